Context: an optimization exercise on an open-source flow, tuned for small area. The choices shown serve that exercise and are no tape-out recipe. Only simulation tests tie the RTL to the original design; equivalence was not proved. Order is by start time. A run may have started before the one above it ended, and the first run may already hold edits. Some runs may be left out. An edit can pass the tests and still lose a function that they never use.

==> design/flow/design.v <==
module aes_key_expander #(
    parameter int unsigned NK_MAX = 8
) (
    input  logic                 clk,
    input  logic                 rst,
    input  logic                 start,
    input  logic [1:0]           key_len,
    input  logic [32*NK_MAX-1:0] key,
    output logic                 busy,
    output logic                 done,
    output logic                 err,
    output logic [3:0]           ready_cnt,
    input  logic                 rd_en,
    input  logic [3:0]           rd_idx,
    input  logic                 rd_inv,
    output logic                 rd_valid,
    output logic                 rd_hit,
    output logic [127:0]         rd_data
);
    localparam int unsigned NSLOT = 15;
    function automatic logic [7:0] xtime(input logic [7:0] a);
        xtime = {a[6:0], 1'b0} ^ (a[7] ? 8'h1b : 8'h00);
    endfunction
    function automatic logic [7:0] sbox(input logic [7:0] a);
        logic U0, U1, U2, U3, U4, U5, U6, U7;
        logic S0, S1, S2, S3, S4, S5, S6, S7;
        logic T1, T2, T3, T4, T5, T6, T7, T8, T9, T10, T11, T12;
        logic T13, T14, T15, T16, T17, T18, T19, T20, T21, T22, T23, T24;
        logic T25, T26, T27, M1, M2, M3, M4, M5, M6, M7, M8, M9;
        logic M10, M11, M12, M13, M14, M15, M16, M17, M18, M19, M20, M21;
        logic M22, M23, M24, M25, M26, M27, M28, M29, M30, M31, M32, M33;
        logic M34, M35, M36, M37, M38, M39, M40, M41, M42, M43, M44, M45;
        logic M46, M47, M48, M49, M50, M51, M52, M53, M54, M55, M56, M57;
        logic M58, M59, M60, M61, M62, M63, L0, L1, L2, L3, L4, L5;
        logic L6, L7, L8, L9, L10, L11, L12, L13, L14, L15, L16, L17;
        logic L18, L19, L20, L21, L22, L23, L24, L25, L26, L27, L28, L29;
        {U0, U1, U2, U3, U4, U5, U6, U7} = a;
        T1 = U0 ^ U3;
        T2 = U0 ^ U5;
        T3 = U0 ^ U6;
        T4 = U3 ^ U5;
        T5 = U4 ^ U6;
        T6 = T1 ^ T5;
        T7 = U1 ^ U2;
        T8 = U7 ^ T6;
        T9 = U7 ^ T7;
        T10 = T6 ^ T7;
        T11 = U1 ^ U5;
        T12 = U2 ^ U5;
        T13 = T3 ^ T4;
        T14 = T6 ^ T11;
        T15 = T5 ^ T11;
        T16 = T5 ^ T12;
        T17 = T9 ^ T16;
        T18 = U3 ^ U7;
        T19 = T7 ^ T18;
        T20 = T1 ^ T19;
        T21 = U6 ^ U7;
        T22 = T7 ^ T21;
        T23 = T2 ^ T22;
        T24 = T2 ^ T10;
        T25 = T20 ^ T17;
        T26 = T3 ^ T16;
        T27 = T1 ^ T12;
        M1 = T13 & T6;
        M2 = T23 & T8;
        M3 = T14 ^ M1;
        M4 = T19 & U7;
        M5 = M4 ^ M1;
        M6 = T3 & T16;
        M7 = T22 & T9;
        M8 = T26 ^ M6;
        M9 = T20 & T17;
        M10 = M9 ^ M6;
        M11 = T1 & T15;
        M12 = T4 & T27;
        M13 = M12 ^ M11;
        M14 = T2 & T10;
        M15 = M14 ^ M11;
        M16 = M3 ^ M2;
        M17 = M5 ^ T24;
        M18 = M8 ^ M7;
        M19 = M10 ^ M15;
        M20 = M16 ^ M13;
        M21 = M17 ^ M15;
        M22 = M18 ^ M13;
        M23 = M19 ^ T25;
        M24 = M22 ^ M23;
        M25 = M22 & M20;
        M26 = M21 ^ M25;
        M27 = M20 ^ M21;
        M28 = M23 ^ M25;
        M29 = M28 & M27;
        M30 = M26 & M24;
        M31 = M20 & M23;
        M32 = M27 & M31;
        M33 = M27 ^ M25;
        M34 = M21 & M22;
        M35 = M24 & M34;
        M36 = M24 ^ M25;
        M37 = M21 ^ M29;
        M38 = M32 ^ M33;
        M39 = M23 ^ M30;
        M40 = M35 ^ M36;
        M41 = M38 ^ M40;
        M42 = M37 ^ M39;
        M43 = M37 ^ M38;
        M44 = M39 ^ M40;
        M45 = M42 ^ M41;
        M46 = M44 & T6;
        M47 = M40 & T8;
        M48 = M39 & U7;
        M49 = M43 & T16;
        M50 = M38 & T9;
        M51 = M37 & T17;
        M52 = M42 & T15;
        M53 = M45 & T27;
        M54 = M41 & T10;
        M55 = M44 & T13;
        M56 = M40 & T23;
        M57 = M39 & T19;
        M58 = M43 & T3;
        M59 = M38 & T22;
        M60 = M37 & T20;
        M61 = M42 & T1;
        M62 = M45 & T4;
        M63 = M41 & T2;
        L0 = M61 ^ M62;
        L1 = M50 ^ M56;
        L2 = M46 ^ M48;
        L3 = M47 ^ M55;
        L4 = M54 ^ M58;
        L5 = M49 ^ M61;
        L6 = M62 ^ L5;
        L7 = M46 ^ L3;
        L8 = M51 ^ M59;
        L9 = M52 ^ M53;
        L10 = M53 ^ L4;
        L11 = M60 ^ L2;
        L12 = M48 ^ M51;
        L13 = M50 ^ L0;
        L14 = M52 ^ M61;
        L15 = M55 ^ L1;
        L16 = M56 ^ L0;
        L17 = M57 ^ L1;
        L18 = M58 ^ L8;
        L19 = M63 ^ L4;
        L20 = L0 ^ L1;
        L21 = L1 ^ L7;
        L22 = L3 ^ L12;
        L23 = L18 ^ L2;
        L24 = L15 ^ L9;
        L25 = L6 ^ L10;
        L26 = L7 ^ L9;
        L27 = L8 ^ L10;
        L28 = L11 ^ L14;
        L29 = L11 ^ L17;
        S0 = L6 ^ L24;
        S1 = ~(L16 ^ L26);
        S2 = ~(L19 ^ L28);
        S3 = L6 ^ L21;
        S4 = L20 ^ L22;
        S5 = L25 ^ L29;
        S6 = ~(L13 ^ L27);
        S7 = ~(L6 ^ L23);
        sbox = {S0, S1, S2, S3, S4, S5, S6, S7};
    endfunction
    function automatic logic [31:0] sub_word(input logic [31:0] x);
        sub_word = {sbox(x[31:24]), sbox(x[23:16]), sbox(x[15:8]), sbox(x[7:0])};
    endfunction
    logic unused_rd_inv;
    assign unused_rd_inv = rd_inv;
    logic          busy_q, busy_d;
    logic [1:0]    mode_q, mode_d;      
    logic [5:0]    idx_q, idx_d;
    logic [2:0]    kpos_q, kpos_d;      
    logic [7:0]    rcon_q, rcon_d;
    logic [3:0]    ready_q, ready_d;
    logic          done_q, done_d;
    logic          err_q, err_d;
    logic          rd_valid_q, rd_hit_q, rd_hit_d;
    logic [3:0]    ph_q, ph_d;
    logic [NSLOT-1:0][127:0] ring_q, ring_d;
    logic [127:0]  rd_data_q, rd_data_d;
    logic          load_en;
    logic [1:0]    j;
    logic [31:0]   prev, tap, sw, tmp, wr_word;
    logic [3:0]    rpos;
    logic [NSLOT-1:0] rsel;
    function automatic logic [31:0] slot_word(input logic [127:0] s, input int k);
        slot_word = s[127-32*k -: 32];
    endfunction
    always_comb begin
        busy_d  = busy_q;
        mode_d  = mode_q;
        idx_d   = idx_q;
        kpos_d  = kpos_q;
        rcon_d  = rcon_q;
        ready_d = ready_q;
        done_d  = done_q;
        err_d   = 1'b0;
        load_en = 1'b0;
        ph_d    = (ph_q == 4'd14) ? 4'd0 : ph_q + 4'd1;
        if (!busy_q) begin
            if (start && key_len != 2'd3) begin
                load_en = 1'b1;
                mode_d  = key_len;
                idx_d   = (key_len == 2'd0) ? 6'd4 : (key_len == 2'd1) ? 6'd6 : 6'd8;
                kpos_d  = 3'd0;
                rcon_d  = 8'h01;
                ready_d = (key_len == 2'd2) ? 4'd2 : 4'd1;
                done_d  = 1'b0;
                busy_d  = 1'b1;
                ph_d    = {1'b0, key_len, 1'b0};
            end else if (start) begin
                err_d = 1'b1;
            end
        end
        j = idx_q[1:0];
        case (j)
            2'd0: prev = slot_word(ring_q[0], 3);
            2'd1: prev = slot_word(ring_q[12], 0);
            2'd2: prev = slot_word(ring_q[13], 1);
            default: prev = slot_word(ring_q[14], 2);
        endcase
        case (mode_q)
            2'd0: case (j)
                2'd0: tap = slot_word(ring_q[0], 0);
                2'd1: tap = slot_word(ring_q[1], 1);
                2'd2: tap = slot_word(ring_q[2], 2);
                default: tap = slot_word(ring_q[3], 3);
            endcase
            2'd1: case (j)
                2'd0: tap = slot_word(ring_q[4], 2);
                2'd1: tap = slot_word(ring_q[5], 3);
                2'd2: tap = slot_word(ring_q[2], 0);
                default: tap = slot_word(ring_q[3], 1);
            endcase
            default: case (j)
                2'd0: tap = slot_word(ring_q[4], 0);
                2'd1: tap = slot_word(ring_q[5], 1);
                2'd2: tap = slot_word(ring_q[6], 2);
                default: tap = slot_word(ring_q[7], 3);
            endcase
        endcase
        sw = sub_word(prev);
        if (kpos_q == 3'd0)
            tmp = {sw[23:0], sw[31:24]} ^ {rcon_q, 24'h0};
        else if (mode_q == 2'd2 && kpos_q == 3'd4)
            tmp = sw;
        else
            tmp = prev;
        wr_word = tap ^ tmp;
        if (busy_q) begin
            if (kpos_q == 3'd0) rcon_d = xtime(rcon_q);
            kpos_d = ((mode_q == 2'd0 && kpos_q == 3'd3) || (mode_q == 2'd1 && kpos_q == 3'd5) ||
                      kpos_q == 3'd7) ? 3'd0 : kpos_q + 3'd1;
            if (j == 2'd3) ready_d = ready_q + 4'd1;
            if ((mode_q == 2'd0 && idx_q == 6'd43) || (mode_q == 2'd1 && idx_q == 6'd51) ||
                idx_q == 6'd59) begin
                busy_d = 1'b0;
                done_d = 1'b1;
            end else begin
                idx_d = idx_q + 6'd1;
            end
        end
    end
    always_comb begin
        for (int p = 0; p < int'(NSLOT); p++)
            ring_d[p] = ring_q[(p + int'(NSLOT) - 1) % int'(NSLOT)];
        if (busy_q) begin
            case (j)
                2'd0: ring_d[12][127:96] = wr_word;
                2'd1: ring_d[13][95:64]  = wr_word;
                2'd2: ring_d[14][63:32]  = wr_word;
                default: ring_d[0][31:0] = wr_word;
            endcase
        end
        if (load_en) begin
            case (key_len)
                2'd0: ring_d[0] = key[255:128];
                2'd1: begin
                    ring_d[2] = key[255:128];
                    ring_d[13][127:64] = key[127:64];
                end
                default: begin
                    ring_d[4] = key[255:128];
                    ring_d[0] = key[127:0];
                end
            endcase
        end
    end
    always_comb begin
        logic [3:0] off;
        logic [4:0] diff;
        case (rd_idx)    
            4'd0: off = 4'd0;   4'd1: off = 4'd4;   4'd2: off = 4'd8;   4'd3: off = 4'd12;
            4'd4: off = 4'd1;   4'd5: off = 4'd5;   4'd6: off = 4'd9;   4'd7: off = 4'd13;
            4'd8: off = 4'd2;   4'd9: off = 4'd6;   4'd10: off = 4'd10; 4'd11: off = 4'd14;
            4'd12: off = 4'd3;  4'd13: off = 4'd7;  4'd14: off = 4'd11; default: off = 4'd0;
        endcase
        diff = {1'b0, ph_q} - {1'b0, off};
        rpos = diff[4] ? diff[3:0] + 4'd15 : diff[3:0];
        rd_hit_d = rd_en && (rd_idx < ready_q);
        for (int p = 0; p < int'(NSLOT); p++)
            rsel[p] = rd_hit_d && !rst && (rpos == 4'(p));
        rd_data_d = '0;
        for (int p = 0; p < int'(NSLOT); p++)
            rd_data_d = rd_data_d | ({128{rsel[p]}} & ring_q[p]);
    end
    always_ff @(posedge clk) begin
        if (rst) begin
            busy_q     <= 1'b0;
            ready_q    <= 4'd0;
            done_q     <= 1'b0;
            err_q      <= 1'b0;
            rd_valid_q <= 1'b0;
            rd_hit_q   <= 1'b0;
        end else begin
            busy_q     <= busy_d;
            ready_q    <= ready_d;
            done_q     <= done_d;
            err_q      <= err_d;
            rd_valid_q <= rd_en;
            rd_hit_q   <= rd_hit_d;
        end
    end
    always_ff @(posedge clk) begin
        mode_q    <= mode_d;
        idx_q     <= idx_d;
        kpos_q    <= kpos_d;
        rcon_q    <= rcon_d;
        ph_q      <= ph_d;
        ring_q    <= ring_d;
        rd_data_q <= rd_data_d;
    end
    assign busy      = busy_q;
    assign done      = done_q;
    assign err       = err_q;
    assign ready_cnt = ready_q;
    assign rd_valid  = rd_valid_q;
    assign rd_hit    = rd_hit_q;
    assign rd_data   = rd_data_q;
endmodule
==> design/flow/run.sh <==
#!/bin/bash
# synth_recipe.tcl (not shown) runs the flow's synth.tcl, then flattens the netlist and writes it again
# the make line also repeats each setting of config.mk as NAME=value (left out here)
make -C /OpenROAD-flow-scripts/flow DESIGN_CONFIG=/design/flow/config.mk WORK_HOME=/design/flow/orfs CLKGATE_MAP_FILE= SYNTH_SCRIPT=/design/flow/synth_recipe.tcl finish
==> design/flow/config.mk <==
export PLATFORM = sky130hd
export DESIGN_NAME = aes_key_expander
export DESIGN_NICKNAME = aes_key_expander
export VERILOG_FILES = /design/flow/design.v
export SDC_FILE = /design/flow/constraint.sdc
export NUM_CORES = 4
export LEC_CHECK = 0
export CAP_MARGIN = 20
export CORE_MARGIN = 2
export CORE_UTILIZATION = 40
export SLEW_MARGIN = 20
==> design/flow/constraint.sdc <==
create_clock -name core_clock -period 30.0 [get_ports {clk}]
set_input_delay 6.0000 -clock core_clock [delete_from_list [all_inputs] [get_ports {clk}]]
set_output_delay 6.0000 -clock core_clock [all_outputs]
set_load 0.01 [all_outputs]
==> results of run 1 <==
==> path summary, 6_finish.rpt <==
check,startpoint,to,depth (start not counted)
worst max-delay path,rd_idx[2],rd_data_q[96],21
worst min-delay path,ring_q[1441],ring_q[1569],0
worst max register to register,idx_q[0],ring_q[1833],25
worst min register to register,ring_q[1441],ring_q[1569],0
==> synth_stat cells (54+ instances only) <==
library cell and number:
sky130_fd_sc_hd__a21oi_1 208, sky130_fd_sc_hd__a221o_1 62, sky130_fd_sc_hd__a221oi_1 138, sky130_fd_sc_hd__a222oi_1 188
sky130_fd_sc_hd__a22o_1 166, sky130_fd_sc_hd__a22oi_1 622, sky130_fd_sc_hd__and3_1 204, sky130_fd_sc_hd__buf_1 68
sky130_fd_sc_hd__clkbuf_1 416, sky130_fd_sc_hd__dfxtp_1 2075, sky130_fd_sc_hd__inv_1 72, sky130_fd_sc_hd__mux2i_1 79
sky130_fd_sc_hd__nand2_1 1250, sky130_fd_sc_hd__nand3_1 137, sky130_fd_sc_hd__nand4_1 147, sky130_fd_sc_hd__nor2_1 145
sky130_fd_sc_hd__nor3_1 54, sky130_fd_sc_hd__o21ai_0 249, sky130_fd_sc_hd__xnor2_1 206, sky130_fd_sc_hd__xor2_1 84
==> final cells by class <==
| type | instances | area, um^2 |
|---|---|---|
| Multi-Input combinational cell | 4560 | 29500 |
| Tap cell | 2385 | 2980 |
| Clock buffer | 293 | 5960 |
| Antenna cell | 23 | 57.6 |
| Inverter | 74 | 279 |
| Fill cell | 16800 | 95900 |
| Timing Repair Buffer | 538 | 5150 |
| Clock inverter | 74 | 931 |
| Sequential cell | 2080 | 41700 |
==> cells by family after synthesis <==
kind of cell	Yosys count	share of synthesized area, %
AOI/OAI and AO/OA	2026	20.7
xor gates and xnor gates	324	4.45
adders and majority gates	30	0.517
buffers and inverters	603	3.24
DFF	2080	56.9
muxes	96	1.36
and+or+nand+nor	2084	12.9
==> metrics by stage <==
stage	hold WS (ns)	area, um^2	setup WS [ns]
6_report	0.305	86500	17.83
5_1_grt	0.300	86500	17.69
4_1_cts	0.300	86400	18.01
3_5_place_dp	0.336	79500	17.13
3_3_place_gp	0.331	79500	17.18
2_1_floorplan	0.323	73300	20.14
==> critical path, cell delays in order <==
cell,delay [ns]
sky130_fd_sc_hd__clkdlybuf4s50_1,0.56
sky130_fd_sc_hd__inv_1,0.06
sky130_fd_sc_hd__a31oi_1,0.20
sky130_fd_sc_hd__ha_1,0.19
sky130_fd_sc_hd__inv_1,0.07
sky130_fd_sc_hd__fa_1,0.43
sky130_fd_sc_hd__a21o_1,0.19
sky130_fd_sc_hd__a21oi_1,0.35
sky130_fd_sc_hd__nand2_1,0.12
sky130_fd_sc_hd__or3_1,0.37
sky130_fd_sc_hd__xnor2_2,0.13
sky130_fd_sc_hd__buf_4,0.34
sky130_fd_sc_hd__nand2_1,0.34
sky130_fd_sc_hd__nor2b_4,0.65
sky130_fd_sc_hd__buf_4,0.76
sky130_fd_sc_hd__buf_4,0.84
sky130_fd_sc_hd__buf_4,0.67
sky130_fd_sc_hd__a22o_1,0.25
sky130_fd_sc_hd__a221oi_1,0.05
sky130_fd_sc_hd__and3_1,0.21
sky130_fd_sc_hd__nand4_1,0.08
==> registers in the layout, indices dropped and copies added (netlist names), 2 cells and up <==
| signal | flops |
|---|---|
| mode_q | 2 |
| idx_q | 6 |
| ring_q | 1920 |
| ready_q | 4 |
| rd_data_q | 128 |
| rcon_q | 8 |
| ph_q | 4 |
| kpos_q | 3 |
==> per-layer routing <==
layer / vias up / track usage (%) / share of wire (%)
met5: - / 0 / 0.011
met4: 6 / 17.4 / 5.9
met3: 739 / 6.00 / 9.5
met2: 3758 / 48.4 / 45
met1: 30700 / 40.4 / 40
li1: 27100 / - / -
==> out/qor_table.md, run 1 <==
| Quantity | Reported | Unit |
|:---|:---|:---|
| Result of the run | timing/DRC/antenna clean | - |
| WL final | 301000 | um |
| Hold Fails Final Rpt | 0 | - |
| Number of vias per cell | 6.21 | - |
| Cell Area, Synth | 73300 | um^2 |
| Commonest cells after routing, fill and taps aside | sky130_fd_sc_hd__dfxtp_1 (2075), sky130_fd_sc_hd__nand2_1 (1243), sky130_fd_sc_hd__a22oi_1 (622), sky130_fd_sc_hd__clkdlybuf4s50_1 (401), sky130_fd_sc_hd__o21ai_0 (249) | - |
| Worst setup EP type | register | - |
| Main synth FF type | sky130_fd_sc_hd__dfxtp_1 | - |
| Cell type contributing the most total cell area after synthesis | sky130_fd_sc_hd__dfxtp_1 | - |
| Drt initial violations | 8823 | - |
| Warnings from Yosys | 1 | - |
| Tmin final | 12.17 | ns |
| Sequential cell area fraction in the yosys report | 56.9 | % |
| Number of clock sinks | 2080 | - |
| Initial Util | 40.2 | % |
| Post-CTS setup-driven buffer insertion count | 0 | - |
| I/O Buffers | 402 | - |
| Average wire length per cell after detail routing | 30.1 | um |
| Share of cells above drive strength 1 | 7.73 | % |
| Worst rel slew slack | 17.5 | % |
| Area enclosed by the die boundary | 187000 | um^2 |
| Unrepaired setup endpoints after global routing | no | - |
| Area grow syn2layout | 18.1 | % |
| X dimension of the die | 432 | um |
| Post-Syn Area per Cell | 10.1 | um^2 |
| Max-capacitance violation count | 0 | - |
| Maximum clock frequency | 82.1 | MHz |
| Type of origin of the critical path | input port | - |
| Residual overflow from global routing | 0 | - |
| Final non-filler cell total | 10000 | - |
| GR Util All Layers | 31.1 | % |
| Flops & latches, synth | 2080 | - |
| Type of the setup path with the least slack | in -> reg | - |
| Final setup vio count | 0 | - |
| Half-perimeter wire length after placement | 184000 | um |
| Core Util, Final | 47.4 | % |
| Synth Net Count | 7538 | - |
| Number of rows created at floorplan | 157 | - |
| # resized after CTS | 0 | - |
| Number of buffers created by CTS | 201 | - |
| Number of cells after detailed placement | 9632 | - |
| Number of hold buffers added after CTS | 0 | - |
| Final worst path period share | 40.6 | % |
| TritonCTS clock tree | built | - |
| Proportion of register bits with asynchronous set or reset after synthesis | 0 | % |
| Register-to-register setup slack | 20.46 | ns |
| Post-route antenna net violation count | 0 | - |
| Maximum number of pins on one net before global-route repair | 117 | - |
| Setup TNS | 0 | ns |
| Arrival @ worst endpoint | 12.94 | ns |
| Commonest non-fill, non-tap cell in the layout | sky130_fd_sc_hd__dfxtp_1 | - |
| Core ar. | 182000 | um^2 |
| Number of distinct library cells after synthesis | 107 | - |
| Final Wtd Congestion | 0.967 | - |
| DRC Markers | 0 | - |
| Number of optimization iterations in the first detailed-route pass | 10 | - |
| Vias in the first global route | 60400 | - |
| I/O pin cnt | 404 | - |
| Number of enable-type register cells in the synthesized netlist | 5 | - |
| Setup skew after layout | 0.0732 | ns |
| First-pass GRT wire length | 428000 | um |
| CP Max Fanout | 44 | - |
| Via Count | 62300 | - |
| Final Slew Violations | 0 | - |
| Top cells by area, synth | sky130_fd_sc_hd__dfxtp_1 (57%), sky130_fd_sc_hd__nand2_1 (6.4%), sky130_fd_sc_hd__a22oi_1 (6.4%) | - |
| Clock latency of the later-clocked register in the worst-skew pair | 0.89 | ns |
| Clock root buffer | sky130_fd_sc_hd__clkbuf_16 | - |
| Hold WC Path Type | reg -> reg | - |
| Number of antenna violations at the first check in global routing | 36 | - |
| Longest Clk Path Bufs | 3 | - |
| H-tree depth | 4 | - |
| Layout net count | 7750 | - |
| Cell count after synthesis | 7243 | - |
| Reg clk slew, reported paths | 0.06 | ns |
| Post-synth top area share | 56.7 | % |
| Required time of the critical path | 30.77 | ns |
| Transition time of the tightest slew-check pin | 1.24 | ns |
| DIE HEIGHT | 432 | um |
Power of run 1 is not shown: default switching activity piles up to over one toggle a cycle in this logic, so the estimate is an artifact.
==> run 2, diff against run 1 <==
==> design/flow/design.v (replaced) <==
module aes_key_expander #(
    parameter int unsigned NK_MAX = 8
) (
    input  logic                 clk,
    input  logic                 rst,
    input  logic                 start,
    input  logic [1:0]           key_len,
    input  logic [32*NK_MAX-1:0] key,
    output logic                 busy,
    output logic                 done,
    output logic                 err,
    output logic [3:0]           ready_cnt,
    input  logic                 rd_en,
    input  logic [3:0]           rd_idx,
    input  logic                 rd_inv,
    output logic                 rd_valid,
    output logic                 rd_hit,
    output logic [127:0]         rd_data
);
    localparam int NSLOT = 22;
    function automatic logic [7:0] xtime(input logic [7:0] a);
        xtime = {a[6:0], 1'b0} ^ (a[7] ? 8'h1b : 8'h00);
    endfunction
    logic unused_rd_inv;
    assign unused_rd_inv = rd_inv;
    logic          busy_q, busy_d;
    logic [1:0]    mode_q, mode_d;      
    logic [5:0]    idx_q, idx_d;        
    logic [3:0]    ready_q, ready_d;
    logic          done_q, done_d;
    logic          err_q, err_d;
    logic          rd_valid_q, rd_hit_q, rd_hit_d;
    logic          load_en;
    always_comb begin
        busy_d  = busy_q;
        mode_d  = mode_q;
        idx_d   = idx_q;
        ready_d = ready_q;
        done_d  = done_q;
        err_d   = 1'b0;
        load_en = 1'b0;
        if (!busy_q) begin
            if (start && key_len != 2'd3) begin
                load_en = 1'b1;
                mode_d  = key_len;
                idx_d   = (key_len == 2'd0) ? 6'd4 : (key_len == 2'd1) ? 6'd6 : 6'd8;
                ready_d = (key_len == 2'd2) ? 4'd2 : 4'd1;
                done_d  = 1'b0;
                busy_d  = 1'b1;
            end else if (start) begin
                err_d = 1'b1;
            end
        end else begin
            if (idx_q[1:0] == 2'b11) ready_d = ready_q + 4'd1;
            if ((mode_q == 2'd0 && idx_q == 6'd43) || (mode_q == 2'd1 && idx_q == 6'd51) ||
                idx_q == 6'd59) begin
                busy_d = 1'b0;
                done_d = 1'b1;
            end else begin
                idx_d = idx_q + 6'd1;
            end
        end
    end
    logic [NSLOT-1:0][31:0] slot_q;
    logic [NSLOT-1:0]       slot_we;
    logic [NSLOT-1:0][31:0] slot_wd;
    always_ff @(posedge clk) begin
        for (int p = 0; p < NSLOT; p++)
            if (slot_we[p]) slot_q[p] <= slot_wd[p];
    end
    logic          pa_q, pa_d;          
    logic [1:0]    st_q, st_d;          
    logic          ph_q, ph_d;          
    logic [4:0]    wa_q, wa_d;          
    logic [4:0]    wb_q, wb_d;          
    logic [7:0]    rcon_q, rcon_d;
    logic [31:0]   prev_q, prev_d;      
    logic [15:0]   sb_q, sbi, sbo;      
    logic [4:0]    ws, ts;              
    logic          use_b, wr;
    logic          rot_step, sub_step;
    logic [31:0]   sw, rotw, tap, nw;
    logic [2:0]    tsl;                 
    logic [4:0]    ssl;                 
    logic [4:0]    psl;                 
    logic [18:0]   tpsl;                
    logic [31:0]   k0, k1, k2, k3, k4, k5, k6, k7;
    assign {k0, k1, k2, k3, k4, k5, k6, k7} = key;
    always_comb begin
        pa_d   = pa_q;
        st_d   = st_q;
        ph_d   = ph_q;
        wa_d   = wa_q;
        wb_d   = wb_q;
        rcon_d = rcon_q;
        use_b = (mode_q == 2'd2 && ph_q) || (mode_q == 2'd1 && !ph_q);
        ws = use_b ? wb_q : wa_q;
        ts = (mode_q == 2'd1 && !ph_q) ? wb_q - 5'd2 : ws - 5'd4;
        wr = pa_q && st_q != 2'd0;
        rot_step = (mode_q == 2'd0) || !ph_q;
        sub_step = !(mode_q == 2'd1 && ph_q);
        if (load_en) begin
            pa_d   = 1'b1;
            st_d   = 2'd1;
            ph_d   = 1'b0;
            wa_d   = 5'd4;
            wb_d   = (key_len == 2'd1) ? 5'd14 : 5'd15;
            rcon_d = 8'h01;
        end else if (pa_q && st_q == 2'd0) begin
            st_d = 2'd1;
        end else if (pa_q) begin
            st_d = (mode_q == 2'd1 && !ph_q) ? 2'd2 : 2'd0;
            if (rot_step && sub_step) rcon_d = xtime(rcon_q);
            if (mode_q != 2'd0) ph_d = !ph_q;
            if (use_b) wb_d = wb_q + 5'd1;
            else       wa_d = wa_q + 5'd1;
            if (!use_b && ((mode_q == 2'd0 && wa_q == 5'd13) || (mode_q == 2'd1 && wa_q == 5'd11) ||
                           (mode_q == 2'd2 && wa_q == 5'd10)))
                pa_d = 1'b0;
        end
        if (rst) pa_d = 1'b0;
        ssl = '0;
        if (load_en) ssl[key_len == 2'd0 ? 0 : key_len == 2'd1 ? 1 : 2] = 1'b1;
        else if (st_q == 2'd1) ssl[3] = 1'b1;
        else ssl[4] = 1'b1;
        tsl = {!sub_step, sub_step && !rot_step, sub_step && rot_step};
        psl = '0;
        if (load_en) psl[key_len == 2'd0 ? 0 : key_len == 2'd1 ? 1 : 2] = 1'b1;
        else if (wr) psl[3] = 1'b1;
        else psl[4] = 1'b1;
        for (int p = 0; p < 19; p++)
            tpsl[p] = (ts == 5'(p < 10 ? p : p + 1));
        for (int p = 0; p < NSLOT; p++)
            slot_we[p] = wr && (ws == 5'(p));
        if (load_en) begin
            slot_we[3:0] = '1;
            if (key_len == 2'd2) slot_we[14:11] = '1;
            if (key_len == 2'd1) slot_we[13:12] = '1;
        end
    end
    always_comb begin
        sw   = {sb_q, sbo};
        rotw = {sw[23:16] ^ rcon_q, sw[15:0], sw[31:24]};
    end
    generate
        for (genvar i = 0; i < 16; i++) begin : g_sbi
            aes_sel5 u_s (.d({prev_q[16+i], prev_q[i], k7[16+i], k5[16+i], k3[16+i]}), .s(ssl), .y(sbi[i]));
        end
    endgenerate
    aes_sbox u_sb_hi (.a(sbi[15:8]), .y(sbo[15:8]));
    aes_sbox u_sb_lo (.a(sbi[7:0]),  .y(sbo[7:0]));
    logic [NSLOT*32-1:0] slot_flat;
    always_comb
        for (int p = 0; p < NSLOT; p++) slot_flat[32*p +: 32] = slot_q[p];
    generate
        for (genvar i = 0; i < 32; i++) begin : g_mk
            logic tmp0, tmp;
            logic [18:0] td;
            for (genvar p = 0; p < 19; p++) begin : g_td
                assign td[p] = slot_flat[32*(p < 10 ? p : p + 1) + i];
            end
            aes_sel19 u_tap (.d(td), .s(tpsl), .y(tap[i]));
            aes_g_a22o u_tm0 (.a1(rotw[i]), .b1(tsl[0]), .a2(sw[i]), .b2(tsl[1]), .y(tmp0));
            aes_g_a21o u_tm1 (.a1(prev_q[i]), .a2(tsl[2]), .b(tmp0), .y(tmp));
            aes_g_xor  u_nw (.a(tmp), .b(tap[i]), .y(nw[i]));
            aes_sel5 u_pv (.d({prev_q[i], nw[i], k7[i], k5[i], k3[i]}), .s(psl), .y(prev_d[i]));
        end
    endgenerate
    logic [3:0] s12, s13;
    logic       s11k, s14k;
    always_comb begin
        s11k = load_en && key_len == 2'd2;
        s14k = load_en && key_len == 2'd2;
        s12  = {1'b0, slot_we[12] && !load_en, load_en && key_len == 2'd1, load_en && key_len == 2'd2};
        s13  = {1'b0, slot_we[13] && !load_en, load_en && key_len == 2'd1, load_en && key_len == 2'd2};
    end
    generate
        for (genvar i = 0; i < 32; i++) begin : g_ld
            logic na, nb, nc, nd, ab, cd, e01, e23, e45, e67, e4567, e57, e01b;
            aes_g_mux2i u_a (.a(k0[i]), .b(k2[i]), .s(key_len == 2'd1), .y(na));
            aes_g_mux2i u_b (.a(k1[i]), .b(k3[i]), .s(key_len == 2'd1), .y(nb));
            aes_g_mux2i u_c (.a(k2[i]), .b(k4[i]), .s(key_len == 2'd1), .y(nc));
            aes_g_mux2i u_d (.a(k3[i]), .b(k5[i]), .s(key_len == 2'd1), .y(nd));
            aes_g_xor  u_ab (.a(na), .b(nb), .y(ab));
            aes_g_xor  u_cd (.a(nc), .b(nd), .y(cd));
            aes_g_xor  u_t0 (.a(ab), .b(cd), .y(slot_wd[0][i]));
            aes_g_xor  u_t1 (.a(nb), .b(nd), .y(slot_wd[1][i]));
            assign slot_wd[2][i] = cd;
            aes_g_inv  u_t3 (.a(nd), .y(slot_wd[3][i]));
            aes_g_xor  u_45 (.a(k4[i]), .b(k5[i]), .y(e45));
            aes_g_xor  u_67 (.a(k6[i]), .b(k7[i]), .y(e67));
            aes_g_xor  u_47 (.a(e45), .b(e67), .y(e4567));
            aes_g_xor  u_57 (.a(k5[i]), .b(k7[i]), .y(e57));
            aes_g_xor  u_01 (.a(k0[i]), .b(k1[i]), .y(e01));
            aes_g_sel2 u_w11 (.a(e4567), .sa(s11k), .b(nw[i]), .sb(!s11k), .y(slot_wd[11][i]));
            aes_g_sel3 u_w12 (.a(e57), .sa(s12[0]), .b(e01), .sb(s12[1]), .c(nw[i]), .sc(s12[2]),
                              .y(slot_wd[12][i]));
            aes_g_sel3 u_w13 (.a(e67), .sa(s13[0]), .b(k1[i]), .sb(s13[1]), .c(nw[i]), .sc(s13[2]),
                              .y(slot_wd[13][i]));
            aes_g_sel2 u_w14 (.a(k7[i]), .sa(s14k), .b(nw[i]), .sb(!s14k), .y(slot_wd[14][i]));
            for (genvar p = 4; p < NSLOT; p++) begin : g_nw
                if (p < 11 || p > 14) begin : g_one
                    assign slot_wd[p][i] = nw[i];
                end
            end
        end
    endgenerate
    logic [4:0]    top;                 
    logic [4:0]    hq;                  
    logic [1:0]    cls;                 
    logic [1:0]    rho;
    logic          g;                   
    logic [5:0]    bs0, bs1;            
    logic [4:0]    bs2, bs3, hse, hso;
    logic [5:0]    os0, os2;            
    logic [7:0]    os1, os3;
    logic          htop_od;
    always_comb begin
        cls = 2'd0;
        hq  = 5'd0;
        case (mode_q)
            2'd0: top = 5'(rd_idx) + 5'd3;
            2'd1: begin
                case (rd_idx)
                    4'd0:  begin hq = 5'd0; cls = 2'd1; end
                    4'd1:  begin hq = 5'd1; cls = 2'd2; end
                    4'd2:  begin hq = 5'd1; cls = 2'd0; end
                    4'd3:  begin hq = 5'd2; cls = 2'd1; end
                    4'd4:  begin hq = 5'd3; cls = 2'd2; end
                    4'd5:  begin hq = 5'd3; cls = 2'd0; end
                    4'd6:  begin hq = 5'd4; cls = 2'd1; end
                    4'd7:  begin hq = 5'd5; cls = 2'd2; end
                    4'd8:  begin hq = 5'd5; cls = 2'd0; end
                    4'd9:  begin hq = 5'd6; cls = 2'd1; end
                    4'd10: begin hq = 5'd7; cls = 2'd2; end
                    4'd11: begin hq = 5'd7; cls = 2'd0; end
                    default: begin hq = 5'd8; cls = 2'd1; end
                endcase
                top = hq + 5'd3;
            end
            default: top = rd_idx[0] ? 5'(rd_idx >> 1) + 5'd14 : 5'(rd_idx >> 1) + 5'd3;
        endcase
        rho = top[1:0];
        rd_hit_d = rd_en && (rd_idx < ready_q);
        g = rd_hit_d && !rst;
        for (int r = 0; r < 6; r++) begin
            bs0[r] = (top - 5'(2'(rho - 2'd0)) == 5'(4*r + 0));
            bs1[r] = (top - 5'(2'(rho - 2'd1)) == 5'(4*r + 1));
        end
        for (int r = 0; r < 5; r++) begin
            bs2[r] = (top - 5'(2'(rho - 2'd2)) == 5'(4*r + 2));
            bs3[r] = (top - 5'(2'(rho - 2'd3)) == 5'(4*r + 3));
            hse[r] = (hq + 5'd12 == 5'(12 + 2*r)) || (hq + 5'd13 == 5'(12 + 2*r));
            hso[r] = (hq + 5'd12 == 5'(13 + 2*r)) || (hq + 5'd13 == 5'(13 + 2*r));
        end
        htop_od = !hq[0];    
        os0 = '0; os1 = '0; os2 = '0; os3 = '0;
        case (cls)
            2'd1: begin                                    
                os0[1] = 1'b1;
                os1[htop_od ? 3 : 2] = 1'b1;
                os2[4] = 1'b1;
                os3[rho[0] ? 5 : 4] = 1'b1;
            end
            2'd2: begin                                    
                os0[2 + 32'(2'(rho))] = 1'b1;              
                os1[4 + 32'(2'(rho - 2'd1))] = 1'b1;       
                os2[5] = 1'b1;
                os3[htop_od ? 7 : 6] = 1'b1;
            end
            default: begin
                os0[0] = 1'b1;
                os1[rho[0] ? 1 : 0] = 1'b1;                
                os2[32'(rho)] = 1'b1;                      
                os3[32'(rho)] = 1'b1;                      
            end
        endcase
        os0 = g ? os0 : '0;
        os1 = g ? os1 : '0;
        os2 = g ? os2 : '0;
        os3 = g ? os3 : '0;
    end
    logic [127:0] rd_data_d, rd_data_q;
    generate
        for (genvar i = 0; i < 32; i++) begin : g_rd
            logic b0, b1, b2, b3, hev, hod, x01, x12, x23, x30, x02, x13, xall, hh;
            aes_sel6 u_b0 (.d({slot_q[20][i], slot_q[16][i], slot_q[12][i], slot_q[8][i], slot_q[4][i], slot_q[0][i]}),
                           .s(bs0), .y(b0));
            aes_sel6 u_b1 (.d({slot_q[21][i], slot_q[17][i], slot_q[13][i], slot_q[9][i], slot_q[5][i], slot_q[1][i]}),
                           .s(bs1), .y(b1));
            aes_sel5 u_b2 (.d({slot_q[18][i], slot_q[14][i], slot_q[10][i], slot_q[6][i], slot_q[2][i]}),
                           .s(bs2), .y(b2));
            aes_sel5 u_b3 (.d({slot_q[19][i], slot_q[15][i], slot_q[11][i], slot_q[7][i], slot_q[3][i]}),
                           .s(bs3), .y(b3));
            aes_sel5 u_he (.d({slot_q[20][i], slot_q[18][i], slot_q[16][i], slot_q[14][i], slot_q[12][i]}),
                           .s(hse), .y(hev));
            aes_sel5 u_ho (.d({slot_q[21][i], slot_q[19][i], slot_q[17][i], slot_q[15][i], slot_q[13][i]}),
                           .s(hso), .y(hod));
            aes_g_xor u_01 (.a(b0), .b(b1), .y(x01));
            aes_g_xor u_12 (.a(b1), .b(b2), .y(x12));
            aes_g_xor u_23 (.a(b2), .b(b3), .y(x23));
            aes_g_xor u_30 (.a(b3), .b(b0), .y(x30));
            aes_g_xor u_02 (.a(b0), .b(b2), .y(x02));
            aes_g_xor u_13 (.a(b1), .b(b3), .y(x13));
            aes_g_xor u_al (.a(x02), .b(x13), .y(xall));
            aes_g_xor u_hh (.a(hev), .b(hod), .y(hh));
            aes_sel6 u_o0 (.d({x12, x01, x30, x23, hh, xall}), .s(os0), .y(rd_data_d[96 + i]));
            aes_sel8 u_o1 (.d({b3, b2, b1, b0, hod, hev, x13, x02}), .s(os1), .y(rd_data_d[64 + i]));
            aes_sel6 u_o2 (.d({hh, xall, x23, x12, x01, x30}), .s(os2), .y(rd_data_d[32 + i]));
            aes_sel8 u_o3 (.d({hod, hev, x13, x02, b3, b2, b1, b0}), .s(os3), .y(rd_data_d[i]));
        end
    endgenerate
    always_ff @(posedge clk) begin
        if (rst) begin
            busy_q     <= 1'b0;
            ready_q    <= 4'd0;
            done_q     <= 1'b0;
            err_q      <= 1'b0;
            rd_valid_q <= 1'b0;
            rd_hit_q   <= 1'b0;
        end else begin
            busy_q     <= busy_d;
            ready_q    <= ready_d;
            done_q     <= done_d;
            err_q      <= err_d;
            rd_valid_q <= rd_en;
            rd_hit_q   <= rd_hit_d;
        end
    end
    always_ff @(posedge clk) begin
        rd_data_q <= rd_data_d;
        mode_q    <= mode_d;
        idx_q     <= idx_d;
        pa_q      <= pa_d;
        st_q      <= st_d;
        ph_q      <= ph_d;
        wa_q      <= wa_d;
        wb_q      <= wb_d;
        rcon_q    <= rcon_d;
        prev_q    <= prev_d;
        sb_q      <= sbo;
    end
    assign busy      = busy_q;
    assign done      = done_q;
    assign err       = err_q;
    assign ready_cnt = ready_q;
    assign rd_valid  = rd_valid_q;
    assign rd_hit    = rd_hit_q;
    assign rd_data   = rd_data_q;
endmodule
module aes_sel5 (input logic [4:0] d, input logic [4:0] s, output logic y);
    logic x0, x1, n0, n1;
    aes_g_a22o  u0 (.a1(d[0]), .b1(s[0]), .a2(d[1]), .b2(s[1]), .y(x0));
    aes_g_a22o  u1 (.a1(d[2]), .b1(s[2]), .a2(d[3]), .b2(s[3]), .y(x1));
    aes_g_nor2  u2 (.a(x0), .b(x1), .y(n0));
    aes_g_nand2 u3 (.a(d[4]), .b(s[4]), .y(n1));
    aes_g_nand2 u4 (.a(n0), .b(n1), .y(y));
endmodule
module aes_sel6 (input logic [5:0] d, input logic [5:0] s, output logic y);
    logic x0, x1, x2;
    aes_g_a22o u0 (.a1(d[0]), .b1(s[0]), .a2(d[1]), .b2(s[1]), .y(x0));
    aes_g_a22o u1 (.a1(d[2]), .b1(s[2]), .a2(d[3]), .b2(s[3]), .y(x1));
    aes_g_a22o u2 (.a1(d[4]), .b1(s[4]), .a2(d[5]), .b2(s[5]), .y(x2));
    aes_g_or3  u3 (.a(x0), .b(x1), .c(x2), .y(y));
endmodule
module aes_sel8 (input logic [7:0] d, input logic [7:0] s, output logic y);
    logic [3:0] x;
    for (genvar j = 0; j < 4; j++) begin : g_a
        aes_g_a22o u (.a1(d[2*j]), .b1(s[2*j]), .a2(d[2*j+1]), .b2(s[2*j+1]), .y(x[j]));
    end
    aes_g_or4 u4 (.a(x[0]), .b(x[1]), .c(x[2]), .d(x[3]), .y(y));
endmodule
module aes_sel19 (input logic [18:0] d, input logic [18:0] s, output logic y);
    logic [8:0] x;
    logic       x9, y0, y1;
    for (genvar j = 0; j < 9; j++) begin : g_a
        aes_g_a22o u (.a1(d[2*j]), .b1(s[2*j]), .a2(d[2*j+1]), .b2(s[2*j+1]), .y(x[j]));
    end
    aes_g_and u9  (.a(d[18]), .b(s[18]), .y(x9));
    aes_g_or4 u10 (.a(x[0]), .b(x[1]), .c(x[2]), .d(x[3]), .y(y0));
    aes_g_or4 u11 (.a(x[4]), .b(x[5]), .c(x[6]), .d(x[7]), .y(y1));
    aes_g_or4 u12 (.a(y0), .b(y1), .c(x[8]), .d(x9), .y(y));
endmodule
module aes_g_sel2 (input logic a, input logic sa, input logic b, input logic sb, output logic y);
    logic n0, n1;
    aes_g_nand2 u0 (.a(a), .b(sa), .y(n0));
    aes_g_nand2 u1 (.a(b), .b(sb), .y(n1));
    aes_g_nand2 u2 (.a(n0), .b(n1), .y(y));
endmodule
module aes_g_sel3 (input logic a, input logic sa, input logic b, input logic sb,
                   input logic c, input logic sc, output logic y);
    logic x;
    aes_g_a22o u0 (.a1(a), .b1(sa), .a2(b), .b2(sb), .y(x));
    aes_g_a21o u1 (.a1(c), .a2(sc), .b(x), .y(y));
endmodule
module aes_sbox (
    input  logic [7:0] a,
    output logic [7:0] y
);
    logic U0, U1, U2, U3, U4, U5, U6, U7;
    logic T1, T2, T3, T4, T5, T6, T7, T8, T9, T10, T11, T12;
    logic T13, T14, T15, T16, T17, T18, T19, T20, T21, T22, T23, T24;
    logic T25, T26, T27, M1, M2, M3, M4, M5, M6, M7, M8, M9;
    logic M10, M11, M12, M13, M14, M15, M16, M17, M18, M19, M20, M21;
    logic M22, M23, M24, M25, M26, M27, M28, M29, M30, M31, M32, M33;
    logic M34, M35, M36, M37, M38, M39, M40, M41, M42, M43, M44, M45;
    logic M46, M47, M48, M49, M50, M51, M52, M53, M54, M55, M56, M57;
    logic M58, M59, M60, M61, M62, M63, L0, L1, L2, L3, L4, L5;
    logic L6, L7, L8, L9, L10, L11, L12, L13, L14, L15, L16, L17;
    logic L18, L19, L20, L21, L22, L23, L24, L25, L26, L27, L28, L29;
    logic S0, S1, S2, S3, S4, S5, S6, S7;
    assign {U0, U1, U2, U3, U4, U5, U6, U7} = a;
    aes_g_xor  g0 (.a(U0), .b(U3), .y(T1));
    aes_g_xor  g1 (.a(U0), .b(U5), .y(T2));
    aes_g_xor  g2 (.a(U0), .b(U6), .y(T3));
    aes_g_xor  g3 (.a(U3), .b(U5), .y(T4));
    aes_g_xor  g4 (.a(U4), .b(U6), .y(T5));
    aes_g_xor  g5 (.a(T1), .b(T5), .y(T6));
    aes_g_xor  g6 (.a(U1), .b(U2), .y(T7));
    aes_g_xor  g7 (.a(U7), .b(T6), .y(T8));
    aes_g_xor  g8 (.a(U7), .b(T7), .y(T9));
    aes_g_xor  g9 (.a(T6), .b(T7), .y(T10));
    aes_g_xor  g10 (.a(U1), .b(U5), .y(T11));
    aes_g_xor  g11 (.a(U2), .b(U5), .y(T12));
    aes_g_xor  g12 (.a(T3), .b(T4), .y(T13));
    aes_g_xor  g13 (.a(T6), .b(T11), .y(T14));
    aes_g_xor  g14 (.a(T5), .b(T11), .y(T15));
    aes_g_xor  g15 (.a(T5), .b(T12), .y(T16));
    aes_g_xor  g16 (.a(T9), .b(T16), .y(T17));
    aes_g_xor  g17 (.a(U3), .b(U7), .y(T18));
    aes_g_xor  g18 (.a(T7), .b(T18), .y(T19));
    aes_g_xor  g19 (.a(T1), .b(T19), .y(T20));
    aes_g_xor  g20 (.a(U6), .b(U7), .y(T21));
    aes_g_xor  g21 (.a(T7), .b(T21), .y(T22));
    aes_g_xor  g22 (.a(T2), .b(T22), .y(T23));
    aes_g_xor  g23 (.a(T2), .b(T10), .y(T24));
    aes_g_xor  g24 (.a(T20), .b(T17), .y(T25));
    aes_g_xor  g25 (.a(T3), .b(T16), .y(T26));
    aes_g_xor  g26 (.a(T1), .b(T12), .y(T27));
    aes_g_and  g27 (.a(T13), .b(T6), .y(M1));
    aes_g_and  g28 (.a(T23), .b(T8), .y(M2));
    aes_g_xor  g29 (.a(T14), .b(M1), .y(M3));
    aes_g_and  g30 (.a(T19), .b(U7), .y(M4));
    aes_g_xor  g31 (.a(M4), .b(M1), .y(M5));
    aes_g_and  g32 (.a(T3), .b(T16), .y(M6));
    aes_g_and  g33 (.a(T22), .b(T9), .y(M7));
    aes_g_xor  g34 (.a(T26), .b(M6), .y(M8));
    aes_g_and  g35 (.a(T20), .b(T17), .y(M9));
    aes_g_xor  g36 (.a(M9), .b(M6), .y(M10));
    aes_g_and  g37 (.a(T1), .b(T15), .y(M11));
    aes_g_and  g38 (.a(T4), .b(T27), .y(M12));
    aes_g_xor  g39 (.a(M12), .b(M11), .y(M13));
    aes_g_and  g40 (.a(T2), .b(T10), .y(M14));
    aes_g_xor  g41 (.a(M14), .b(M11), .y(M15));
    aes_g_xor  g42 (.a(M3), .b(M2), .y(M16));
    aes_g_xor  g43 (.a(M5), .b(T24), .y(M17));
    aes_g_xor  g44 (.a(M8), .b(M7), .y(M18));
    aes_g_xor  g45 (.a(M10), .b(M15), .y(M19));
    aes_g_xor  g46 (.a(M16), .b(M13), .y(M20));
    aes_g_xor  g47 (.a(M17), .b(M15), .y(M21));
    aes_g_xor  g48 (.a(M18), .b(M13), .y(M22));
    aes_g_xor  g49 (.a(M19), .b(T25), .y(M23));
    aes_g_xor  g50 (.a(M22), .b(M23), .y(M24));
    aes_g_and  g51 (.a(M22), .b(M20), .y(M25));
    aes_g_xor  g52 (.a(M21), .b(M25), .y(M26));
    aes_g_xor  g53 (.a(M20), .b(M21), .y(M27));
    aes_g_xor  g54 (.a(M23), .b(M25), .y(M28));
    aes_g_and  g55 (.a(M28), .b(M27), .y(M29));
    aes_g_and  g56 (.a(M26), .b(M24), .y(M30));
    aes_g_and  g57 (.a(M20), .b(M23), .y(M31));
    aes_g_and  g58 (.a(M27), .b(M31), .y(M32));
    aes_g_xor  g59 (.a(M27), .b(M25), .y(M33));
    aes_g_and  g60 (.a(M21), .b(M22), .y(M34));
    aes_g_and  g61 (.a(M24), .b(M34), .y(M35));
    aes_g_xor  g62 (.a(M24), .b(M25), .y(M36));
    aes_g_xor  g63 (.a(M21), .b(M29), .y(M37));
    aes_g_xor  g64 (.a(M32), .b(M33), .y(M38));
    aes_g_xor  g65 (.a(M23), .b(M30), .y(M39));
    aes_g_xor  g66 (.a(M35), .b(M36), .y(M40));
    aes_g_xor  g67 (.a(M38), .b(M40), .y(M41));
    aes_g_xor  g68 (.a(M37), .b(M39), .y(M42));
    aes_g_xor  g69 (.a(M37), .b(M38), .y(M43));
    aes_g_xor  g70 (.a(M39), .b(M40), .y(M44));
    aes_g_xor  g71 (.a(M42), .b(M41), .y(M45));
    aes_g_and  g72 (.a(M44), .b(T6), .y(M46));
    aes_g_and  g73 (.a(M40), .b(T8), .y(M47));
    aes_g_and  g74 (.a(M39), .b(U7), .y(M48));
    aes_g_and  g75 (.a(M43), .b(T16), .y(M49));
    aes_g_and  g76 (.a(M38), .b(T9), .y(M50));
    aes_g_and  g77 (.a(M37), .b(T17), .y(M51));
    aes_g_and  g78 (.a(M42), .b(T15), .y(M52));
    aes_g_and  g79 (.a(M45), .b(T27), .y(M53));
    aes_g_and  g80 (.a(M41), .b(T10), .y(M54));
    aes_g_and  g81 (.a(M44), .b(T13), .y(M55));
    aes_g_and  g82 (.a(M40), .b(T23), .y(M56));
    aes_g_and  g83 (.a(M39), .b(T19), .y(M57));
    aes_g_and  g84 (.a(M43), .b(T3), .y(M58));
    aes_g_and  g85 (.a(M38), .b(T22), .y(M59));
    aes_g_and  g86 (.a(M37), .b(T20), .y(M60));
    aes_g_and  g87 (.a(M42), .b(T1), .y(M61));
    aes_g_and  g88 (.a(M45), .b(T4), .y(M62));
    aes_g_and  g89 (.a(M41), .b(T2), .y(M63));
    aes_g_xor  g90 (.a(M61), .b(M62), .y(L0));
    aes_g_xor  g91 (.a(M50), .b(M56), .y(L1));
    aes_g_xor  g92 (.a(M46), .b(M48), .y(L2));
    aes_g_xor  g93 (.a(M47), .b(M55), .y(L3));
    aes_g_xor  g94 (.a(M54), .b(M58), .y(L4));
    aes_g_xor  g95 (.a(M49), .b(M61), .y(L5));
    aes_g_xor  g96 (.a(M62), .b(L5), .y(L6));
    aes_g_xor  g97 (.a(M46), .b(L3), .y(L7));
    aes_g_xor  g98 (.a(M51), .b(M59), .y(L8));
    aes_g_xor  g99 (.a(M52), .b(M53), .y(L9));
    aes_g_xor  g100 (.a(M53), .b(L4), .y(L10));
    aes_g_xor  g101 (.a(M60), .b(L2), .y(L11));
    aes_g_xor  g102 (.a(M48), .b(M51), .y(L12));
    aes_g_xor  g103 (.a(M50), .b(L0), .y(L13));
    aes_g_xor  g104 (.a(M52), .b(M61), .y(L14));
    aes_g_xor  g105 (.a(M55), .b(L1), .y(L15));
    aes_g_xor  g106 (.a(M56), .b(L0), .y(L16));
    aes_g_xor  g107 (.a(M57), .b(L1), .y(L17));
    aes_g_xor  g108 (.a(M58), .b(L8), .y(L18));
    aes_g_xor  g109 (.a(M63), .b(L4), .y(L19));
    aes_g_xor  g110 (.a(L0), .b(L1), .y(L20));
    aes_g_xor  g111 (.a(L1), .b(L7), .y(L21));
    aes_g_xor  g112 (.a(L3), .b(L12), .y(L22));
    aes_g_xor  g113 (.a(L18), .b(L2), .y(L23));
    aes_g_xor  g114 (.a(L15), .b(L9), .y(L24));
    aes_g_xor  g115 (.a(L6), .b(L10), .y(L25));
    aes_g_xor  g116 (.a(L7), .b(L9), .y(L26));
    aes_g_xor  g117 (.a(L8), .b(L10), .y(L27));
    aes_g_xor  g118 (.a(L11), .b(L14), .y(L28));
    aes_g_xor  g119 (.a(L11), .b(L17), .y(L29));
    aes_g_xor  g120 (.a(L6), .b(L24), .y(S0));
    aes_g_xnor g121 (.a(L16), .b(L26), .y(S1));
    aes_g_xnor g122 (.a(L19), .b(L28), .y(S2));
    aes_g_xor  g123 (.a(L6), .b(L21), .y(S3));
    aes_g_xor  g124 (.a(L20), .b(L22), .y(S4));
    aes_g_xor  g125 (.a(L25), .b(L29), .y(S5));
    aes_g_xnor g126 (.a(L13), .b(L27), .y(S6));
    aes_g_xnor g127 (.a(L6), .b(L23), .y(S7));
    assign y = {S0, S1, S2, S3, S4, S5, S6, S7};
endmodule
module aes_g_xor (input logic a, input logic b, output logic y);
    assign y = a ^ b;
endmodule
module aes_g_xnor (input logic a, input logic b, output logic y);
    assign y = ~(a ^ b);
endmodule
module aes_g_and (input logic a, input logic b, output logic y);
    assign y = a & b;
endmodule
module aes_g_inv (input logic a, output logic y);
    assign y = ~a;
endmodule
module aes_g_nand2 (input logic a, input logic b, output logic y);
    assign y = ~(a & b);
endmodule
module aes_g_nand3 (input logic a, input logic b, input logic c, output logic y);
    assign y = ~(a & b & c);
endmodule
module aes_g_nand4 (input logic a, input logic b, input logic c, input logic d, output logic y);
    assign y = ~(a & b & c & d);
endmodule
module aes_g_a22o (input logic a1, input logic b1, input logic a2, input logic b2, output logic y);
    assign y = (a1 & b1) | (a2 & b2);
endmodule
module aes_g_a21o (input logic a1, input logic a2, input logic b, output logic y);
    assign y = (a1 & a2) | b;
endmodule
module aes_g_or3 (input logic a, input logic b, input logic c, output logic y);
    assign y = a | b | c;
endmodule
module aes_g_or4 (input logic a, input logic b, input logic c, input logic d, output logic y);
    assign y = a | b | c | d;
endmodule
module aes_g_nor2 (input logic a, input logic b, output logic y);
    assign y = ~(a | b);
endmodule
module aes_g_mux2i (input logic a, input logic b, input logic s, output logic y);
    assign y = ~(s ? b : a);
endmodule
==> design/flow/flow/run.sh (new file) <==
#!/bin/bash
# Layout flow: the standard ORFS flow (standard.sh: unchanged synthesis,
# floorplan, power grid, tap cells, placement, CTS and routing), with two
# settings that ORFS reads from the environment:
#  - every input and output port still gets its own buffer, made from the
#    platform's smallest buffer (buf_1) instead of clkdlybuf4s50_1;
#  - the clock tree uses clkbuf_8 and no dummy loads.
# All of make's output goes to flow.log here; ORFS's per-step logs stay under orfs/logs.
set -euo pipefail
export BUFFER_PORTS_ARGS="-buffer_cell sky130_fd_sc_hd__buf_1"
export CTS_ARGS="-sink_clustering_enable -repair_clock_nets -dont_use_dummy_load -buf_list sky130_fd_sc_hd__clkbuf_8"
bash standard.sh > flow.log 2>&1
==> design/flow/standard.sh (new file) <==
#!/bin/bash
# synth_recipe.tcl (not shown) runs the flow's synth.tcl, then flattens the netlist and writes it again
# the make line also repeats each setting of config.mk as NAME=value (left out here)
make -C /OpenROAD-flow-scripts/flow DESIGN_CONFIG=/design/flow/config.mk WORK_HOME=/design/flow/orfs CLKGATE_MAP_FILE= SYNTH_SCRIPT=/design/flow/synth_recipe.tcl "${@:-finish}"
--- a/design/flow/config.mk
+++ b/design/flow/config.mk
@@ -9,3 +9,5 @@
 export CORE_MARGIN = 2
 export CORE_UTILIZATION = 40
 export SLEW_MARGIN = 20
+export SYNTH_HIERARCHICAL = 1
+export SYNTH_MINIMUM_KEEP_SIZE = 0
removed: design/flow/run.sh
==> out/qor_table.md, run 2 <==
| Quantity | Reported | Unit | Delta |
|:---|:---|:---|:---|
| CP Max Fanout | 36 | - | was 44 |
| Final setup vio count | 0 | - | unchanged |
| Via Count | 52200 | - | was 62300 |
| Maximum number of pins on one net before global-route repair | 81 | - | was 117 |
| Arrival @ worst endpoint | 15.05 | ns | was 12.94 ns |
| Drt initial violations | 8619 | - | was 8823 |
| Unrepaired setup endpoints after global routing | no | - | unchanged |
| Result of the run | timing/DRC/antenna clean | - | unchanged |
| Setup skew after layout | 0.100 | ns | was 0.0732 ns |
| Area grow syn2layout | 14.2 | % | was 18.1% |
| Share of cells above drive strength 1 | 8.07 | % | was 7.73% |
| Final Slew Violations | 0 | - | unchanged |
| Warnings from Yosys | 7 | - | was 1 |
| I/O pin cnt | 404 | - | unchanged |
| Post-CTS setup-driven buffer insertion count | 0 | - | unchanged |
| Reg with most FFs | slot_q | - | was ring_q |
| Main synth FF type | sky130_fd_sc_hd__edfxtp_1 | - | was sky130_fd_sc_hd__dfxtp_1 |
| Worst setup EP type | register | - | unchanged |
| Type of the setup path with the least slack | in -> reg | - | unchanged |
| Commonest non-fill, non-tap cell in the layout | sky130_fd_sc_hd__a22o_1 | - | was sky130_fd_sc_hd__dfxtp_1 |
| Initial Util | 40.2 | % | about the same |
| Post-synth top area share | 39.1 | % | was 56.7% |
| Maximum clock frequency | 70.2 | MHz | was 82.1 MHz |
| H-tree depth | 4 | - | unchanged |
| Vias in the first global route | 49200 | - | was 60400 |
| Max-capacitance violation count | 0 | - | unchanged |
| Sequential cell area fraction in the yosys report | 46.4 | % | was 56.9% |
| Cell count after synthesis | 4949 | - | was 7243 |
| Type of origin of the critical path | input port | - | unchanged |
| Hold Fails Final Rpt | 0 | - | unchanged |
| I/O Buffers | 402 | - | unchanged |
| Number of vias per cell | 7.02 | - | was 6.21 |
| Half-perimeter wire length after placement | 167000 | um | was 184000 um |
| X dimension of the die | 375 | um | was 432 um |
| Largest register FFs | 704 | - | was 1920 |
| Met1 usage in global routing | 45.1 | % | was 40.4% |
| Residual overflow from global routing | 0 | - | unchanged |
| Clock latency of the later-clocked register in the worst-skew pair | 0.94 | ns | was 0.89 ns |
| Required time of the critical path | 30.81 | ns | was 30.77 ns |
| Worst rel slew slack | 15.6 | % | was 17.5% |
| Global-route track usage on met2 | 54.7 | % | was 48.4% |
| Layout net count | 5935 | - | was 7750 |
| Clock root buffer | sky130_fd_sc_hd__clkbuf_8 | - | was sky130_fd_sc_hd__clkbuf_16 |
| Setup TNS | 0 | ns | unchanged |
| Total of fill cells in the finished design | 12900 | - | was 16800 |
| Number of enable-type register cells in the synthesized netlist | 717 | - | was 5 |
| Cell at the slowest stage of the critical path | sky130_fd_sc_hd__buf_4 | - | unchanged |
| DRC Markers | 0 | - | unchanged |
| GR Util All Layers | 38.0 | % | was 31.1% |
| Post-route antenna net violation count | 0 | - | unchanged |
| Met3 track demand over resource | 15.8 | % | was 6.00% |
| Number of optimization iterations in the first detailed-route pass | 7 | - | was 10 |
| Commonest cells after routing, fill and taps aside | sky130_fd_sc_hd__a22o_1 (1378), sky130_fd_sc_hd__xor2_1 (760), sky130_fd_sc_hd__edfxtp_1 (717), sky130_fd_sc_hd__nand2_1 (599), sky130_fd_sc_hd__buf_1 (402) | - | was sky130_fd_sc_hd__dfxtp_1 (2075), sky130_fd_sc_hd__nand2_1 (1243), sky130_fd_sc_hd__a22oi_1 (622), sky130_fd_sc_hd__clkdlybuf4s50_1 (401), sky130_fd_sc_hd__o21ai_0 (249) |
| Area enclosed by the die boundary | 141000 | um^2 | was 187000 um^2 |
| Number of buffers created by CTS | 165 | - | was 201 |
| # resized after CTS | 0 | - | unchanged |
| Longest Clk Path Bufs | 3 | - | unchanged |
| Proportion of register bits with asynchronous set or reset after synthesis | 0 | % | unchanged |
| Largest stage delay, worst path | 0.61 | ns | was 0.84 ns |
| Hold WC Path Type | reg -> reg | - | unchanged |
| First-pass GRT wire length | 375000 | um | was 428000 um |
| Top cells by area, synth | sky130_fd_sc_hd__edfxtp_1 (39%), sky130_fd_sc_hd__a22o_1 (22%), sky130_fd_sc_hd__xor2_1 (12%) | - | was sky130_fd_sc_hd__dfxtp_1 (57%), sky130_fd_sc_hd__nand2_1 (6.4%), sky130_fd_sc_hd__a22oi_1 (6.4%) |
| Total area of sequential cells | 25600 | um^2 | was 41700 um^2 |
| Area used by multi-input combinational logic | 29800 | um^2 | was 29500 um^2 |
| Number of hold buffers added after CTS | 0 | - | unchanged |
| Number of rows created at floorplan | 136 | - | was 157 |
| Number of distinct library cells after synthesis | 64 | - | was 107 |
| Most instantiated cells after synthesis | sky130_fd_sc_hd__a22o_1 (1378), sky130_fd_sc_hd__xor2_1 (771), sky130_fd_sc_hd__edfxtp_1 (717), sky130_fd_sc_hd__nand2_1 (600), sky130_fd_sc_hd__nor2_1 (274) | - | was sky130_fd_sc_hd__dfxtp_1 (2075), sky130_fd_sc_hd__nand2_1 (1250), sky130_fd_sc_hd__a22oi_1 (622), sky130_fd_sc_hd__clkbuf_1 (416), sky130_fd_sc_hd__o21ai_0 (249) |
| Tmin final | 14.25 | ns | was 12.17 ns |
| Top flop regs | slot_q (704), rd_data_q (128), prev_q (32) | - | was ring_q (1920), rd_data_q (128), rcon_q (8) |
| Number of antenna violations at the first check in global routing | 25 | - | was 36 |
| Cell type contributing the most total cell area after synthesis | sky130_fd_sc_hd__edfxtp_1 | - | was sky130_fd_sc_hd__dfxtp_1 |
| Reg clk slew, reported paths | 0.06 | ns | about the same |
| WL final | 278000 | um | was 301000 um |
| Top-count cell post-synth | sky130_fd_sc_hd__a22o_1 | - | was sky130_fd_sc_hd__dfxtp_1 |
| Post-Syn Area per Cell | 11.1 | um^2 | was 10.1 um^2 |
| Flops & latches, synth | 919 | - | was 2080 |
| Cell Area, Synth | 55100 | um^2 | was 73300 um^2 |
| Busiest layer in global routing | met2 | - | unchanged |
| Number of clock sinks | 919 | - | was 2080 |
| Synth Net Count | 5254 | - | was 7538 |
| Cell with the most instances on the worst path | sky130_fd_sc_hd__xor2_1 | - | was sky130_fd_sc_hd__buf_4 |
| Average wire length per cell after detail routing | 37.3 | um | was 30.1 um |
| TritonCTS clock tree | built | - | unchanged |
| Transition time of the tightest slew-check pin | 1.26 | ns | was 1.24 ns |
| DIE HEIGHT | 375 | um | was 432 um |
| Final Wtd Congestion | 0.966 | - | was 0.967 |
| Final worst path period share | 47.5 | % | was 40.6% |
| Core ar. | 137000 | um^2 | was 182000 um^2 |
==> run 2: cell families (layout without fill, tap and decap cells) <==
| group | after synthesis | after routing | share of synthesized area [%] |
|---|---|---|---|
| xor gates and xnor gates | 794 | 794 | 12.6 |
| buffers and inverters | 110 | 789 | 0.927 |
| other | 0 | 18 | 0 |
| AOI/OAI and AO/OA | 1581 | 1581 | 24.7 |
| muxes | 145 | 145 | 2.64 |
| adders and majority gates | 38 | 38 | 0.863 |
| and+or+nand+nor | 1362 | 1362 | 11.8 |
| DFF | 919 | 919 | 46.4 |
==> run 2: layout make-up <==
class / instances / area share, %
antenna: 18 / 0.0716
clock buffer: 165 / 3.61
inverter: 69 / 0.432
multi-input combinational: 3920 / 47.4
sequential: 919 / 40.6
tap: 1794 / 3.57
timing repair buffer: 555 / 4.23
==> run 2: modules after synthesis, one instance, submodules excluded, a selection <==
module,copies in the design,flops+latches,area [um^2],cells inside
aes_key_expander,1,919,28800,1429
aes_g_a21o,96,0,7.51,1
aes_sbox,2,0,60.1,8
aes_g_a22o,1376,0,8.76,1
aes_g_or4,160,0,7.51,1
aes_g_nor2,176,0,3.75,1
aes_g_nand2,544,0,3.75,1
==> run 2: final timing paths <==
kind	from	end	slack (ns)	cells past startpoint
max reg2reg	busy_q	prev_q[10]	20.51	33
max	key_len[1]	prev_q[10]	15.75	34
min	prev_q[27]	prev_q[27]	0.48	2
min reg2reg	prev_q[27]	prev_q[27]	0.48	2
==> run 2: worst max-delay path, delay by kind of cell <==
family          cells  cell delay [ns]
simple gates       10             1.80
compound gates      4             0.88
xor+xnor           14             4.38
buf+inv             6             1.87
==> run 2: per-stage QoR <==
stage	util [%]	instances	hold slack [ns]	setup WS, ns	area [um^2]
6_report	45.9	7440	0.476	15.75	62900
2_1_floorplan	-	4949	0.440	15.69	55100
4_1_cts	45.9	7422	0.473	16.08	62800
3_3_place_gp	44.2	7255	0.451	14.90	60500
5_1_grt	45.9	7427	0.495	15.35	62900
3_5_place_dp	44.2	7257	0.463	15.11	60600
==> run 2: per-layer routing <==
layer  part of all wire [%]  up-vias  wire, um
met4                    8.9       10     24800
li1                       -    20600         -
met3                     16     1502     43100
met1                     35    25100     95900
met5                  0.020        -        55
met2                     41     5001    114000
Power of run 2 is left out for the same reason.
==> run 3, diff against run 2 <==
==> design/flow/flow/run.sh (replaced) <==
#!/bin/bash
# Layout flow: the standard ORFS flow (standard.sh: unchanged synthesis,
# floorplan, power grid, tap cells, placement, CTS and routing), with two
# settings that ORFS reads from the environment:
#  - every input and output port still gets its own buffer, made from the
#    platform's smallest buffer (buf_1) instead of clkdlybuf4s50_1;
#  - the clock tree uses clkbuf_4 and no dummy loads.
# All of make's output goes to flow.log here; ORFS's per-step logs stay under orfs/logs.
set -euo pipefail
export BUFFER_PORTS_ARGS="-buffer_cell sky130_fd_sc_hd__buf_1"
export CTS_ARGS="-sink_clustering_enable -repair_clock_nets -dont_use_dummy_load -buf_list sky130_fd_sc_hd__clkbuf_4"
bash standard.sh > flow.log 2>&1
==> out/qor_table.md, run 3 <==
| Quantity | Reported | Unit | Delta |
|:---|:---|:---|:---|
| Result of the run | timing/DRC/antenna clean | - | unchanged |
| TritonCTS clock tree | built | - | unchanged |
| Flops & latches, synth | 919 | - | unchanged |
| Number of enable-type register cells in the synthesized netlist | 717 | - | unchanged |
| Via Count | 52900 | - | was 52200 |
| Post-synth top area share | 39.1 | % | unchanged |
| Tmin final | 14.03 | ns | was 14.25 ns |
| Type of the setup path with the least slack | in -> reg | - | unchanged |
| Largest stage delay, worst path | 0.60 | ns | was 0.61 ns |
| Area grow syn2layout | 13.9 | % | was 14.2% |
| Post-CTS setup-driven buffer insertion count | 0 | - | unchanged |
| DIE HEIGHT | 375 | um | unchanged |
| Clock root buffer | sky130_fd_sc_hd__clkbuf_4 | - | was sky130_fd_sc_hd__clkbuf_8 |
| Commonest non-fill, non-tap cell in the layout | sky130_fd_sc_hd__a22o_1 | - | unchanged |
| Final Slew Violations | 0 | - | unchanged |
| Number of buffers created by CTS | 275 | - | was 165 |
| Initial Util | 40.2 | % | unchanged |
| Cell with the most instances on the worst path | sky130_fd_sc_hd__xor2_1 | - | unchanged |
| Sequential cell area fraction in the yosys report | 46.4 | % | unchanged |
| Worst setup EP type | register | - | unchanged |
| Most instantiated cells after synthesis | sky130_fd_sc_hd__a22o_1 (1378), sky130_fd_sc_hd__xor2_1 (771), sky130_fd_sc_hd__edfxtp_1 (717), sky130_fd_sc_hd__nand2_1 (600), sky130_fd_sc_hd__nor2_1 (274) | - | unchanged |
| DRC Markers | 0 | - | unchanged |
| Synth Net Count | 5254 | - | unchanged |
| Top cells by area, synth | sky130_fd_sc_hd__edfxtp_1 (39%), sky130_fd_sc_hd__a22o_1 (22%), sky130_fd_sc_hd__xor2_1 (12%) | - | unchanged |
| H-tree depth | 5 | - | was 4 |
| WL final | 279000 | um | was 278000 um |
| Post-Syn Area per Cell | 11.1 | um^2 | unchanged |
| Unrepaired setup endpoints after global routing | no | - | unchanged |
| Cell count after synthesis | 4949 | - | unchanged |
| Warnings from Yosys | 7 | - | unchanged |
| Post-route antenna net violation count | 0 | - | unchanged |
| Top-count cell post-synth | sky130_fd_sc_hd__a22o_1 | - | unchanged |
| Final worst path period share | 46.8 | % | was 47.5% |
| Vias in the first global route | 49900 | - | was 49200 |
| Hold WC Path Type | reg -> reg | - | unchanged |
| Top flop regs | slot_q (704), rd_data_q (128), prev_q (32) | - | unchanged |
| Setup TNS | 0 | ns | unchanged |
| Residual overflow from global routing | 0 | - | unchanged |
| Longest Clk Path Bufs | 4 | - | was 3 |
| Main synth FF type | sky130_fd_sc_hd__edfxtp_1 | - | unchanged |
| Cell type contributing the most total cell area after synthesis | sky130_fd_sc_hd__edfxtp_1 | - | unchanged |
| Setup skew after layout | 0.123 | ns | was 0.100 ns |
| Number of clock sinks | 919 | - | unchanged |
| I/O pin cnt | 404 | - | unchanged |
| Worst rel slew slack | 19.7 | % | was 15.6% |
| Number of hold buffers added after CTS | 0 | - | unchanged |
| Required time of the critical path | 31.20 | ns | was 30.81 ns |
| Half-perimeter wire length after placement | 167000 | um | unchanged |
| I/O Buffers | 402 | - | unchanged |
| Layout net count | 6045 | - | was 5935 |
| Largest register FFs | 704 | - | unchanged |
| Number of vias per cell | 7.01 | - | was 7.02 |
| Maximum number of pins on one net before global-route repair | 81 | - | unchanged |
| Type of origin of the critical path | input port | - | unchanged |
| Commonest cells after routing, fill and taps aside | sky130_fd_sc_hd__a22o_1 (1378), sky130_fd_sc_hd__xor2_1 (760), sky130_fd_sc_hd__edfxtp_1 (717), sky130_fd_sc_hd__nand2_1 (599), sky130_fd_sc_hd__buf_1 (402) | - | unchanged |
| CP Max Fanout | 36 | - | unchanged |
| Hold Fails Final Rpt | 0 | - | unchanged |
| Transition time of the tightest slew-check pin | 1.20 | ns | was 1.26 ns |
| Drt initial violations | 8571 | - | was 8619 |
| Final Wtd Congestion | 0.966 | - | unchanged |
| Reg clk slew, reported paths | 0.06 | ns | about the same |
| Max-capacitance violation count | 0 | - | unchanged |
| Arrival @ worst endpoint | 15.23 | ns | was 15.05 ns |
| Cell Area, Synth | 55100 | um^2 | unchanged |
| Number of antenna violations at the first check in global routing | 20 | - | was 25 |
| Number of rows created at floorplan | 136 | - | unchanged |
| Proportion of register bits with asynchronous set or reset after synthesis | 0 | % | unchanged |
| Average wire length per cell after detail routing | 36.9 | um | was 37.3 um |
| Number of distinct library cells after synthesis | 64 | - | unchanged |
| Area enclosed by the die boundary | 141000 | um^2 | unchanged |
| Clock latency of the later-clocked register in the worst-skew pair | 1.34 | ns | was 0.94 ns |
| First-pass GRT wire length | 376000 | um | was 375000 um |
| Share of cells above drive strength 1 | 9.83 | % | was 8.07% |
| Reg with most FFs | slot_q | - | unchanged |
| # resized after CTS | 0 | - | unchanged |
| Number of optimization iterations in the first detailed-route pass | 8 | - | was 7 |
| GR Util All Layers | 38.1 | % | was 38.0% |
| Final setup vio count | 0 | - | unchanged |
| Core ar. | 137000 | um^2 | unchanged |
| X dimension of the die | 375 | um | unchanged |
| Maximum clock frequency | 71.3 | MHz | was 70.2 MHz |
| Cell at the slowest stage of the critical path | sky130_fd_sc_hd__buf_4 | - | unchanged |
-- run 3: cell counts after synthesis --
No cell type changed its count.
-- run 3: cells by family after synthesis --
logic type / synth area share (%)
compound gates: 24.7
simple gates: 11.8
flops: 46.4
xor+xnor: 12.6
mux: 2.64
buf+inv: 0.927
fa+ha+maj: 0.863
-- run 3: Yosys stat by module (local to each module, per instance), excerpt --
module	times used	flops+latches
aes_g_a21o	96	0
aes_g_a22o	1376	0
aes_g_mux2i	128	0
aes_sbox	2	0
aes_key_expander	1	919
aes_g_or3	128	0
aes_g_xor	756	0
aes_g_and	100	0
aes_g_inv	32	0
aes_g_or4	160	0
aes_g_xnor	8	0
aes_g_nor2	176	0
-- run 3: critical path, delay by kind of cell --
family | cells | cell delay (ns)
XOR/XNOR | 14 | 4.38
AND/OR/NAND/NOR | 10 | 1.97
AO/OA/AOI/OAI | 4 | 0.88
buffers and inverters | 6 | 1.88
-- run 3: routing by layer --
metal | up-vias | track usage, % | part of all wire (%)
met5 | - | 0.103 | 0.047
met4 | 14 | 28.0 | 8.9
met3 | 1570 | 16.5 | 16
met2 | 5183 | 54.8 | 41
met1 | 25200 | 45.1 | 34
li1 | 21000 | - | -
-- run 3: final timing paths --
kind / startpoint / endpoint / slack, ns / depth (start not counted)
setup / recovery: key_len[1] / prev_q[10] / 15.97 / 34
hold / removal: prev_q[25] / prev_q[25] / 0.47 / 2
setup reg to reg: busy_q / prev_q[10] / 20.31 / 33
hold reg to reg: prev_q[25] / prev_q[25] / 0.47 / 2
-- run 3: metrics by stage --
| step | util (%) | setup slack (ns) | instance area, um^2 | hold WS, ns | instances |
|---|---|---|---|---|---|
| finish | 45.8 | 15.97 | 62700 | 0.473 | 7557 |
| global route | 45.8 | 15.63 | 62700 | 0.495 | 7540 |
| CTS | 45.7 | 16.46 | 62600 | 0.472 | 7532 |
| detailed placement | 44.2 | 15.11 | 60600 | 0.463 | 7257 |
| global placement | 44.2 | 14.90 | 60500 | 0.451 | 7255 |
| floorplan | - | 15.69 | 55100 | 0.440 | 4949 |
-- run 3: area by class of cell --
class / instances / area [um^2]
Fill cell: 13000 / 74300
Multi-Input combinational cell: 3920 / 29800
Sequential cell: 919 / 25600
Timing Repair Buffer: 555 / 2660
Tap cell: 1794 / 2240
Clock buffer: 275 / 2060
Inverter: 69 / 272
Antenna cell: 25 / 62.6
Power of run 3 is left out for the same reason.
==> run 4, diff against run 3 <==
==> design/flow/flow/run.sh (replaced) <==
#!/bin/bash
# Layout flow: the standard ORFS flow (standard.sh: unchanged synthesis,
# floorplan, power grid, tap cells, placement, CTS and routing), with two
# settings that ORFS reads from the environment:
#  - every input and output port still gets its own buffer, made from the
#    platform's smallest buffer (buf_1) instead of clkdlybuf4s50_1;
#  - the clock tree uses clkbuf_8 and no dummy loads.
# All of make's output goes to flow.log here; ORFS's per-step logs stay under orfs/logs.
set -euo pipefail
export BUFFER_PORTS_ARGS="-buffer_cell sky130_fd_sc_hd__buf_1"
export CTS_ARGS="-sink_clustering_enable -repair_clock_nets -dont_use_dummy_load -buf_list sky130_fd_sc_hd__clkbuf_8"
bash standard.sh > flow.log 2>&1
--- a/design/flow/config.mk
+++ b/design/flow/config.mk
@@ -7,7 +7,7 @@
 export LEC_CHECK = 0
 export CAP_MARGIN = 20
 export CORE_MARGIN = 2
-export CORE_UTILIZATION = 40
+export CORE_UTILIZATION = 55
 export SLEW_MARGIN = 20
 export SYNTH_HIERARCHICAL = 1
 export SYNTH_MINIMUM_KEEP_SIZE = 0
==> out/qor_table.md, run 4 <==
| Quantity | Reported | Unit | Delta |
|:---|:---|:---|:---|
| Result of the run | timing/DRC/antenna clean | - | unchanged |
| Proportion of register bits with asynchronous set or reset after synthesis | 0 | % | unchanged |
| Core ar. | 99700 | um^2 | was 137000 um^2 |
| Vias in the first global route | 48200 | - | was 49900 |
| Maximum clock frequency | 64.4 | MHz | was 71.3 MHz |
| Warnings from Yosys | 7 | - | unchanged |
| Cell at the slowest stage of the critical path | sky130_fd_sc_hd__xor2_1 | - | was sky130_fd_sc_hd__buf_4 |
| Cell count after synthesis | 4949 | - | unchanged |
| Met3 WL post-DR | 51600 | um | was 44300 um |
| Final setup vio count | 0 | - | unchanged |
| Half-perimeter wire length after placement | 160000 | um | was 167000 um |
| Average wire length per cell after detail routing | 39.4 | um | was 36.9 um |
| Number of clock sinks | 919 | - | unchanged |
| Final non-filler cell total | 6939 | - | was 7557 |
| # resized after CTS | 0 | - | unchanged |
| H-tree depth | 4 | - | was 5 |
| Number of vias per cell | 7.71 | - | was 7.01 |
| Share of cells above drive strength 1 | 7.78 | % | was 9.83% |
| First-pass GRT wire length | 370000 | um | was 376000 um |
| Drt initial violations | 9469 | - | was 8571 |
| Synth Net Count | 5254 | - | unchanged |
| Final Wtd Congestion | 0.990 | - | was 0.966 |
| I/O Buffers | 402 | - | unchanged |
| Flops & latches, synth | 919 | - | unchanged |
| Clock root buffer | sky130_fd_sc_hd__clkbuf_8 | - | was sky130_fd_sc_hd__clkbuf_4 |
| Number of antenna violations at the first check in global routing | 21 | - | was 20 |
| Largest register FFs | 704 | - | unchanged |
| Top-count cell post-synth | sky130_fd_sc_hd__a22o_1 | - | unchanged |
| Top Metal Used | met5 | - | unchanged |
| Reg clk slew, reported paths | 0.06 | ns | about the same |
| Post-synth top area share | 39.1 | % | unchanged |
| Post-route antenna net violation count | 0 | - | unchanged |
| Top flop regs | slot_q (704), rd_data_q (128), prev_q (32) | - | unchanged |
| Hold Fails Final Rpt | 0 | - | unchanged |
| Arrival @ worst endpoint | 16.27 | ns | was 15.23 ns |
| Max-capacitance violation count | 0 | - | unchanged |
| Setup TNS | 0 | ns | unchanged |
| Number of distinct library cells after synthesis | 64 | - | unchanged |
| Number of optimization iterations in the first detailed-route pass | 8 | - | unchanged |
| Number of cells after detailed placement | 6756 | - | was 7257 |
| Commonest non-fill, non-tap cell in the layout | sky130_fd_sc_hd__a22o_1 | - | unchanged |
| Area enclosed by the die boundary | 103000 | um^2 | was 141000 um^2 |
| Buffer and inverter count on the worst path | 7 | - | was 6 |
| Initial Util | 55.2 | % | was 40.2% |
| Worst setup EP type | register | - | unchanged |
| TritonCTS clock tree | built | - | unchanged |
| Longest Clk Path Bufs | 3 | - | was 4 |
| Type of origin of the critical path | input port | - | unchanged |
| Top cells by area, synth | sky130_fd_sc_hd__edfxtp_1 (39%), sky130_fd_sc_hd__a22o_1 (22%), sky130_fd_sc_hd__xor2_1 (12%) | - | unchanged |
| DRC Markers | 0 | - | unchanged |
| GR Util All Layers | 51.7 | % | was 38.1% |
| Area grow syn2layout | 12.7 | % | was 13.9% |
| Cell Area, Synth | 55100 | um^2 | unchanged |
| Number of hold buffers added after CTS | 0 | - | unchanged |
| Number of rows created at floorplan | 116 | - | was 136 |
| Reg with most FFs | slot_q | - | unchanged |
| DIE HEIGHT | 320 | um | was 375 um |
| Commonest cells after routing, fill and taps aside | sky130_fd_sc_hd__a22o_1 (1378), sky130_fd_sc_hd__xor2_1 (760), sky130_fd_sc_hd__edfxtp_1 (717), sky130_fd_sc_hd__nand2_1 (599), sky130_fd_sc_hd__buf_1 (402) | - | unchanged |
| Post-Syn Area per Cell | 11.1 | um^2 | unchanged |
| Routed wl met2 | 104000 | um | was 114000 um |
| Post-CTS setup-driven buffer insertion count | 0 | - | unchanged |
| Transition time of the tightest slew-check pin | 1.36 | ns | was 1.20 ns |
| Total of fill cells in the finished design | 8450 | - | was 13000 |
| Kind of cell adding the most delay to the critical path | XOR/XNOR gates | - | unchanged |
| WL final | 273000 | um | was 279000 um |
| CP Max Fanout | 37 | - | was 36 |
| Type of the setup path with the least slack | in -> reg | - | unchanged |
| Final Slew Violations | 0 | - | unchanged |
| Final worst path period share | 51.8 | % | was 46.8% |
| Tmin final | 15.54 | ns | was 14.03 ns |
| Worst rel slew slack | 9.10 | % | was 19.7% |
| Via Count | 53500 | - | was 52900 |
| Residual overflow from global routing | 0 | - | unchanged |
| Setup skew after layout | 0.0933 | ns | was 0.123 ns |
| Sequential cell area fraction in the yosys report | 46.4 | % | unchanged |
| Main synth FF type | sky130_fd_sc_hd__edfxtp_1 | - | unchanged |
| Clock latency of the later-clocked register in the worst-skew pair | 0.92 | ns | was 1.34 ns |
| Required time of the critical path | 30.73 | ns | was 31.20 ns |
| I/O pin cnt | 404 | - | unchanged |
| X dimension of the die | 320 | um | was 375 um |
| Unrepaired setup endpoints after global routing | no | - | unchanged |
| Number of buffers created by CTS | 158 | - | was 275 |
| Most instantiated cells after synthesis | sky130_fd_sc_hd__a22o_1 (1378), sky130_fd_sc_hd__xor2_1 (771), sky130_fd_sc_hd__edfxtp_1 (717), sky130_fd_sc_hd__nand2_1 (600), sky130_fd_sc_hd__nor2_1 (274) | - | unchanged |
| Number of enable-type register cells in the synthesized netlist | 717 | - | unchanged |
| Routed metal-1 wire length | 93000 | um | was 95700 um |
| Layout net count | 5923 | - | was 6045 |
| Largest stage delay, worst path | 0.73 | ns | was 0.60 ns |
| Cell type contributing the most total cell area after synthesis | sky130_fd_sc_hd__edfxtp_1 | - | unchanged |
| Maximum number of pins on one net before global-route repair | 76 | - | was 81 |
| Cell with the most instances on the worst path | sky130_fd_sc_hd__xor2_1 | - | unchanged |
| Hold WC Path Type | reg -> reg | - | unchanged |
run 4: cell types whose count changed in the layout (fill, tap and decap cells not counted), sizes merged:
cell | before | now
clkbuf | 275 | 158
buf | 555 | 550
run 4: worst paths after layout:
check | start | to | slack, ns | cells after the start
worst max-delay path | key_len[1] | prev_q[10] | 14.46 | 35
worst min-delay path | prev_q[11] | prev_q[11] | 0.47 | 2
worst min register to register | prev_q[11] | prev_q[11] | 0.47 | 2
worst max register to register | busy_q | prev_q[10] | 19.31 | 34
run 4: area by class of cell:
type | instances | area, um^2 | area share, %
multi-input cells | 3920 | 29700 | 47.9
flip-flops and latches | 919 | 25600 | 41.2
repair buffers | 550 | 2640 | 4.26
clock buffers | 158 | 2170 | 3.51
well taps | 1298 | 1620 | 2.62
inverters | 69 | 269 | 0.434
diodes | 25 | 62.6 | 0.101
run 4: per-module statistics from Yosys (local to each module, per instance), a selection:
module	area, um^2	flip-flops and latches
aes_g_a21o	7.51	0
aes_g_a22o	8.76	0
aes_g_and	6.26	0
aes_g_inv	3.75	0
aes_g_mux2i	10.0	0
aes_g_nand2	3.75	0
aes_g_nor2	3.75	0
aes_g_or3	6.26	0
aes_g_or4	7.51	0
aes_g_xnor	8.76	0
aes_g_xor	8.76	0
aes_key_expander	28800	919
aes_sbox	60.1	0
run 4: per-layer routing:
metal,track usage [%],up-vias
met5,2.60,-
met3,28.5,1762
met1,63.1,25300
li1,-,20600
met2,69.0,5772
met4,34.4,30
run 4: per-stage QoR:
| step | utilization (%) | cell area (um^2) | setup slack [ns] | hold slack (ns) |
|---|---|---|---|---|
| after floorplan | - | 55100 | 15.69 | 0.440 |
| after global placement | 59.9 | 59700 | 14.42 | 0.452 |
| after detailed placement | 59.9 | 59700 | 14.37 | 0.458 |
| after CTS | 62.1 | 61900 | 15.21 | 0.466 |
| after global routing | 62.2 | 62000 | 14.29 | 0.499 |
| final | 62.2 | 62000 | 14.46 | 0.468 |
run 4: cells by family (layout without fill, tap and decap cells):
logic type	Yosys count	after routing	share of synthesized area, %
buffers and inverters	110	777	0.927
other	0	25	0
and+or+nand+nor	1362	1362	11.8
xor gates and xnor gates	794	794	12.6
adders and majority gates	38	38	0.863
DFF	919	919	46.4
AOI/OAI and AO/OA	1581	1581	24.7
muxes	145	145	2.64
run 4: worst register-to-register path, delay by kind of cell, from the launching register on:
kind	cells	cell delay, ns
buf+inv	6	2.04
compound gates	4	1.16
simple gates	10	1.99
flops	1	0.69
xor+xnor	14	4.74
Power of run 4 is left out for the same reason.

==> afterwards: timing with drivers on the ports <==
Ports are ideal in the flow. The routed layouts listed here were re-timed in OpenROAD. Step 1, drivers: a clkbuf_16 drives clk and a buf_2 each remaining input, both assumed. Step 2 also shifts input and output timing later by t, the mid clock arrival at the registers, as if the neighbouring blocks saw the same clock. Three values: ideal ports, drivers, drivers and shift; two values: the first two.
| run | shift t [ns] | slack for setup (ns) | hold slack, ns | worst setup path after step 2 | worst data-port slew with drivers (ns) |
|---|---|---|---|---|---|
| run 1 | 0.935 | 17.826 / 17.877 / 16.942 | 0.305 / 0.305 / 0.305 | input to register | 0.31 |
| run 2 | 0.970 | 15.755 / 15.811 / 14.841 | 0.476 / 0.476 / 0.476 | input to register | 0.16 |
| run 3 | 1.355 | 15.974 / 16.027 / 14.672 | 0.473 / 0.473 / 0.473 | input to register | 0.17 |
| run 4 | 0.948 | 14.461 / 14.516 / 13.568 | 0.468 / 0.468 / 0.468 | input to register | 0.17 |
After both steps setup and hold are still met in every run listed. The setup slack of run 3, which loses most, moves by +0.053 ns with the drivers and by -1.302 ns with both steps.
